Context: an optimization exercise on an open-source flow, tuned for small area. The choices shown serve that exercise and are no tape-out recipe. Only simulation tests tie the RTL to the original design; equivalence was not proved. Runs are listed by start time; runs that overlapped did not see each other's results, and the first one shown may already differ from the original design. Not every run is shown, and edits may drop behaviour that the tests do not exercise. No activity file was given, so power comes from the tool's default toggle rates.

**design.v**
```verilog
package dist_pkg;
    localparam int NUM_JOB_TYPES = 4;
    localparam int NUM_FTHREADS  = 4;
    localparam int JOB_TY_W      = 2;
    localparam int JOB_W      = 128;
    localparam int OPCODE_W   = 16;
    localparam int ADDR_W     = 58;
    localparam int OFFSET_W   = 32;
    localparam int CMD_W      = 8;
    localparam int PARAM_W    = 16;
    localparam int CMD_LINE_W = CMD_W + ADDR_W + ADDR_W + PARAM_W;
    localparam int JOB_CMD_LSB    = 0;
    localparam int JOB_PARAM_LSB  = 8;
    localparam int JOB_RD_OFS_LSB = 32;
    localparam int JOB_WR_OFS_LSB = 64;
    localparam logic [1:0] DIST_READY    = 2'b00;
    localparam logic [1:0] DIST_SCHEDULE = 2'b01;
    localparam logic [1:0] DIST_SUCCESS  = 2'b10;
    localparam logic [1:0] DIST_FAIL     = 2'b11;
endpackage
module job_distributor (
    input  logic             clk,
    input  logic             rst_n,
    input  logic [4*16-1:0]  fthread_config,
    input  logic             fthread_config_valid,
    input  logic [4*16-1:0]  job_config,
    input  logic             job_config_valid,
    input  logic [3:0]       job_queue_valid,
    input  logic [4*128-1:0] job_queue_data,
    output logic [3:0]       job_queue_ready,
    input  logic [57:0]      ws_base_addr,
    input  logic             ws_base_addr_valid,
    output logic [4*140-1:0] fthread_job,
    output logic [3:0]       fthread_job_valid,
    input  logic [3:0]       fthread_done
);
    logic [3:0][15:0] fthread_opcode;
    logic [3:0][15:0] job_opcode;
    logic [57:0]      base_q;
    always_ff @(posedge clk) begin
        if (fthread_config_valid) fthread_opcode <= fthread_config;
        if (job_config_valid)     job_opcode     <= job_config;
        if (ws_base_addr_valid)   base_q         <= ws_base_addr;
    end
    logic [1:0] phase;
    logic [1:0] cur_type;
    logic [1:0] job_index;
    logic [3:0] busy;
    logic [3:0] pick_q;
    assign job_index = cur_type - 2'd1;
    always_ff @(posedge clk) begin
        if (!rst_n) begin
            phase    <= 2'd0;
            cur_type <= 2'd0;
        end else begin
            if (phase == 2'd0) begin
                cur_type <= cur_type + 2'd1;
                if (job_queue_valid[cur_type]) phase <= 2'd1;
            end else begin
                phase <= phase + 2'd1;
            end
        end
    end
    logic [3:0] avail;
    logic [3:0] pick;
    logic [15:0] type_opcode;
    assign type_opcode = job_opcode[job_index];
    always_comb begin
        for (int f = 0; f < 4; f++) begin
            avail[f] = (type_opcode == fthread_opcode[f]) && !busy[f];
        end
    end
    assign pick = avail & (~avail + 4'd1);
    always_ff @(posedge clk) begin
        if (phase == 2'd1) pick_q <= pick;
    end
    logic [3:0] job_set;
    assign job_set = (phase == 2'd2) ? pick_q : 4'd0;
    always_ff @(posedge clk) begin
        if (!rst_n) begin
            busy <= 4'd0;
        end else begin
            busy <= job_set | (busy & ~fthread_done);
        end
    end
    always_comb begin
        job_queue_ready = 4'd0;
        job_queue_ready[job_index] = (phase == 2'd2) && (|pick_q);
    end
    assign fthread_job_valid = (phase == 2'd3) ? pick_q : 4'd0;
    logic [127:0] sel_word;
    assign sel_word = job_queue_data[job_index*128 +: 128];
    logic [7:0]  cmd_q;
    logic [15:0] param_q;
    logic [32:0] rd_lo_q;
    logic [32:0] wr_lo_q;
    always_ff @(posedge clk) begin
        cmd_q   <= sel_word[7:0];
        param_q <= sel_word[23:8];
        rd_lo_q <= {1'b0, base_q[31:0]} + {1'b0, sel_word[63:32]};
        wr_lo_q <= {1'b0, base_q[31:0]} + {1'b0, sel_word[95:64]};
    end
    logic [25:0] rd_hi;
    logic [25:0] wr_hi;
    assign rd_hi = base_q[57:32] + {25'd0, rd_lo_q[32]};
    assign wr_hi = base_q[57:32] + {25'd0, wr_lo_q[32]};
    logic [139:0] job_line;
    assign job_line = {cmd_q, rd_hi, rd_lo_q[31:0], wr_hi, wr_lo_q[31:0], param_q};
    assign fthread_job = {4{job_line}};
endmodule
```
**run.sh**
```bash
#!/bin/bash
# synth_recipe.tcl (not shown) runs the flow's synth.tcl, then flattens the netlist and writes it again
# the make line also repeats each setting of config.mk as NAME=value (left out here)
make -C /OpenROAD-flow-scripts/flow DESIGN_CONFIG=/design/flow/config.mk WORK_HOME=/design/flow/orfs CLKGATE_MAP_FILE= SYNTH_SCRIPT=/design/flow/synth_recipe.tcl finish
```
**config.mk**
```make
export PLATFORM = sky130hd
export DESIGN_NAME = job_distributor
export DESIGN_NICKNAME = job_distributor
export VERILOG_FILES = /design/flow/design.v
export SDC_FILE = /design/flow/constraint.sdc
export NUM_CORES = 4
export LEC_CHECK = 0
export CAP_MARGIN = 20
export CORE_AREA = 10 10 490 490
export DIE_AREA = 0 0 500 500
export SLEW_MARGIN = 20
```
**constraint.sdc**
```tcl
create_clock -name core_clock -period 5.0 [get_ports {clk}]
set_input_delay 1.0000 -clock core_clock [delete_from_list [all_inputs] [get_ports {clk}]]
set_output_delay 1.0000 -clock core_clock [all_outputs]
set_load 0.01 [all_outputs]
```
==> results of run 1 <==
==> sequential cells by signal, summed over array words and instances (netlist names) <==
register / count
busy: 4
fthread_opcode: 64
param_q: 16
cmd_q: 8
rd_lo_q: 33
phase: 2
base_q: 58
job_opcode: 64
pick_q: 4
cur_type: 2
wr_lo_q: 33
==> kinds of logic after synthesis <==
group / synth area share
compound gates: 0.0669
xor+xnor: 0.0776
fa+ha+maj: 0.0506
buf+inv: 0.205
flops: 0.407
mux: 0.125
simple gates: 0.0678
==> final timing paths <==
check	start	endpoint	slack, ns	cells after the start
worst min register to register	busy[0]$_SDFF_PN0_	busy[0]$_SDFF_PN0_	0.51	2
worst min-delay path	busy[0]$_SDFF_PN0_	busy[0]$_SDFF_PN0_	0.51	2
worst max-delay path	base_q[41]$_DFFE_PP_	fthread_job[346]	0.15	8
worst max register to register	cur_type[1]$_SDFFE_PN0P_	rd_lo_q[27]$_DFF_P_	0.46	14
==> cell usage after synthesis (27+ instances only) <==
| cell type | instances |
|---|---|
| a21o_1 | 30 |
| a21oi_1 | 60 |
| buf_4 | 484 |
| dfxtp_1 | 98 |
| edfxtp_1 | 190 |
| ha_1 | 73 |
| mux4_2 | 105 |
| nand2_1 | 64 |
| nand3_1 | 27 |
| nor2_1 | 67 |
| o21ai_0 | 31 |
| xnor2_1 | 84 |
| xor2_1 | 83 |
==> metal layers <==
| metal | vias to the layer above | global-route usage | wire length (µm) |
|---|---|---|---|
| li1 | 6898 | - | - |
| met1 | 7613 | 0.119 | 53500 |
| met2 | 1079 | 0.191 | 70300 |
| met3 | 219 | 0.0405 | 14200 |
| met4 | 38 | 0.0352 | 4580 |
| met5 | - | 0 | 255 |
==> through the flow <==
step / setup slack (ns) / util / TNS [ns] / power, W / cells
after detailed placement: -0.359 / 0.134 / -1.74 / 0.0175 / 5343
final: 0.151 / 0.141 / 0 / 0.0202 / 5450
after floorplan: 0.602 / - / 0 / 0.0112 / 1632
after CTS: 0.0205 / 0.140 / 0 / 0.0208 / 5418
after global placement: -0.312 / 0.134 / -1.45 / 0.0174 / 5342
after global routing: 0.00886 / 0.141 / 0 / 0.0214 / 5427
==> worst register-to-register path, cell delays in order, from the launching register on <==
cell and delay [ns]:
dfxtp_1 0.36, inv_1 0.08, ha_4 0.50, buf_12 0.30, mux4_2 0.50, ha_1 0.32, and3_1 0.18, nand2_1 0.08
o31ai_1 0.77, o211ai_1 0.16, buf_4 0.21, a311oi_1 0.55, buf_4 0.23, a21boi_1 0.07, xnor2_1 0.12
==> final cells by class <==
cell class / count / area share
Sequential cell: 288 / 0.237
Inverter: 23 / 0.00267
Tap cell: 3026 / 0.117
Clock inverter: 29 / 0.0107
Clock buffer: 46 / 0.0326
Multi-Input combinational cell: 801 / 0.227
Timing Repair Buffer: 1205 / 0.370
Antenna cell: 32 / 0.00248
==> power breakdown <==
part	internal [W]	total [W]	switching (W)
clock	0.00177	0.00314	0.00136
combinational	0.00633	0.0131	0.00675
sequential	0.00318	0.00397	0.000787
==> impl_metrics.ini, run 1 <==
[clocking]
cts.path.max_buffers = 3
h-tree-depth = 2
clkLatencyLatePin_ns = 0.65
root_buffer = clkbuf_16
cts_buffers = 41
cts_tree = built
cts_sinks = 288
holdBufCountCts = 0
cts_resized = 0
cts_setup_buffers = 0
clkTransAtPathRegs_ns = 0.06

[timing]
drv_slew = 0
holdWs_ns = 0.510
setup_violations = 0
worst_pin_slew_ns = 0.951
hold_viol = 0
slew_headroom = 0.361
post-route-period-util = 0.970
min_period_ns = 4.85
fmaxAchievable_mhz = 206
rsz0062_at_grt = false
finClkSkew_ns = 0.0249

[finish]
final_layout_size_suffix_gt1_frac = 0.116
final_cell_mix = clkdlybuf4s50_1, edfxtp_1, mux4_2
regArea_mm2 = 0.00767
final_cell_area_mm2 = 0.0323
fillers = 25700
final_common_cell = clkdlybuf4s50_1
syn2layout_area_growth_pct = 71.5
nNetsFinal = 3146
multiInputGateArea_mm2 = 0.00735

[grt]
grt_pass1_vias = 16900
track_usage = 0.108
antenna_found_initial = 101
grt_pass1_wl_um = 178000
grt_max_degree = 65
grt-ovfl-total = 0

[synthesis]
synth_flop_cell = edfxtp_1
async_flop_share = 0
yosysTopAreaCell = edfxtp_1
synth_area_per_cell_um2 = 11.6
ys_seq_elements = 288
synthTopCellsByArea = edfxtp_1, buf_4, mux4_2
synth_cell_type_count = 65
synth_top_area_share = 0.303
yosysSeqAreaShare = 0.407
synth_edf_count = 190
yosysWarnings = 1
synth_cells = 1632
postSynthNetCount = 2418
syn_area_mm2 = 0.0189

[routing]
wl_um = 143000
ant_nets = 0
vias = 15800
drc_errors = 0
wl_per_cell_um = 26.2
initialDrtViolationCount = 1068
viasPerCell = 2.91
first_pass_iters = 5

[place]
placed_area_mm2 = 0.0309
dp_hpwl_um = 129000
portBuffers = 1118
gp_congestion = 0.947

[setup_path]
cpPeakStageDelay_ns = 0.67
cp_common_cell = and3_1
cpLargestDelayFamily = simple AND/OR/NAND/NOR gates
cp_slowest_cell = clkdlybuf4s50_1
cp.arrival_ns = 3.85
cp-end-kind = output pin
criticalPathCategory = reg -> out
startpoint_type = register
cp_cell_sequence = and4_1 -> and3_1 -> and3_1 -> nand3_1 -> or2_2 -> nor2_1 -> xor2_1 -> clkdlybuf4s50_1
worstPathRequired_ns = 4.00
path_max_fanout = 8
critPathBufInv = 1

[die]
initial_core_util = 0.0821
die-area_mm2 = 0.250
pin_count = 1279
coreArea_mm2 = 0.230
die_h_um = 500
die_w_um = 500
rows = 176

[pwr]
ir_drop_mv = 0.333
p_per_area_mw_per_mm2 = 624
leakage_nw = 11.1

[worst_hold_path]
hold_path.class = reg -> reg

[flow_run]
maxCapViolations = 0

[status]
status = finished clean
==> run 2, diff against run 1 <==
==> flow/run.sh (new file) <==
#!/bin/bash
# Standard ORFS layout with two changes: port buffers use the smallest
# buffer cell, and CTS inserts no dummy loads. Each tool's output goes to a
# log in the work folder (ORFS also keeps its per-step logs under orfs/logs).
set -euo pipefail
export BUFFER_PORTS_ARGS="-buffer_cell sky130_fd_sc_hd__buf_1"
export CTS_ARGS="-sink_clustering_enable -repair_clock_nets -dont_use_dummy_load"
bash standard.sh > standard.log 2>&1
==> standard.sh (new file) <==
#!/bin/bash
# synth_recipe.tcl (not shown) runs the flow's synth.tcl, then flattens the netlist and writes it again
# the make line also repeats each setting of config.mk as NAME=value (left out here)
make -C /OpenROAD-flow-scripts/flow DESIGN_CONFIG=/design/flow/config.mk WORK_HOME=/design/flow/orfs CLKGATE_MAP_FILE= SYNTH_SCRIPT=/design/flow/synth_recipe.tcl "${@:-finish}"
removed: run.sh
==> impl_metrics.ini, run 2 <==
[synthesis]
synthMuxAreaShare = 0.125
synthAdderAreaFrac = 0.0506
async_flop_share = 0
synth_area_per_cell_um2 = 11.6
postSynthNetCount = 2418
yosysSeqAreaShare = 0.407
synth_edf_count = 190
synthTopCellsByArea = edfxtp_1, buf_4, mux4_2
synth_flop_cell = edfxtp_1
synth_xor_area_frac = 0.0776
syn_area_mm2 = 0.0189
synth_top_area_share = 0.303
synth_comb_area_leader = buffers and inverters
synth_cell_type_count = 65
synthTopCellsByCount = buf_4, edfxtp_1, mux4_2
synth_cells = 1632
yosysTopAreaCell = edfxtp_1
synth_compound_area_frac = 0.0669
yosysWarnings = 1
ys_seq_elements = 288
synth.most_common_cell = buf_4
synth-simple-area-share = 0.0678

[grt]
track_usage = 0.105
grtUsageMet1 = 0.111
grt_pass1_vias = 16400
antenna_found_initial = 141
top_usage_layer = met2
use_met2 = 0.187
grt-ovfl-total = 0
grt_pass1_wl_um = 173000
grt_max_degree = 65
use_met3 = 0.0489

[place]
portBuffers = 1118
gp_congestion = 0.954
placed_area_mm2 = 0.0235
dp_hpwl_um = 127000
dp.cells = 5299

[finish]
layout.cells.non_filler = 5368
postLayoutCoreUtil = 0.107
final_cell_area_mm2 = 0.0246
final_cell_mix = buf_1, edfxtp_1, mux4_2
final_layout_size_suffix_gt1_frac = 0.0886
top_regs = fthread_opcode (64), job_opcode (64), base_q (58)
nNetsFinal = 3102
final_common_cell = buf_1
syn2layout_area_growth_pct = 30.3

[die]
pin_count = 1279
initial_core_util = 0.0821
die-area_mm2 = 0.250
die_w_um = 500
rows = 176
die_h_um = 500
coreArea_mm2 = 0.230

[setup_path]
cp-end-kind = register
cp-startpoint = cur_type[1]$_SDFFE_PN0P_
path_max_fanout = 14
criticalPathCategory = reg -> reg
worstPathRequired_ns = 5.54
r2r-start = cur_type[1]$_SDFFE_PN0P_
ff2ff_setup_slack_ns = 0.33
startpoint_type = register
cpPeakStageDelay_ns = 0.71
cp_cell_sequence = inv_1 -> ha_4 -> buf_12 -> mux4_2 -> ha_1 -> a211oi_1 -> nor2_1 -> o31ai_1 -> o31ai_1 -> buf_4 -> o211ai_1 -> buf_4 -> a311oi_1 -> a221oi_1 -> xnor2_1
cp_slowest_cell = o31ai_1
cp.arrival_ns = 5.22

[routing]
first_pass_iters = 5
wl_per_cell_um = 26.0
wl_um = 139000
vias = 15700
ant_nets = 0
drc_errors = 0
initialDrtViolationCount = 1184
viasPerCell = 2.93

[timing]
slew_headroom = 0.365
hold_viol = 0
post-route-period-util = 0.935
min_period_ns = 4.67
finalSetupTns_ns = 0
drv_slew = 0
setup_violations = 0
finClkSkew_ns = 0.0735
fmaxAchievable_mhz = 214
rsz0062_at_grt = false
worst_pin_slew_ns = 0.952

[clocking]
cts_setup_buffers = 0
cts.path.max_buffers = 3
h-tree-depth = 2
cts_tree = built
holdBufCountCts = 0
cts_buffers = 41
cts_resized = 0
clkTransAtPathRegs_ns = 0.06
root_buffer = clkbuf_16
cts_sinks = 288
clkLatencyLatePin_ns = 0.64

[pwr]
leakage_nw = 7.64
sw_frac_of_total = 0.508
p_per_area_mw_per_mm2 = 687
ir_drop_mv = 0.442
p_total_w = 0.0169
seq_power_share = 0.233
p_switching_w = 0.00857
p_int_w = 0.00831
pwr-share-comb = 0.616
power_frac_clock = 0.150

[flow_run]
maxCapViolations = 0

[worst_hold_path]
hp-start = busy[1]$_SDFF_PN0_
hold_path.class = reg -> reg

[status]
status = finished clean
[run 2: cell counts after synthesis]
Identical to the previous run, type by type.
[run 2: final timing paths]
check,to,cells after the start
worst max-delay path,rd_lo_q[31]$_DFF_P_,15
worst min-delay path,busy[1]$_SDFF_PN0_,2
worst max register to register,rd_lo_q[31]$_DFF_P_,15
worst min register to register,busy[1]$_SDFF_PN0_,2
[run 2: critical path: cells and delay by family, from the launching register on]
family | cells | cell delay (ns)
fa+ha+maj | 2 | 0.78
buf+inv | 4 | 0.73
simple gates | 1 | 0.14
compound gates | 6 | 1.92
mux | 1 | 0.44
flops | 1 | 0.36
xor+xnor | 1 | 0.15
[run 2: layout make-up]
class	count	area, µm²
Antenna cell	28	70.1
Clock buffer	41	1030
Fill cell	26500	205000
Inverter	23	86.3
Multi-Input combinational cell	801	7330
Sequential cell	288	7670
Tap cell	3026	3790
Timing Repair Buffer	1161	4600
[run 2: cells by family (layout without fill, tap and decap cells)]
logic type	after synthesis	after routing
buffers and inverters	543	1225
DFF	288	288
and+or+nand+nor	261	261
AOI/OAI and AO/OA	193	193
xor gates and xnor gates	167	167
muxes	105	105
adders and majority gates	75	75
other	0	28
[run 2: metrics by stage]
stage	hold slack [ns]	worst slack (ns)
after floorplan	0.449	0.602
after global placement	0.505	0.117
after detailed placement	0.513	0.172
after CTS	0.431	0.187
after global routing	0.461	0.0902
final	0.506	0.325
[run 2: power groups by stage]
stage          registers (W)  logic (W)  clock network (W)
3_3_place_gp         0.00396     0.0108                  0
3_5_place_dp         0.00399     0.0108                  0
6_report             0.00393     0.0104            0.00254
5_1_grt              0.00399     0.0113            0.00277
2_1_floorplan        0.00363    0.00759                  0
4_1_cts              0.00395     0.0108            0.00272
[run 2: layer usage]
metal,wire (µm),part of all wire
met1,48900,0.35
met2,68300,0.49
met3,17100,0.12
met4,4730,0.034
met5,450,0.0032
==> run 3, diff against run 2 <==
--- a/flow/run.sh
+++ b/flow/run.sh
@@ -5,4 +5,4 @@
 set -euo pipefail
 export BUFFER_PORTS_ARGS="-buffer_cell sky130_fd_sc_hd__buf_1"
-export CTS_ARGS="-sink_clustering_enable -repair_clock_nets -dont_use_dummy_load"
+export CTS_ARGS="-sink_clustering_enable -repair_clock_nets -dont_use_dummy_load -buf_list sky130_fd_sc_hd__clkbuf_4"
 bash standard.sh > standard.log 2>&1
--- a/config.mk
+++ b/config.mk
@@ -7,5 +7,6 @@
 export LEC_CHECK = 0
 export CAP_MARGIN = 20
-export CORE_AREA = 10 10 490 490
-export DIE_AREA = 0 0 500 500
+export CORE_AREA = 5 5 375 375
+export CTS_BUF_LIST = sky130_fd_sc_hd__clkbuf_4
+export DIE_AREA = 0 0 380 380
 export SLEW_MARGIN = 20
==> impl_metrics.ini, run 3 <==
[timing]
finalSetupTns_ns = 0
slew_headroom = 0.264
finClkSkew_ns = 0.130
post-route-period-util = 0.934
setup_violations = 0
hold_viol = 0
holdWs_ns = 0.239
drv_slew = 0
fmaxAchievable_mhz = 214
rsz0062_at_grt = false
worst_pin_slew_ns = 1.10
min_period_ns = 4.67

[place]
portBuffers = 1118
gp_congestion = 0.933
placed_area_mm2 = 0.0218
dp.cells = 4039
dp_hpwl_um = 90300

[pwr]
p_switching_w = 0.00773
ir_drop_mv = 0.319
p_int_w = 0.00755
p_total_w = 0.0153
leakage_nw = 7.49
pwr-share-comb = 0.596
seq_power_share = 0.281
p_per_area_mw_per_mm2 = 677
power_frac_clock = 0.122
sw_frac_of_total = 0.506

[status]
check-failures = antenna violations
status = finished with violations

[die]
pin_count = 1279
die_h_um = 380
coreArea_mm2 = 0.136
rows = 135
initial_core_util = 0.139
die_w_um = 380
die-area_mm2 = 0.144

[clocking]
root_buffer = clkbuf_4
cts_buffers = 93
clkLatencyLatePin_ns = 0.93
cts_sinks = 288
h-tree-depth = 3
cts.path.max_buffers = 3
cts_tree = built
cts_setup_buffers = 0
clkTransAtPathRegs_ns = 0.06

[finish]
top_regs = fthread_opcode (64), job_opcode (64), base_q (58)
layout.cells.non_filler = 4161
fillers = 15200
final_cell_mix = buf_1, edfxtp_1, mux4_2
final_cell_area_mm2 = 0.0226
final_layout_size_suffix_gt1_frac = 0.104
final_common_cell = buf_1
syn2layout_area_growth_pct = 19.7
nNetsFinal = 3140

[synthesis]
ys_seq_elements = 288
synth_flop_cell = edfxtp_1
synth_cells = 1632
synth_cell_type_count = 65
synth_area_per_cell_um2 = 11.6
synth.most_common_cell = buf_4
yosysWarnings = 1
postSynthNetCount = 2418
yosysTopAreaCell = edfxtp_1
synth_top_area_share = 0.303
synthTopCellsByArea = edfxtp_1, buf_4, mux4_2
syn_area_mm2 = 0.0189
yosysSeqAreaShare = 0.407
synthTopCellsByCount = buf_4, edfxtp_1, mux4_2
synth_edf_count = 190
async_flop_share = 0

[setup_path]
startpoint_type = register
path_max_fanout = 7
cp-end-kind = output pin
worstPathRequired_ns = 4.00
criticalPathCategory = reg -> out
cp.arrival_ns = 3.67

[routing]
drc_errors = 0
vias = 15500
wl_um = 104000
wl_per_cell_um = 24.9
first_pass_iters = 5
ant_nets = 1
viasPerCell = 3.73
initialDrtViolationCount = 970

[grt]
antenna_found_initial = 58
grt_pass1_wl_um = 135000
grt-ovfl-total = 0
track_usage = 0.137
grt_max_degree = 59
grt_pass1_vias = 15900

[flow_run]
maxCapViolations = 0

[worst_hold_path]
hold_path.class = in -> reg
## run 3: cell families (layout without fill, tap and decap cells)
| family | Yosys count | after routing | share of synthesized area |
|---|---|---|---|
| AO/OA/AOI/OAI | 193 | 193 | 0.0669 |
| XOR/XNOR | 167 | 167 | 0.0776 |
| adder cells (fa/ha/maj) | 75 | 75 | 0.0506 |
| buffers and inverters | 543 | 1263 | 0.205 |
| flip-flops | 288 | 288 | 0.407 |
| multiplexers | 105 | 105 | 0.125 |
| other | 0 | 28 | 0 |
| AND/OR/NAND/NOR | 261 | 261 | 0.0678 |
## run 3: final timing paths
check	startpoint	endpoint	slack, ns	cells past startpoint
max	rd_lo_q[32]$_DFF_P_	fthread_job[118]	0.33	7
min	fthread_config[20]	fthread_opcode[20]$_DFFE_PP_	0.24	1
max reg2reg	cur_type[1]$_SDFFE_PN0P_	rd_lo_q[31]$_DFF_P_	0.42	14
min reg2reg	busy[1]$_SDFF_PN0_	busy[1]$_SDFF_PN0_	0.49	2
## run 3: layout make-up
class / count / area (µm²) / area share
inverter: 23 / 86.3 / 0.00382
multi-input combinational: 801 / 7350 / 0.326
antenna: 28 / 70.1 / 0.00310
sequential: 288 / 7670 / 0.340
clock buffer: 93 / 698 / 0.0309
tap: 1781 / 2230 / 0.0987
timing repair buffer: 1147 / 4470 / 0.198
## run 3: what timing repair did
item,4_1_cts,5_1_grt
endpoints found under the hold margin,1,0
gates resized for setup,1,0
endpoints found under the setup margin,1,0
hold buffers,1,0
## run 3: per-stage QoR
stage | utilization | setup slack, ns
final | 0.166 | 0.332
after global routing | 0.166 | 0.0355
after CTS | 0.166 | 0.0771
after detailed placement | 0.160 | 0.396
after global placement | 0.160 | 0.412
after floorplan | - | 0.602
## run 3: power by group through the flow
stage	registers [W]	clock network, W	logic, W
4_1_cts	0.00435	0.00204	0.00932
2_1_floorplan	0.00363	0	0.00759
6_report	0.00430	0.00186	0.00911
5_1_grt	0.00441	0.00213	0.00989
3_5_place_dp	0.00438	0	0.00925
3_3_place_gp	0.00437	0	0.00927
## run 3: worst max-delay path: stages, from the launching register on
cell and delay, ns:
dfxtp_1 0.42, ha_1 0.21, ha_1 0.22, nand3_1 0.19, nor2_1 0.64, nand2_1 0.16
xnor2_1 0.72, buf_1 0.22
## run 3: layer usage
metal | track usage | up-vias | share of wire
met5 | 0 | - | 0.0027
met3 | 0.0617 | 211 | 0.11
li1 | - | 6865 | -
met2 | 0.233 | 949 | 0.48
met4 | 0.0493 | 44 | 0.036
met1 | 0.150 | 7447 | 0.37
==> run 4, diff against run 3 <==
--- a/flow/run.sh
+++ b/flow/run.sh
@@ -6,3 +6,4 @@
 export BUFFER_PORTS_ARGS="-buffer_cell sky130_fd_sc_hd__buf_1"
 export CTS_ARGS="-sink_clustering_enable -repair_clock_nets -dont_use_dummy_load -buf_list sky130_fd_sc_hd__clkbuf_4"
+export PLACE_PINS_ARGS="-min_distance 1 -min_distance_in_tracks"
 bash standard.sh > standard.log 2>&1
--- a/config.mk
+++ b/config.mk
@@ -7,6 +7,6 @@
 export LEC_CHECK = 0
 export CAP_MARGIN = 20
-export CORE_AREA = 5 5 375 375
+export CORE_AREA = 5 5 245 245
 export CTS_BUF_LIST = sky130_fd_sc_hd__clkbuf_4
-export DIE_AREA = 0 0 380 380
+export DIE_AREA = 0 0 250 250
 export SLEW_MARGIN = 20
==> impl_metrics.ini, run 4 <==
[status]
status = finished clean

[timing]
drv_slew = 0
worst_pin_slew_ns = 0.914
holdWs_ns = 0.329
min_period_ns = 4.33
fmaxAchievable_mhz = 231
slew_headroom = 0.391
finClkSkew_ns = 0.123
finalSetupTns_ns = 0
setup_violations = 0
post-route-period-util = 0.865
timing.final.ws_setup_ns = 0.673
rsz0062_at_grt = false
hold_viol = 0

[worst_hold_path]
hold_path.class = in -> reg
whs_path_depth = 1
hold_end = job_opcode[7]$_DFFE_PP_
hp-start = job_config[7]

[clocking]
cts_tree = built
cts_buffers = 81
cts_setup_buffers = 0
holdBufCountCts = 0
cts_resized = 0
cts_sinks = 288
root_buffer = clkbuf_4
cts.path.max_buffers = 3
clkTransAtPathRegs_ns = 0.07
h-tree-depth = 3
clkLatencyLatePin_ns = 0.83

[synthesis]
synth_top_area_share = 0.303
synth_flop_cell = edfxtp_1
ys_seq_elements = 288
synthTopCellsByArea = edfxtp_1, buf_4, mux4_2
synth_edf_count = 190
async_flop_share = 0
synth_cells = 1632
yosysSeqAreaShare = 0.407
synth.most_common_cell = buf_4
synthTopCellsByCount = buf_4, edfxtp_1, mux4_2
yosysTopAreaCell = edfxtp_1
synth_area_per_cell_um2 = 11.6
yosysWarnings = 1
postSynthNetCount = 2418
syn_area_mm2 = 0.0189
synth_cell_type_count = 65

[grt]
antenna_found_initial = 29
grt_pass1_vias = 15500
grt_pass1_wl_um = 94200
track_usage = 0.196
grt_max_degree = 48
grt-ovfl-total = 0

[setup_path]
cp_cell_sequence = inv_1 -> ha_4 -> mux4_2 -> ha_1 -> fa_1 -> a21oi_1 -> nor3_1 -> nor4_2 -> a211oi_1 -> o2111ai_1 -> nand2_1 -> o41ai_1 -> xnor2_1
cpPeakStageDelay_ns = 0.53
worstPathRequired_ns = 5.67
cp-end-kind = register
cp-startpoint = cur_type[1]$_SDFFE_PN0P_
reg2reg_to = wr_lo_q[30]$_DFF_P_
reg2reg_depth = 13
r2r-start = cur_type[1]$_SDFFE_PN0P_
cp.arrival_ns = 5.00
startpoint_type = register
cp_slowest_cell = ha_4
path_max_fanout = 25
ff2ff_setup_slack_ns = 0.67
criticalPathCategory = reg -> reg

[finish]
syn2layout_area_growth_pct = 11.4
fillers = 5676
final_layout_size_suffix_gt1_frac = 0.0917
final_common_cell = buf_1
final_cell_mix = buf_1, edfxtp_1, mux4_2
top_regs = fthread_opcode (64), job_opcode (64), base_q (58)
final_cell_area_mm2 = 0.0210
nNetsFinal = 3110

[pwr]
ir_drop_mv = 0.307
leakage_nw = 7.33
p_per_area_mw_per_mm2 = 660

[place]
gp_congestion = 0.967
portBuffers = 1118
dp_slack_ns = 0.580
dp_hpwl_um = 55300
placed_area_mm2 = 0.0204

[flow_run]
maxCapViolations = 0

[routing]
wl_met1_um = 23700
first_pass_iters = 7
wl_met3_um = 7900
highest_layer = met5
initialDrtViolationCount = 1104
dr_wl_met2_um = 30000
wl_um = 65800
wl_per_cell_um = 21.2
vias = 15300
drc_errors = 0
ant_nets = 0
viasPerCell = 4.93

[die]
initial_core_util = 0.329
die_w_um = 250
die-area_mm2 = 0.0625
die_h_um = 250
coreArea_mm2 = 0.0574
rows = 88
pin_count = 1279
[run 4: cell types whose count changed in the layout (fill, tap and decap cells not counted), moves of 2 or more]
cell,previous run,this run
buf_12,4,2
diode_2,28,20
buf_4,24,9
clkbuf_4,94,81
[run 4: kinds of logic after synthesis]
| family | synth area share |
|---|---|
| flops | 0.407 |
| simple gates | 0.0678 |
| buf+inv | 0.205 |
| mux | 0.125 |
| compound gates | 0.0669 |
| fa+ha+maj | 0.0506 |
| xor+xnor | 0.0776 |
[run 4: layout make-up]
class	count	area (µm²)	share of cell area
sequential	288	7670	0.365
multi-input combinational	801	7330	0.349
timing repair buffer	1129	4310	0.205
tap	765	957	0.0455
clock buffer	81	608	0.0289
inverter	23	86.3	0.00411
antenna	20	50.0	0.00238
[run 4: layer usage]
layer,GRT usage,up-vias
met3,0.0819,279
met1,0.220,7092
met2,0.308,1142
met4,0.124,22
met5,0,-
li1,-,6782
[run 4: where the power goes]
| group | switching (W) | internal (W) | total [W] | leakage, nW |
|---|---|---|---|---|
| combinational | 0.00508 | 0.00342 | 0.00850 | 4.27 |
| sequential | 0.000581 | 0.00318 | 0.00376 | 2.69 |
| clock | 0.000878 | 0.000730 | 0.00161 | 0.373 |
[run 4: critical path: cells and delay by family, from the launching register on]
kind	cells	cell delay, ns
fa+ha+maj	3	1.19
xor+xnor	1	0.17
simple gates	3	0.77
compound gates	4	1.28
mux	1	0.38
buf+inv	1	0.09
flops	1	0.37
[run 4: worst max-delay path by stage]
stage                                     end  depth (start not counted)
after floorplan           wr_lo_q[30]$_DFF_P_                         17
after global placement    wr_lo_q[30]$_DFF_P_                         12
after detailed placement  wr_lo_q[30]$_DFF_P_                         12
after CTS                  job_queue_ready[0]                          6
after global routing      wr_lo_q[30]$_DFF_P_                         13
final                     wr_lo_q[30]$_DFF_P_                         13
[run 4: through the flow]
stage	power [W]	utilization	instances
2_1_floorplan	0.0112	-	1632
3_3_place_gp	0.0122	0.355	3006
3_5_place_dp	0.0123	0.355	3006
4_1_cts	0.0140	0.365	3087
5_1_grt	0.0148	0.366	3102
6_report	0.0139	0.366	3107
==> run 5, diff against run 4 <==
--- a/design.v
+++ b/design.v
@@ -19,4 +19,48 @@
     localparam logic [1:0] DIST_FAIL     = 2'b11;
 endpackage
+module addr_lo #(
+    parameter int A1 = 7,
+    parameter int A2 = 14,
+    parameter int A3 = 21,
+    parameter int A4 = 28
+) (
+    input  logic        clk,
+    input  logic [31:0] base,
+    input  logic [31:0] ofs,
+    output logic [31:0] sum,
+    output logic        cout
+);
+    logic [31:0] s_d;
+    logic [31:0] s_q;
+    logic [4:0]  c_d;
+    logic [4:0]  c_q;
+    logic [32:0] c;
+    for (genvar i = 0; i < 32; i++) begin : g_r
+        logic ci;
+        if (i == 0 || i == A3) begin : g_c0
+            assign ci = 1'b0;
+        end else if (i == A1) begin : g_c1
+            assign ci = c_q[0];
+        end else if (i == A2) begin : g_c2
+            assign ci = c_q[1];
+        end else if (i == A4) begin : g_c4
+            assign ci = c_q[3];
+        end else begin : g_cn
+            assign ci = c[i];
+        end
+        assign s_d[i]   = base[i] ^ ofs[i] ^ ci;
+        assign c[i+1]   = (base[i] & ofs[i]) | (ci & (base[i] ^ ofs[i]));
+    end
+    assign c[0] = 1'b0;
+    assign c_d  = {c[32], c[A4], c[A3], c[A2], c[A1]};
+    always_ff @(posedge clk) begin
+        s_q <= s_d;
+        c_q <= c_d;
+    end
+    logic        inc_c;
+    assign {inc_c, sum[31:A3]} = {1'b0, s_q[31:A3]} + {{(32-A3){1'b0}}, c_q[2]};
+    assign sum[A3-1:0] = s_q[A3-1:0];
+    assign cout = c_q[4] | inc_c;
+endmodule
 module job_distributor (
     input  logic             clk,
@@ -35,4 +79,7 @@
     input  logic [3:0]       fthread_done
 );
+    localparam int A1 = 7;
+    localparam int A2 = 14;
+    localparam int A3 = 21;
     logic [3:0][15:0] fthread_opcode;
     logic [3:0][15:0] job_opcode;
@@ -44,26 +91,35 @@
     end
     logic [1:0] phase;
-    logic [1:0] cur_type;
-    logic [1:0] job_index;
+    logic [3:0] q_oh;
+    logic       q_inc;
+    logic       take;
     logic [3:0] busy;
     logic [3:0] pick_q;
-    assign job_index = cur_type - 2'd1;
+    assign take = (phase == 2'd0) && |(job_queue_valid & q_oh);
+    assign q_inc = (phase == 2'd0) ? !take : (phase == 2'd3);
     always_ff @(posedge clk) begin
         if (!rst_n) begin
-            phase    <= 2'd0;
-            cur_type <= 2'd0;
+            phase <= 2'd0;
+            q_oh  <= 4'b0001;
         end else begin
             if (phase == 2'd0) begin
-                cur_type <= cur_type + 2'd1;
-                if (job_queue_valid[cur_type]) phase <= 2'd1;
+                if (take) phase <= 2'd1;
             end else begin
                 phase <= phase + 2'd1;
             end
+            if (q_inc) begin
+                q_oh <= {q_oh[2:0], q_oh[3]};
+            end
         end
     end
-    logic [3:0] avail;
-    logic [3:0] pick;
+    logic [3:0]  avail;
+    logic [3:0]  pick;
     logic [15:0] type_opcode;
-    assign type_opcode = job_opcode[job_index];
+    always_comb begin
+        type_opcode = '0;
+        for (int t = 0; t < 4; t++) begin
+            type_opcode |= job_opcode[t] & {16{q_oh[t]}};
+        end
+    end
     always_comb begin
         for (int f = 0; f < 4; f++) begin
@@ -84,27 +140,40 @@
         end
     end
-    always_comb begin
-        job_queue_ready = 4'd0;
-        job_queue_ready[job_index] = (phase == 2'd2) && (|pick_q);
-    end
+    assign job_queue_ready = q_oh & {4{(phase == 2'd2) && (|pick_q)}};
     assign fthread_job_valid = (phase == 2'd3) ? pick_q : 4'd0;
     logic [127:0] sel_word;
-    assign sel_word = job_queue_data[job_index*128 +: 128];
+    always_comb begin
+        sel_word = '0;
+        for (int k = 0; k < 4; k++) begin
+            sel_word |= job_queue_data[k*128 +: 128] & {128{q_oh[k]}};
+        end
+    end
+    logic [31:0] rd_ofs, wr_ofs;
+    assign rd_ofs = sel_word[63:32];
+    assign wr_ofs = sel_word[95:64];
     logic [7:0]  cmd_q;
     logic [15:0] param_q;
-    logic [32:0] rd_lo_q;
-    logic [32:0] wr_lo_q;
     always_ff @(posedge clk) begin
         cmd_q   <= sel_word[7:0];
         param_q <= sel_word[23:8];
-        rd_lo_q <= {1'b0, base_q[31:0]} + {1'b0, sel_word[63:32]};
-        wr_lo_q <= {1'b0, base_q[31:0]} + {1'b0, sel_word[95:64]};
     end
-    logic [25:0] rd_hi;
-    logic [25:0] wr_hi;
-    assign rd_hi = base_q[57:32] + {25'd0, rd_lo_q[32]};
-    assign wr_hi = base_q[57:32] + {25'd0, wr_lo_q[32]};
+    logic [31:0] rd_lo, wr_lo;
+    logic        rd_cout, wr_cout;
+    addr_lo #(.A1(A1), .A2(A2), .A3(A3)) rd_lo_inst (
+        .clk, .base(base_q[31:0]), .ofs(rd_ofs), .sum(rd_lo), .cout(rd_cout)
+    );
+    addr_lo #(.A1(A1), .A2(A2), .A3(A3)) wr_lo_inst (
+        .clk, .base(base_q[31:0]), .ofs(wr_ofs), .sum(wr_lo), .cout(wr_cout)
+    );
+    logic [25:0] ones;
+    logic [25:0] rd_hi, wr_hi;
+    assign ones[0] = 1'b1;
+    for (genvar k = 1; k < 26; k++) begin : g_ones
+        assign ones[k] = ones[k-1] & base_q[32+k-1];
+    end
+    assign rd_hi = base_q[57:32] ^ (ones & {26{rd_cout}});
+    assign wr_hi = base_q[57:32] ^ (ones & {26{wr_cout}});
     logic [139:0] job_line;
-    assign job_line = {cmd_q, rd_hi, rd_lo_q[31:0], wr_hi, wr_lo_q[31:0], param_q};
+    assign job_line = {cmd_q, rd_hi, rd_lo, wr_hi, wr_lo, param_q};
     assign fthread_job = {4{job_line}};
 endmodule
--- a/flow/run.sh
+++ b/flow/run.sh
@@ -5,5 +5,5 @@
 set -euo pipefail
 export BUFFER_PORTS_ARGS="-buffer_cell sky130_fd_sc_hd__buf_1"
-export CTS_ARGS="-sink_clustering_enable -repair_clock_nets -dont_use_dummy_load -buf_list sky130_fd_sc_hd__clkbuf_4"
+export CTS_ARGS="-sink_clustering_enable -repair_clock_nets -dont_use_dummy_load -buf_list sky130_fd_sc_hd__clkbuf_8 -sink_clustering_size 16 -sink_clustering_max_diameter 50"
 export PLACE_PINS_ARGS="-min_distance 1 -min_distance_in_tracks"
 bash standard.sh > standard.log 2>&1
--- a/config.mk
+++ b/config.mk
@@ -7,6 +7,5 @@
 export LEC_CHECK = 0
 export CAP_MARGIN = 20
-export CORE_AREA = 5 5 245 245
-export CTS_BUF_LIST = sky130_fd_sc_hd__clkbuf_4
-export DIE_AREA = 0 0 250 250
+export CORE_AREA = 5 5 205 205
+export DIE_AREA = 0 0 210 210
 export SLEW_MARGIN = 20
==> impl_metrics.ini, run 5 <==
[status]
status = finished clean

[die]
die_h_um = 210
rows = 73
coreArea_mm2 = 0.0396
pin_count = 1279
die_w_um = 210
die-area_mm2 = 0.0441
initial_core_util = 0.447

[setup_path]
cpLargestDelayFamily = simple AND/OR/NAND/NOR gates
critPathBufInv = 1
reg2reg_depth = 12
startpoint_type = register
ff2ff_setup_slack_ns = 0.90
cp_cell_sequence = and4_1 -> a41oi_2 -> nor2_1 -> and2_1 -> nand2_1 -> xnor2_1 -> buf_1
cp.arrival_ns = 3.19
path_max_fanout = 12
criticalPathCategory = reg -> out
cp_slowest_cell = xnor2_1
r2r-start = q_oh[2]$_SDFFE_PN0P_
cpPeakStageDelay_ns = 0.48
cp.depth = 7
reg2reg_to = rd_lo_inst.s_q[27]$_DFF_P_
cp-end-kind = output pin
worstPathRequired_ns = 4.00

[grt]
grt_pass1_wl_um = 91900
track_usage = 0.279
grtUsageMet1 = 0.306
use_met3 = 0.0964
grt_pass1_vias = 14500
antenna_found_initial = 46
grt-ovfl-total = 0
grt_max_degree = 71
top_usage_layer = met2
use_met2 = 0.464

[synthesis]
yosysSeqAreaShare = 0.444
synth.most_common_cell = buf_4
synth_area_per_cell_um2 = 11.1
synth_cell_type_count = 50
synth_top_area_share = 0.322
synth_flop_cell = edfxtp_1
yosysTopAreaCell = edfxtp_1
postSynthNetCount = 2374
synth_edf_count = 190
yosysWarnings = 2
synthTopCellsByCount = buf_4, edfxtp_1, dfxtp_1
synth_cells = 1589
syn_area_mm2 = 0.0177
synthTopCellsByArea = edfxtp_1, buf_4, dfxtp_1
async_flop_share = 0
ys_seq_elements = 298

[finish]
final_layout_size_suffix_gt1_frac = 0.0432
syn2layout_area_growth_pct = 10.8
nNetsFinal = 3032
final_cell_mix = buf_1, edfxtp_1, a22oi_1
postLayoutCoreUtil = 0.495
top_regs = fthread_opcode (64), job_opcode (64), base_q (58)
final_common_cell = buf_1

[worst_hold_path]
hold_path.class = reg -> reg
hp-start = busy[3]$_SDFF_PN0_
whs_path_depth = 2
hold_end = busy[3]$_SDFF_PN0_

[routing]
wl_per_cell_um = 23.8
ant_nets = 0
initialDrtViolationCount = 1020
vias = 14500
viasPerCell = 5.14
drc_errors = 0
first_pass_iters = 7
wl_um = 67100

[clocking]
cts.path.max_buffers = 3
clkLatencyLatePin_ns = 0.57
cts_tree = built
cts_buffers = 38
clkTransAtPathRegs_ns = 0.07
cts_setup_buffers = 0
root_buffer = clkbuf_8
cts_resized = 0
cts_sinks = 298
h-tree-depth = 2
holdBufCountCts = 0

[timing]
setup_violations = 0
post-route-period-util = 0.838
finalSetupTns_ns = 0
slew_headroom = 0.323
fmaxAchievable_mhz = 239
min_period_ns = 4.19
finClkSkew_ns = 0.0627
worst_pin_slew_ns = 1.02
drv_slew = 0
rsz0062_at_grt = false
hold_viol = 0

[pwr]
p_total_w = 0.0108
p_per_area_mw_per_mm2 = 552
ir_drop_mv = 0.276
leakage_nw = 7.06

[place]
dp_hpwl_um = 56200
portBuffers = 1118
gp_congestion = 0.995

[flow_run]
maxCapViolations = 0
-- run 5: cell count changes after synthesis, moves of 32 or more --
cell      change
a22oi_1     +106
mux4_2      -105
inv_1        +66
ha_1         -59
fa_1         +58
xor2_1       -51
a22o_1       +40
a221oi_1     +39
nor2_1       -39
nand2_1      +36
a21oi_1      -32
-- run 5: cell type report --
cell class              instances  area (µm²)
clock buffers                  38         523
multi-input cells             687        5770
repair buffers               1134        4350
inverters                      88         330
flip-flops and latches        298        7880
well taps                     525         657
fillers                      3795       20000
diodes                         45         113
-- run 5: worst max-delay path by stage --
stage,from,endpoint,slack (ns)
4_1_cts,wr_lo_inst.s_q[23]$_DFF_P_,fthread_job[64],0.73
5_1_grt,wr_lo_inst.s_q[23]$_DFF_P_,fthread_job[64],0.57
3_5_place_dp,job_queue_data[334],wr_lo_inst.s_q[20]$_DFF_P_,0.52
3_3_place_gp,job_queue_data[334],wr_lo_inst.s_q[20]$_DFF_P_,0.53
2_1_floorplan,q_oh[1]$_SDFFE_PN0P_,wr_lo_inst.s_q[13]$_DFF_P_,0.51
6_report,wr_lo_inst.s_q[23]$_DFF_P_,fthread_job[483],0.81
-- run 5: layer usage --
layer | vias to the layer above | routed length, µm
li1 | 6402 | -
met1 | 6782 | 23100
met2 | 1009 | 32300
met3 | 273 | 7210
met4 | 16 | 4390
met5 | - | 101
-- run 5: logic make-up (layout without fill, tap and decap cells) --
family,after synthesis,count (layout),share of synthesized area
AOI/OAI and AO/OA,251,251,0.119
xor gates and xnor gates,100,100,0.0494
adders and majority gates,74,74,0.0777
buffers and inverters,604,1260,0.230
DFF,298,298,0.444
muxes,4,4,0.00226
other,0,45,0
and+or+nand+nor,258,258,0.0773
-- run 5: per-stage QoR --
stage	setup WS (ns)	instances	hold slack, ns	area (µm²)
after floorplan	0.512	1589	0.451	17700
after global placement	0.534	2732	0.474	19000
after detailed placement	0.519	2732	0.486	19000
after CTS	0.731	2770	0.493	19500
after global routing	0.574	2801	0.510	19600
final	0.811	2815	0.488	19600
-- run 5: tightest hold or removal path, delay by kind of cell (launching register included) --
family | cells | cell delay (ns)
flops | 1 | 0.31
simple gates | 1 | 0.06
compound gates | 1 | 0.06
-- run 5: power breakdown --
group,total (W),switching [W],internal [W]
logic,0.00537,0.00348,0.00189
registers,0.00397,0.000717,0.00325
clock network,0.00150,0.000822,0.000674
total,0.0108,0.00502,0.00581
==> run 6, diff against run 5 <==
--- a/flow/run.sh
+++ b/flow/run.sh
@@ -5,5 +5,5 @@
 set -euo pipefail
 export BUFFER_PORTS_ARGS="-buffer_cell sky130_fd_sc_hd__buf_1"
-export CTS_ARGS="-sink_clustering_enable -repair_clock_nets -dont_use_dummy_load -buf_list sky130_fd_sc_hd__clkbuf_8 -sink_clustering_size 16 -sink_clustering_max_diameter 50"
+export CTS_ARGS="-sink_clustering_enable -repair_clock_nets -dont_use_dummy_load -buf_list sky130_fd_sc_hd__clkbuf_4 -sink_clustering_size 10 -sink_clustering_max_diameter 40"
 export PLACE_PINS_ARGS="-min_distance 1 -min_distance_in_tracks"
 bash standard.sh > standard.log 2>&1
--- a/config.mk
+++ b/config.mk
@@ -7,5 +7,5 @@
 export LEC_CHECK = 0
 export CAP_MARGIN = 20
-export CORE_AREA = 5 5 205 205
-export DIE_AREA = 0 0 210 210
+export CORE_AREA = 5 5 185 185
+export DIE_AREA = 0 0 190 190
 export SLEW_MARGIN = 20
==> impl_metrics.ini, run 6 <==
[pwr]
seq_power_share = 0.376
sw_frac_of_total = 0.474
p_int_w = 0.00553
power_frac_clock = 0.109
ir_drop_mv = 0.443
p_per_area_mw_per_mm2 = 545
leakage_nw = 6.98
pwr-share-comb = 0.514
p_switching_w = 0.00499
p_total_w = 0.0105

[setup_path]
reg2reg_depth = 11
cp_slowest_cell = dfxtp_4
startpoint_type = register
criticalPathCategory = reg -> reg
critPathBufInv = 2
path_max_fanout = 44
cp-end-kind = register
cp_cell_sequence = a22oi_1 -> nand2_1 -> fa_1 -> inv_1 -> fa_1 -> fa_1 -> fa_1 -> fa_1 -> fa_1 -> inv_1 -> fa_1
cpPeakStageDelay_ns = 0.77
cpLargestDelayFamily = adder cells
cp.arrival_ns = 4.84
ff2ff_setup_slack_ns = 0.66
cp_common_cell = fa_1
reg2reg_to = wr_lo_inst.s_q[20]$_DFF_P_
r2r-start = q_oh[0]$_SDFFE_PN1P_
worstPathRequired_ns = 5.50

[synthesis]
synth_cells = 1589
yosysSeqAreaShare = 0.444
synth_area_per_cell_um2 = 11.1
postSynthNetCount = 2374
yosysWarnings = 2
ys_seq_elements = 298
synth_top_area_share = 0.322
yosysTopAreaCell = edfxtp_1
synthTopCellsByCount = buf_4, edfxtp_1, dfxtp_1
synth_flop_cell = edfxtp_1
async_flop_share = 0
synth.most_common_cell = buf_4
synth_cell_type_count = 50
synth_edf_count = 190
syn_area_mm2 = 0.0177
synthTopCellsByArea = edfxtp_1, buf_4, dfxtp_1

[worst_hold_path]
hold_path.class = in -> reg
hold_end = fthread_opcode[8]$_DFFE_PP_
hp-start = fthread_config[8]
whs_path_depth = 1

[grt]
grt_pass1_wl_um = 87400
grt-ovfl-total = 0
grt_max_degree = 46
antenna_found_initial = 57
track_usage = 0.329
grt_pass1_vias = 13400

[clocking]
root_buffer = clkbuf_4
cts.path.max_buffers = 3
clkTransAtPathRegs_ns = 0.11
clkLatencyLatePin_ns = 0.64
cts_resized = 0
holdBufCountCts = 0
cts_sinks = 298
h-tree-depth = 2
cts_setup_buffers = 0
cts_tree = built
cts_buffers = 41

[die]
die_h_um = 190
coreArea_mm2 = 0.0323
pin_count = 1279
rows = 66
die_w_um = 190
initial_core_util = 0.549
die-area_mm2 = 0.0361

[timing]
fmaxAchievable_mhz = 230
min_period_ns = 4.34
finalSetupTns_ns = 0
slew_headroom = 0.300
hold_viol = 0
rsz0062_at_grt = false
setup_violations = 0
post-route-period-util = 0.869
finClkSkew_ns = 0.0920
drv_slew = 0
worst_pin_slew_ns = 1.05

[finish]
final_layout_size_suffix_gt1_frac = 0.0453
final_common_cell = buf_1
fillers = 2938
top_regs = fthread_opcode (64), job_opcode (64), base_q (58)
syn2layout_area_growth_pct = 8.98
final_cell_mix = buf_1, edfxtp_1, a22oi_1
nNetsFinal = 3037

[status]
status = finished clean

[routing]
drc_errors = 0
viasPerCell = 5.29
initialDrtViolationCount = 1218
first_pass_iters = 7
wl_per_cell_um = 23.9
wl_um = 65500
ant_nets = 0
vias = 14500

[flow_run]
maxCapViolations = 0

[place]
portBuffers = 1118
gp_congestion = 0.992
dp_hpwl_um = 55200
run 6: cell counts after synthesis:
No cell type changed its count.
run 6: cells by family after synthesis:
logic type                 synth area share
DFF                                   0.444
adders and majority gates            0.0777
muxes                               0.00226
and+or+nand+nor                      0.0773
buffers and inverters                 0.230
xor gates and xnor gates             0.0494
AOI/OAI and AO/OA                     0.119
run 6: metrics by stage:
| step | cells | worst slack (ns) | util | area, µm² | hold slack [ns] |
|---|---|---|---|---|---|
| final | 2738 | 0.657 | 0.598 | 19300 | 0.472 |
| after detailed placement | 2651 | 0.519 | 0.585 | 18900 | 0.482 |
| after global placement | 2651 | 0.553 | 0.585 | 18900 | 0.469 |
| after global routing | 2724 | 0.449 | 0.597 | 19300 | 0.422 |
| after floorplan | 1589 | 0.512 | - | 17700 | 0.451 |
| after CTS | 2692 | 0.653 | 0.594 | 19200 | 0.421 |
run 6: layout make-up:
cell class	count	area, µm²	share of cell area
repair buffers	1136	4350	0.225
multi-input cells	687	5770	0.299
clock buffers	41	308	0.0159
inverters	88	330	0.0171
well taps	442	553	0.0287
flip-flops and latches	298	7880	0.408
diodes	46	115	0.00596
run 6: power groups by stage:
stage / sequential, W / combinational [W] / clock, W
after detailed placement: 0.00399 / 0.00537 / 0
final: 0.00396 / 0.00541 / 0.00115
after floorplan: 0.00371 / 0.00519 / 0
after global routing: 0.00402 / 0.00587 / 0.00129
after global placement: 0.00396 / 0.00532 / 0
after CTS: 0.00393 / 0.00538 / 0.00118
run 6: worst max-delay path by stage:
| stage | depth (start not counted) | to | start | slack, ns |
|---|---|---|---|---|
| CTS | 7 | fthread_job[353] | wr_lo_inst.s_q[23]$_DFF_P_ | 0.65 |
| floorplan | 16 | wr_lo_inst.s_q[13]$_DFF_P_ | q_oh[1]$_SDFFE_PN0P_ | 0.51 |
| detailed placement | 12 | wr_lo_inst.s_q[20]$_DFF_P_ | job_queue_data[78] | 0.52 |
| global placement | 12 | wr_lo_inst.s_q[20]$_DFF_P_ | job_queue_data[78] | 0.55 |
| global route | 8 | fthread_job[396] | rd_lo_inst.s_q[21]$_DFF_P_ | 0.45 |
| finish | 11 | wr_lo_inst.s_q[20]$_DFF_P_ | q_oh[0]$_SDFFE_PN1P_ | 0.66 |
run 6: routing by layer:
layer | vias to the layer above | part of all wire | track usage | wire length, µm
met5 | - | 0.0033 | 0 | 215
met4 | 30 | 0.053 | 0.174 | 3460
met3 | 260 | 0.13 | 0.123 | 8430
met2 | 1065 | 0.47 | 0.524 | 30500
met1 | 6707 | 0.35 | 0.390 | 22800
li1 | 6430 | - | - | -
==> run 7, diff against run 6 <==
--- a/flow/run.sh
+++ b/flow/run.sh
@@ -7,3 +7,4 @@
 export CTS_ARGS="-sink_clustering_enable -repair_clock_nets -dont_use_dummy_load -buf_list sky130_fd_sc_hd__clkbuf_4 -sink_clustering_size 10 -sink_clustering_max_diameter 40"
 export PLACE_PINS_ARGS="-min_distance 1 -min_distance_in_tracks"
+export RECOVER_POWER=100
 bash standard.sh > standard.log 2>&1
==> impl_metrics.ini, run 7 <==
[timing]
rsz0062_at_grt = false
fmaxAchievable_mhz = 222
finClkSkew_ns = 0.0921
worst_pin_slew_ns = 2.49
finalSetupTns_ns = 0
min_period_ns = 4.50
slew_headroom = -0.663
post-route-period-util = 0.900
setup_violations = 0
hold_viol = 0
drv_slew = 155

[clocking]
cts_buffers = 41
clkTransAtPathRegs_ns = 0.11
cts.path.max_buffers = 3
clkLatencyLatePin_ns = 0.64
cts_setup_buffers = 0
cts_tree = built
cts_sinks = 298
holdBufCountCts = 0
cts_resized = 0
root_buffer = clkbuf_4
h-tree-depth = 2

[finish]
top_regs = fthread_opcode (64), job_opcode (64), base_q (58)
syn2layout_area_growth_pct = 8.64
final_common_cell = buf_1
final_layout_size_suffix_gt1_frac = 0.0400
fillers = 2946
final_cell_mix = buf_1, edfxtp_1, a22oi_1
nNetsFinal = 3037

[place]
dp_hpwl_um = 55200
gp_congestion = 0.992
portBuffers = 1118

[synthesis]
synth-simple-area-share = 0.0773
yosysTopAreaCell = edfxtp_1
synth_xor_area_frac = 0.0494
synth_compound_area_frac = 0.119
yosysSeqAreaShare = 0.444
postSynthNetCount = 2374
ys_seq_elements = 298
synthMuxAreaShare = 0.00226
synth_cell_type_count = 50
synth_flop_cell = edfxtp_1
synth_cells = 1589
async_flop_share = 0
synth_edf_count = 190
synthAdderAreaFrac = 0.0777
synth_comb_area_leader = buffers and inverters
synthTopCellsByCount = buf_4, edfxtp_1, dfxtp_1
synth_area_per_cell_um2 = 11.1
syn_area_mm2 = 0.0177
synth_top_area_share = 0.322
synth.most_common_cell = buf_4
synthTopCellsByArea = edfxtp_1, buf_4, dfxtp_1
yosysWarnings = 2

[routing]
ant_nets = 0
drc_errors = 0
wl_um = 65500
wl_per_cell_um = 23.9
initialDrtViolationCount = 1228
vias = 14500
viasPerCell = 5.30
first_pass_iters = 7

[setup_path]
startpoint_type = register
criticalPathCategory = reg -> out
cp.arrival_ns = 3.50
path_max_fanout = 12
cp-end-kind = output pin
worstPathRequired_ns = 4.00

[grt]
grt_max_degree = 46
grt-ovfl-total = 0
antenna_found_initial = 57
grt_pass1_vias = 13400
track_usage = 0.329
grt_pass1_wl_um = 87400

[die]
die_h_um = 190
die_w_um = 190
initial_core_util = 0.549
pin_count = 1279
coreArea_mm2 = 0.0323
die-area_mm2 = 0.0361
rows = 66

[pwr]
ir_drop_mv = 0.444
leakage_nw = 6.93
p_per_area_mw_per_mm2 = 545
p_total_w = 0.0105

[flow_run]
maxCapViolations = 4

[worst_hold_path]
hold_path.class = in -> reg

[status]
status = finished with violations
check-failures = max-capacitance violations, max-slew violations
run 7: kinds of logic (layout without fill, tap and decap cells):
family | count (synthesis) | in the layout
AOI/OAI and AO/OA | 251 | 251
muxes | 4 | 4
and+or+nand+nor | 258 | 258
DFF | 298 | 298
adders and majority gates | 74 | 74
xor gates and xnor gates | 100 | 100
other | 0 | 45
buffers and inverters | 604 | 1265
run 7: critical path, stage by stage, from the launching register on:
cell,delay [ns]
dfxtp_1,0.34
ha_1,0.17
and2_0,0.24
a41oi_1,0.40
nor2_1,0.49
and2_1,0.46
nand2_1,0.13
xnor2_1,0.41
buf_1,0.21
run 7: metal layers:
metal / vias to the layer above / track usage / wire (µm)
li1: 6433 / - / -
met1: 6696 / 0.390 / 22600
met2: 1090 / 0.524 / 30500
met3: 253 / 0.123 / 8690
met4: 32 / 0.174 / 3470
met5: - / 0 / 228
run 7: layout make-up:
class                      count  area (µm²)  share of cell area
inverter                      88         330              0.0172
clock buffer                  41         308              0.0160
sequential                   298        7880               0.410
tap                          442         553              0.0287
timing repair buffer        1136        4330               0.225
multi-input combinational    687        5730               0.298
antenna                       45         113             0.00585
run 7: worst paths after layout:
| kind | start | end | slack (ns) | depth (start not counted) |
|---|---|---|---|---|
| min | job_config[3] | job_opcode[3]$_DFFE_PP_ | 0.47 | 1 |
| max reg2reg | q_oh[1]$_SDFFE_PN0P_ | rd_lo_inst.s_q[6]$_DFF_P_ | 0.61 | 9 |
| min reg2reg | busy[2]$_SDFF_PN0_ | busy[2]$_SDFF_PN0_ | 0.49 | 2 |
| max | wr_lo_inst.s_q[21]$_DFF_P_ | fthread_job[351] | 0.50 | 8 |
run 7: power by group:
| part | internal, W | leakage [nW] | switching (W) | total [W] |
|---|---|---|---|---|
| Combinational | 0.00189 | 3.97 | 0.00349 | 0.00538 |
| Clock | 0.000377 | 0.189 | 0.000767 | 0.00114 |
| Sequential | 0.00325 | 2.77 | 0.000706 | 0.00395 |
run 7: metrics by stage:
step / hold WS, ns / instance area (µm²) / util / std cells / setup WS, ns
global route: 0.422 / 19200 / 0.595 / 2724 / 0.244
CTS: 0.421 / 19200 / 0.594 / 2692 / 0.653
global placement: 0.469 / 18900 / 0.585 / 2651 / 0.553
floorplan: 0.451 / 17700 / - / 1589 / 0.512
finish: 0.469 / 19200 / 0.596 / 2737 / 0.501
detailed placement: 0.482 / 18900 / 0.585 / 2651 / 0.519
==> run 8, diff against run 7 <==
--- a/flow/run.sh
+++ b/flow/run.sh
@@ -7,4 +7,3 @@
 export CTS_ARGS="-sink_clustering_enable -repair_clock_nets -dont_use_dummy_load -buf_list sky130_fd_sc_hd__clkbuf_4 -sink_clustering_size 10 -sink_clustering_max_diameter 40"
 export PLACE_PINS_ARGS="-min_distance 1 -min_distance_in_tracks"
-export RECOVER_POWER=100
 bash standard.sh > standard.log 2>&1
--- a/config.mk
+++ b/config.mk
@@ -6,6 +6,6 @@
 export NUM_CORES = 4
 export LEC_CHECK = 0
-export CAP_MARGIN = 20
+export CAP_MARGIN = 5
 export CORE_AREA = 5 5 185 185
 export DIE_AREA = 0 0 190 190
-export SLEW_MARGIN = 20
+export SLEW_MARGIN = 5
==> impl_metrics.ini, run 8 <==
[routing]
initialDrtViolationCount = 1218
vias = 14500
wl_um = 65400
first_pass_iters = 8
viasPerCell = 5.29
drc_errors = 0
wl_per_cell_um = 23.9
ant_nets = 0

[setup_path]
r2r-start = q_oh[0]$_SDFFE_PN1P_
path_max_fanout = 44
endpoint = wr_lo_inst.s_q[20]$_DFF_P_
cp.arrival_ns = 4.84
cp-end-kind = register
reg2reg_depth = 11
reg2reg_to = wr_lo_inst.s_q[20]$_DFF_P_
cp-startpoint = q_oh[0]$_SDFFE_PN1P_
ff2ff_setup_slack_ns = 0.66
worstPathRequired_ns = 5.50
startpoint_type = register
criticalPathCategory = reg -> reg

[clocking]
h-tree-depth = 2
clkTransAtPathRegs_ns = 0.11
cts_sinks = 298
root_buffer = clkbuf_4
cts_buffers = 41
holdBufCountCts = 0
cts_resized = 0
cts.path.max_buffers = 3
cts_setup_buffers = 0
cts_tree = built
clkLatencyLatePin_ns = 0.64

[synthesis]
synth_edf_count = 190
syn_area_mm2 = 0.0177
synthAdderAreaFrac = 0.0777
synth_flop_cell = edfxtp_1
synth.most_common_cell = buf_4
synthTopCellsByArea = edfxtp_1, buf_4, dfxtp_1
async_flop_share = 0
postSynthNetCount = 2374
synth_top_area_share = 0.322
yosysWarnings = 2
synth-simple-area-share = 0.0773
synth_cells = 1589
yosysTopAreaCell = edfxtp_1
ys_seq_elements = 298
synth_cell_type_count = 50
synthTopCellsByCount = buf_4, edfxtp_1, dfxtp_1
synth_area_per_cell_um2 = 11.1
synth_comb_area_leader = buffers and inverters
synth_compound_area_frac = 0.119
synth_xor_area_frac = 0.0494
yosysSeqAreaShare = 0.444
synthMuxAreaShare = 0.00226

[die]
die_w_um = 190
coreArea_mm2 = 0.0323
die-area_mm2 = 0.0361
rows = 66
initial_core_util = 0.549
pin_count = 1279
die_h_um = 190

[grt]
grt-ovfl-total = 0
antenna_found_initial = 57
use_met2 = 0.524
use_met3 = 0.123
grtUsageMet1 = 0.390
grt_pass1_vias = 13400
grt_max_degree = 46
track_usage = 0.329
grt_pass1_wl_um = 87400
top_usage_layer = met2

[timing]
timing.final.ws_setup_ns = 0.657
min_period_ns = 4.34
fmaxAchievable_mhz = 230
rsz0062_at_grt = false
finalSetupTns_ns = 0
finClkSkew_ns = 0.0927
drv_slew = 0
hold_viol = 0
setup_violations = 0
post-route-period-util = 0.869
slew_headroom = 0.229
worst_pin_slew_ns = 1.16

[place]
dp.cells = 2651
portBuffers = 1118
dp_slack_ns = 0.519
dp_hpwl_um = 55200
gp_congestion = 0.992

[pwr]
p_total_w = 0.0105
leakage_nw = 6.98
p_per_area_mw_per_mm2 = 544
ir_drop_mv = 0.443

[finish]
nNetsFinal = 3037
top_regs = fthread_opcode (64), job_opcode (64), base_q (58)
postLayoutCoreUtil = 0.598
final_common_cell = buf_1
syn2layout_area_growth_pct = 8.98
fillers = 2938
final_cell_mix = buf_1, edfxtp_1, a22oi_1
layout.cells.non_filler = 2738
final_layout_size_suffix_gt1_frac = 0.0453

[flow_run]
maxCapViolations = 0

[worst_hold_path]
hold_path.class = in -> reg

[status]
status = finished clean
## run 8: power breakdown
part           switching [W]  total (W)  internal [W]
Clock               0.000770    0.00115      0.000377
Sequential          0.000711    0.00396       0.00324
Combinational        0.00350    0.00541       0.00190
## run 8: area by class of cell
cell class / instances / area [µm²] / share of cell area
Timing Repair Buffer: 1136 / 4350 / 0.225
Inverter: 88 / 330 / 0.0171
Sequential cell: 298 / 7880 / 0.408
Antenna cell: 46 / 115 / 0.00596
Multi-Input combinational cell: 687 / 5770 / 0.299
Tap cell: 442 / 553 / 0.0287
Clock buffer: 41 / 308 / 0.0159
## run 8: routing by layer
| layer | part of all wire | wire length (µm) | up-vias |
|---|---|---|---|
| li1 | - | - | 6428 |
| met1 | 0.35 | 22800 | 6706 |
| met2 | 0.47 | 30500 | 1059 |
| met3 | 0.13 | 8420 | 262 |
| met4 | 0.054 | 3520 | 30 |
| met5 | 0.0033 | 215 | - |
## run 8: cell families after synthesis
kind of cell,count (synthesis)
xor+xnor,100
simple gates,258
mux,4
fa+ha+maj,74
buf+inv,604
flops,298
compound gates,251
## run 8: how the worst min path moves through the flow
stage | from | end | slack, ns | cells past startpoint
after floorplan | busy[0]$_SDFF_PN0_ | busy[0]$_SDFF_PN0_ | 0.45 | 2
after global placement | busy[3]$_SDFF_PN0_ | busy[3]$_SDFF_PN0_ | 0.47 | 2
after detailed placement | busy[3]$_SDFF_PN0_ | busy[3]$_SDFF_PN0_ | 0.48 | 2
after CTS | fthread_config[8] | fthread_opcode[8]$_DFFE_PP_ | 0.42 | 1
after global routing | job_config[1] | job_opcode[1]$_DFFE_PP_ | 0.42 | 1
final | fthread_config[8] | fthread_opcode[8]$_DFFE_PP_ | 0.47 | 1
## run 8: metrics by stage
stage                     hold slack, ns  cell area [µm²]
after floorplan                    0.451            17700
after CTS                          0.421            19200
after global placement             0.469            18900
after detailed placement           0.482            18900
after global routing               0.422            19300
final                              0.472            19300
## run 8: worst max-delay path: stages, from the launching register on
cell     delay [ns]
dfxtp_4        0.77
a22oi_1        0.19
nand2_1        0.25
fa_1           0.23
inv_1          0.06
fa_1           0.44
fa_1           0.44
fa_1           0.45
fa_1           0.44
fa_1           0.41
inv_1          0.09
fa_1           0.42
==> run 9, diff against run 8 <==
--- a/config.mk
+++ b/config.mk
@@ -6,6 +6,8 @@
 export NUM_CORES = 4
 export LEC_CHECK = 0
-export CAP_MARGIN = 5
+export CAP_MARGIN = 20
 export CORE_AREA = 5 5 185 185
 export DIE_AREA = 0 0 190 190
-export SLEW_MARGIN = 5
+export GPL_ROUTABILITY_DRIVEN = 0
+export GPL_TIMING_DRIVEN = 0
+export SLEW_MARGIN = 20
==> impl_metrics.ini, run 9 <==
[synthesis]
async_flop_share = 0
ys_seq_elements = 298
yosysWarnings = 2
yosysSeqAreaShare = 0.444
synth_cell_type_count = 50
postSynthNetCount = 2374
syn_area_mm2 = 0.0177
synth_edf_count = 190
synth_cells = 1589
synth_flop_cell = edfxtp_1
synth_area_per_cell_um2 = 11.1
yosysTopAreaCell = edfxtp_1
synth.most_common_cell = buf_4
synthTopCellsByArea = edfxtp_1, buf_4, dfxtp_1
synth_top_area_share = 0.322
synthTopCellsByCount = buf_4, edfxtp_1, dfxtp_1

[timing]
fmaxAchievable_mhz = 206
min_period_ns = 4.84
hold_viol = 0
post-route-period-util = 0.969
worst_pin_slew_ns = 0.811
finClkSkew_ns = 0.0630
slew_headroom = 0.459
finalSetupTns_ns = 0
drv_slew = 0
setup_violations = 0
holdWs_ns = 0.488
rsz0062_at_grt = false

[setup_path]
worstPathRequired_ns = 5.49
cp_slowest_cell = fa_1
cp-startpoint = q_oh[1]$_SDFFE_PN0P_
startpoint_type = register
cp.arrival_ns = 5.34
path_max_fanout = 19
criticalPathCategory = reg -> reg
cp_cell_sequence = buf_6 -> buf_6 -> buf_4 -> clkbuf_4 -> a22oi_1 -> nand2_1 -> fa_1 -> inv_1 -> fa_1 -> fa_1 -> fa_1 -> fa_1 -> fa_1 -> inv_1 -> fa_1
cp_common_cell = fa_1
cpPeakStageDelay_ns = 0.46
cpLargestDelayFamily = adder cells
r2r-start = q_oh[1]$_SDFFE_PN0P_
cp-end-kind = register
critPathBufInv = 6

[clocking]
holdBufCountCts = 0
cts.path.max_buffers = 3
h-tree-depth = 2
cts_setup_buffers = 0
cts_tree = built
clkLatencyLatePin_ns = 0.66
cts_sinks = 298
cts_buffers = 43
clkTransAtPathRegs_ns = 0.12
root_buffer = clkbuf_4

[routing]
drc_errors = 0
viasPerCell = 5.26
vias = 17100
first_pass_iters = 8
ant_nets = 0
initialDrtViolationCount = 1431
wl_per_cell_um = 23.5
wl_um = 76300

[flow_run]
maxCapViolations = 0

[grt]
grt_max_degree = 34
track_usage = 0.394
antenna_found_initial = 70
grt_pass1_wl_um = 105000
grt-ovfl-total = 0
grt_pass1_vias = 16700

[pwr]
ir_drop_mv = 0.477
p_per_area_mw_per_mm2 = 561
leakage_nw = 9.29

[place]
portBuffers = 1117
dp_hpwl_um = 64900
dp.cells = 3152

[die]
die_h_um = 190
coreArea_mm2 = 0.0323
die_w_um = 190
rows = 66
pin_count = 1279
initial_core_util = 0.549
die-area_mm2 = 0.0361

[worst_hold_path]
hold_path.class = in -> reg
hp-start = job_config[51]

[finish]
layout.cells.non_filler = 3247
regArea_mm2 = 0.00787
top_regs = fthread_opcode (64), job_opcode (64), base_q (58)
nNetsFinal = 3535
multiInputGateArea_mm2 = 0.00577
final_cell_mix = buf_1, buf_4, edfxtp_1
fillers = 2627
final_common_cell = buf_1
syn2layout_area_growth_pct = 29.9
final_layout_size_suffix_gt1_frac = 0.206

[status]
status = finished clean
run 9: metal layers:
layer  global-route usage  wire length, µm  share of wire  vias to the layer above
li1                     -                -              -                     7450
met4                0.294             6410          0.084                       30
met3                0.177            10300           0.13                      433
met5              0.00687              221         0.0029                        -
met2                0.598            34000           0.45                     1379
met1                0.434            25300           0.33                     7790
run 9: cell type report:
type,count,share of cell area
flip-flops and latches,298,0.342
multi-input cells,687,0.251
repair buffers,1121,0.186
plain buffers,511,0.163
well taps,442,0.0240
inverters,88,0.0144
clock buffers,43,0.0140
diodes,57,0.00620
run 9: timing repair:
action,in CTS,in global routing
endpoints found under the setup margin,23,4
pin swaps,0,0
gates cloned,0,0
resized for setup,7,3
run 9: logic make-up after synthesis:
group,Yosys count,synth area share
and+or+nand+nor,258,0.0773
adders and majority gates,74,0.0777
xor gates and xnor gates,100,0.0494
buffers and inverters,604,0.230
muxes,4,0.00226
DFF,298,0.444
AOI/OAI and AO/OA,251,0.119
run 9: final timing paths:
check                                             endpoint  depth (start not counted)  slack (ns)
worst max-delay path            wr_lo_inst.s_q[20]$_DFF_P_                         15        0.16
worst min-delay path              job_opcode[51]$_DFFE_PP_                          1        0.49
worst max register to register  wr_lo_inst.s_q[20]$_DFF_P_                         15        0.16
worst min register to register          busy[1]$_SDFF_PN0_                          2        0.50
run 9: metrics by stage:
stage | cell area (µm²) | total power (W) | utilization | setup slack, ns
2_1_floorplan | 17700 | 0.00890 | - | 0.512
3_3_place_gp | 22500 | 0.0115 | 0.696 | -0.841
3_5_place_dp | 22500 | 0.0117 | 0.698 | -0.929
4_1_cts | 22900 | 0.0128 | 0.708 | 0.0746
5_1_grt | 23000 | 0.0136 | 0.712 | 0.0345
6_report | 23000 | 0.0129 | 0.713 | 0.157
run 9: power breakdown:
part / internal [W] / switching (W) / total (W)
clock network: 0.000396 / 0.000774 / 0.00117
logic: 0.00364 / 0.00425 / 0.00789
registers: 0.00324 / 0.000597 / 0.00384
total: 0.00728 / 0.00562 / 0.0129
==> run 10, diff against run 9 <==
--- a/flow/run.sh
+++ b/flow/run.sh
@@ -5,5 +5,5 @@
 set -euo pipefail
 export BUFFER_PORTS_ARGS="-buffer_cell sky130_fd_sc_hd__buf_1"
-export CTS_ARGS="-sink_clustering_enable -repair_clock_nets -dont_use_dummy_load -buf_list sky130_fd_sc_hd__clkbuf_4 -sink_clustering_size 10 -sink_clustering_max_diameter 40"
+export CTS_ARGS="-sink_clustering_enable -repair_clock_nets -dont_use_dummy_load -buf_list {sky130_fd_sc_hd__clkbuf_2 sky130_fd_sc_hd__clkbuf_4 sky130_fd_sc_hd__clkbuf_8} -sink_clustering_size 10 -sink_clustering_max_diameter 40"
 export PLACE_PINS_ARGS="-min_distance 1 -min_distance_in_tracks"
 bash standard.sh > standard.log 2>&1
--- a/config.mk
+++ b/config.mk
@@ -9,5 +9,3 @@
 export CORE_AREA = 5 5 185 185
 export DIE_AREA = 0 0 190 190
-export GPL_ROUTABILITY_DRIVEN = 0
-export GPL_TIMING_DRIVEN = 0
 export SLEW_MARGIN = 20
==> impl_metrics.ini, run 10 <==
[synthesis]
synthTopCellsByArea = edfxtp_1, buf_4, dfxtp_1
synth_edf_count = 190
synth.most_common_cell = buf_4
synth_flop_cell = edfxtp_1
yosysSeqAreaShare = 0.444
synthTopCellsByCount = buf_4, edfxtp_1, dfxtp_1
synth_top_area_share = 0.322
synth_cell_type_count = 50
ys_seq_elements = 298
synth_area_per_cell_um2 = 11.1
postSynthNetCount = 2374
yosysWarnings = 2
yosysTopAreaCell = edfxtp_1
async_flop_share = 0
syn_area_mm2 = 0.0177
synth_cells = 1589

[worst_hold_path]
hold_end = busy[2]$_SDFF_PN0_
hp-start = busy[2]$_SDFF_PN0_
hold_path.class = reg -> reg
whs_path_depth = 2

[grt]
grt_pass1_wl_um = 87400
track_usage = 0.330
grt-ovfl-total = 0
grt_pass1_vias = 13400
antenna_found_initial = 56
grt_max_degree = 46

[finish]
final_layout_size_suffix_gt1_frac = 0.0453
top_regs = fthread_opcode (64), job_opcode (64), base_q (58)
fillers = 2883
final_cell_area_mm2 = 0.0196
syn2layout_area_growth_pct = 10.4
final_common_cell = buf_1
nNetsFinal = 3037
final_cell_mix = buf_1, edfxtp_1, a22oi_1

[timing]
rsz0062_at_grt = false
drv_slew = 0
hold_viol = 0
worst_pin_slew_ns = 1.04
finClkSkew_ns = 0.0489
finalSetupTns_ns = 0
min_period_ns = 4.31
fmaxAchievable_mhz = 232
setup_violations = 0
post-route-period-util = 0.862
slew_headroom = 0.308

[setup_path]
r2r-start = q_oh[0]$_SDFFE_PN1P_
criticalPathCategory = reg -> reg
reg2reg_depth = 11
reg2reg_to = wr_lo_inst.s_q[20]$_DFF_P_
worstPathRequired_ns = 5.39
cp-startpoint = q_oh[0]$_SDFFE_PN1P_
cp.arrival_ns = 4.70
path_max_fanout = 44
cp-end-kind = register
startpoint_type = register
ff2ff_setup_slack_ns = 0.69

[place]
portBuffers = 1118
dp_hpwl_um = 55200
gp_congestion = 0.992
placed_area_mm2 = 0.0189

[routing]
vias = 14400
drc_errors = 0
first_pass_iters = 6
initialDrtViolationCount = 1111
wl_um = 65400
viasPerCell = 5.28
ant_nets = 0
wl_per_cell_um = 23.9

[flow_run]
maxCapViolations = 0

[pwr]
p_per_area_mw_per_mm2 = 558
leakage_nw = 7.08
ir_drop_mv = 0.443

[clocking]
root_buffer = clkbuf_8
cts_buffers = 41
cts_setup_buffers = 0
clkTransAtPathRegs_ns = 0.07
cts_tree = built
h-tree-depth = 2
cts_resized = 0
cts_sinks = 298
clkLatencyLatePin_ns = 0.52
holdBufCountCts = 0
cts.path.max_buffers = 3

[die]
rows = 66
die_h_um = 190
coreArea_mm2 = 0.0323
pin_count = 1279
die-area_mm2 = 0.0361
die_w_um = 190
initial_core_util = 0.549

[status]
status = finished clean
run 10: cell types whose count changed in the layout (fill, tap and decap cells not counted), sizes merged:
cell	change
diode	-14
clkbuf	-24
buf	-474
run 10: report_power, final:
part	internal (W)	switching (W)	total, W
registers	0.00325	0.000707	0.00396
logic	0.00190	0.00349	0.00540
clock network	0.000725	0.000819	0.00154
total	0.00588	0.00502	0.0109
run 10: worst max-delay path, cell delays in order (launching register included):
cell and delay (ns):
dfxtp_4 0.75, a22oi_1 0.19, nand2_1 0.25, fa_1 0.23, inv_1 0.06, fa_1 0.43
fa_1 0.43, fa_1 0.45, fa_1 0.44, fa_1 0.41, inv_1 0.09, fa_1 0.42
run 10: cells by family (layout without fill, tap and decap cells):
group,Yosys count,in the layout,share of synthesized area
buffers and inverters,604,1265,0.230
other,0,43,0
AOI/OAI and AO/OA,251,251,0.119
xor gates and xnor gates,100,100,0.0494
DFF,298,298,0.444
adders and majority gates,74,74,0.0777
and+or+nand+nor,258,258,0.0773
muxes,4,4,0.00226
run 10: cell type report:
cell class | instances | area (µm²) | share of cell area
flip-flops and latches | 298 | 7880 | 0.403
multi-input cells | 687 | 5770 | 0.295
repair buffers | 1136 | 4350 | 0.222
clock buffers | 41 | 564 | 0.0289
well taps | 442 | 553 | 0.0283
inverters | 88 | 330 | 0.0169
diodes | 43 | 108 | 0.00550
run 10: worst max-delay path by stage:
stage | end
after floorplan | wr_lo_inst.s_q[13]$_DFF_P_
after global placement | wr_lo_inst.s_q[20]$_DFF_P_
after detailed placement | wr_lo_inst.s_q[20]$_DFF_P_
after CTS | wr_lo_inst.s_q[20]$_DFF_P_
after global routing | wr_lo_inst.s_q[20]$_DFF_P_
final | wr_lo_inst.s_q[20]$_DFF_P_
run 10: metal layers:
metal	vias up	GRT usage	wire, µm
met2	1044	0.524	30500
met5	-	0	186
li1	6412	-	-
met4	26	0.174	3560
met3	253	0.126	7940
met1	6711	0.388	23200
run 10: metrics by stage:
stage               hold slack [ns]  cells  utilization  setup WS [ns]  power, W
floorplan                     0.451   1589            -          0.512   0.00890
global placement              0.469   2651        0.585          0.553   0.00928
detailed placement            0.482   2651        0.585          0.519   0.00936
CTS                           0.491   2692        0.602          0.715    0.0109
global route                  0.513   2721        0.604          0.509    0.0116
finish                        0.484   2735        0.606          0.692    0.0109
==> run 11, diff against run 10 <==
==> flow/run.sh (replaced) <==
#!/bin/bash
# Standard ORFS layout with two changes: port buffers use the smallest
# buffer cell, and CTS inserts no dummy loads. Each tool's output goes to a
# log in the work folder (ORFS also keeps its per-step logs under orfs/logs).
set -euo pipefail
export BUFFER_PORTS_ARGS="-buffer_cell sky130_fd_sc_hd__buf_1"
export CTS_ARGS="-sink_clustering_enable -repair_clock_nets -dont_use_dummy_load -buf_list sky130_fd_sc_hd__clkbuf_4 -sink_clustering_size 8 -sink_clustering_max_diameter 40"
export PLACE_PINS_ARGS="-min_distance 1 -min_distance_in_tracks"
bash standard.sh > standard.log 2>&1
==> impl_metrics.ini, run 11 <==
[finish]
layout.cells.non_filler = 2742
nNetsFinal = 3042
top_regs = fthread_opcode (64), job_opcode (64), base_q (58)
final_common_cell = buf_1
final_layout_size_suffix_gt1_frac = 0.0475
regArea_mm2 = 0.00788
final_cell_mix = buf_1, edfxtp_1, a22oi_1
multiInputGateArea_mm2 = 0.00577
fillers = 2935
syn2layout_area_growth_pct = 9.18

[flow_run]
maxCapViolations = 0

[die]
die_h_um = 190
rows = 66
initial_core_util = 0.549
pin_count = 1279
die-area_mm2 = 0.0361
coreArea_mm2 = 0.0323
die_w_um = 190

[synthesis]
synthTopCellsByCount = buf_4, edfxtp_1, dfxtp_1
synth_cells = 1589
yosysTopAreaCell = edfxtp_1
syn_area_mm2 = 0.0177
synth_flop_cell = edfxtp_1
synth.most_common_cell = buf_4
async_flop_share = 0
yosysSeqAreaShare = 0.444
synthTopCellsByArea = edfxtp_1, buf_4, dfxtp_1
synth_area_per_cell_um2 = 11.1
synth_top_area_share = 0.322
ys_seq_elements = 298
synth_cell_type_count = 50
yosysWarnings = 2
synth_edf_count = 190
postSynthNetCount = 2374

[routing]
viasPerCell = 5.28
wl_per_cell_um = 23.8
wl_um = 65300
drc_errors = 0
first_pass_iters = 7
ant_nets = 0
vias = 14500
initialDrtViolationCount = 1179

[worst_hold_path]
hp-start = fthread_config[7]
whs_path_depth = 1
hold_path.class = in -> reg
hold_end = fthread_opcode[7]$_DFFE_PP_

[setup_path]
worstPathRequired_ns = 4.00
ff2ff_setup_slack_ns = 0.65
reg2reg_depth = 11
criticalPathCategory = reg -> out
reg2reg_to = wr_lo_inst.s_q[20]$_DFF_P_
r2r-start = q_oh[0]$_SDFFE_PN1P_
path_max_fanout = 12
cp-end-kind = output pin
cpPeakStageDelay_ns = 0.46
startpoint_type = register
cp_cell_sequence = and4_1 -> a41oi_2 -> nor2_1 -> and2_1 -> nand3_1 -> xnor2_1 -> buf_1
cp.arrival_ns = 3.41
cp_slowest_cell = and2_1

[place]
portBuffers = 1118
dp.cells = 2651
dp_hpwl_um = 55200
gp_congestion = 0.992

[grt]
top_usage_layer = met2
grt_pass1_vias = 13500
grt_max_degree = 46
grt_pass1_wl_um = 87300
track_usage = 0.329
use_met2 = 0.525
use_met3 = 0.126
antenna_found_initial = 56
grt-ovfl-total = 0
grtUsageMet1 = 0.387

[timing]
finClkSkew_ns = 0.143
min_period_ns = 4.41
holdWs_ns = 0.425
setup_violations = 0
drv_slew = 0
post-route-period-util = 0.881
rsz0062_at_grt = false
slew_headroom = 0.313
hold_viol = 0
fmaxAchievable_mhz = 227
finalSetupTns_ns = 0
worst_pin_slew_ns = 1.03

[pwr]
p_total_w = 0.0106
p_per_area_mw_per_mm2 = 546
leakage_nw = 7.00
ir_drop_mv = 0.443

[clocking]
cts_sinks = 298
cts_tree = built
holdBufCountCts = 0
clkTransAtPathRegs_ns = 0.09
h-tree-depth = 2
clkLatencyLatePin_ns = 0.73
cts.path.max_buffers = 3
root_buffer = clkbuf_4
cts_setup_buffers = 0
cts_resized = 0
cts_buffers = 46

[status]
status = finished clean
[run 11: where the power goes]
part	internal, W	switching (W)
combinational	0.00191	0.00349
sequential	0.00325	0.000714
clock	0.000421	0.000780
total	0.00557	0.00499
[run 11: cell families after synthesis]
| family | synth area share |
|---|---|
| AOI/OAI and AO/OA | 0.119 |
| xor gates and xnor gates | 0.0494 |
| adders and majority gates | 0.0777 |
| buffers and inverters | 0.230 |
| DFF | 0.444 |
| muxes | 0.00226 |
| and+or+nand+nor | 0.0773 |
[run 11: final cells by class]
type                            instances  area share
Clock buffer                           46      0.0179
Sequential cell                       298       0.408
Inverter                               88      0.0171
Antenna cell                           45     0.00582
Timing Repair Buffer                 1136       0.225
Multi-Input combinational cell        687       0.298
Tap cell                              442      0.0286
[run 11: worst max-delay path: cells and delay by family, from the launching register on]
family | cells | cell delay [ns]
XOR/XNOR | 1 | 0.36
AND/OR/NAND/NOR | 4 | 1.38
buffers and inverters | 1 | 0.23
flip-flops | 1 | 0.40
AO/OA/AOI/OAI | 1 | 0.30
[run 11: worst max path at each step]
stage	start	to
after global routing	wr_lo_inst.s_q[24]$_DFF_P_	fthread_job[353]
after floorplan	q_oh[1]$_SDFFE_PN0P_	wr_lo_inst.s_q[13]$_DFF_P_
after detailed placement	job_queue_data[78]	wr_lo_inst.s_q[20]$_DFF_P_
after global placement	job_queue_data[78]	wr_lo_inst.s_q[20]$_DFF_P_
final	wr_lo_inst.s_q[24]$_DFF_P_	fthread_job[490]
after CTS	wr_lo_inst.s_q[24]$_DFF_P_	fthread_job[353]
[run 11: metal layers]
metal  up-vias  part of all wire  routed length [µm]
li1       6450                 -                   -
met5         -            0.0031                 205
met1      6697              0.35               22700
met2      1051              0.46               30000
met3       258              0.13                8510
met4        28             0.059                3890
[run 11: per-stage QoR]
| step | util | instance area [µm²] | setup WS, ns |
|---|---|---|---|
| after CTS | 0.595 | 19200 | 0.598 |
| final | 0.599 | 19300 | 0.593 |
| after global routing | 0.598 | 19300 | 0.426 |
| after floorplan | - | 17700 | 0.512 |
| after global placement | 0.585 | 18900 | 0.553 |
| after detailed placement | 0.585 | 18900 | 0.519 |
==> run 12, diff against run 11 <==
==> flow/run.sh (replaced) <==
#!/bin/bash
# The standard ORFS layout (standard.sh, standard synthesis unchanged)
# with these layout choices:
#  - every port still gets its own buffer, but the smallest one (buf_1);
#  - pins may sit one routing track apart, so a small die fits all ports;
set -euo pipefail
export BUFFER_PORTS_ARGS="-buffer_cell sky130_fd_sc_hd__buf_1"
export PLACE_PINS_ARGS="-min_distance 1 -min_distance_in_tracks"
export CTS_ARGS="-sink_clustering_enable -repair_clock_nets -dont_use_dummy_load -buf_list sky130_fd_sc_hd__clkbuf_4 -sink_clustering_size 8 -sink_clustering_max_diameter 40"
bash standard.sh > standard.log 2>&1
==> impl_metrics.ini, run 12 <==
[status]
status = finished clean

[synthesis]
syn_area_mm2 = 0.0177
ys_seq_elements = 298
synthAdderAreaFrac = 0.0777
synth_flop_cell = edfxtp_1
synth_comb_area_leader = buffers and inverters
synth-simple-area-share = 0.0773
synthMuxAreaShare = 0.00226
synth_edf_count = 190
postSynthNetCount = 2374
synth_area_per_cell_um2 = 11.1
synth_compound_area_frac = 0.119
synth.most_common_cell = buf_4
synth_top_area_share = 0.322
async_flop_share = 0
synthTopCellsByArea = edfxtp_1, buf_4, dfxtp_1
synth_cells = 1589
yosysTopAreaCell = edfxtp_1
yosysWarnings = 2
synthTopCellsByCount = buf_4, edfxtp_1, dfxtp_1
yosysSeqAreaShare = 0.444
synth_xor_area_frac = 0.0494
synth_cell_type_count = 50

[die]
rows = 66
pin_count = 1279
die_w_um = 190
initial_core_util = 0.549
die-area_mm2 = 0.0361
die_h_um = 190
coreArea_mm2 = 0.0323

[clocking]
h-tree-depth = 2
holdBufCountCts = 0
cts_tree = built
cts_buffers = 46
cts_resized = 0
cts_setup_buffers = 0
cts.path.max_buffers = 3
root_buffer = clkbuf_4
clkLatencyLatePin_ns = 0.73
cts_sinks = 298
clkTransAtPathRegs_ns = 0.09

[finish]
final_common_cell = buf_1
nNetsFinal = 3042
syn2layout_area_growth_pct = 9.18
postLayoutCoreUtil = 0.599
final_cell_mix = buf_1, edfxtp_1, a22oi_1
top_regs = fthread_opcode (64), job_opcode (64), base_q (58)
final_layout_size_suffix_gt1_frac = 0.0475

[timing]
post-route-period-util = 0.881
rsz0062_at_grt = false
setup_violations = 0
timing.final.ws_setup_ns = 0.593
hold_viol = 0
finClkSkew_ns = 0.143
finalSetupTns_ns = 0
worst_pin_slew_ns = 1.03
slew_headroom = 0.313
fmaxAchievable_mhz = 227
drv_slew = 0
min_period_ns = 4.41

[setup_path]
startpoint_type = register
path_max_fanout = 12
cp-end-kind = output pin
criticalPathCategory = reg -> out
cp.arrival_ns = 3.41
worstPathRequired_ns = 4.00

[place]
portBuffers = 1118
dp_hpwl_um = 55200
gp_congestion = 0.992
dp_slack_ns = 0.519

[grt]
grt-ovfl-total = 0
grt_max_degree = 46
track_usage = 0.329
grt_pass1_vias = 13500
grt_pass1_wl_um = 87300
antenna_found_initial = 56

[pwr]
leakage_nw = 7.00
ir_drop_mv = 0.443
p_per_area_mw_per_mm2 = 546
p_total_w = 0.0106

[routing]
vias = 14500
drc_errors = 0
wl_um = 65300
ant_nets = 0
first_pass_iters = 7
initialDrtViolationCount = 1179
wl_per_cell_um = 23.8
viasPerCell = 5.28

[worst_hold_path]
hold_path.class = in -> reg

[flow_run]
maxCapViolations = 0
run 12: cell counts after synthesis:
Identical to the previous run, type by type.
run 12: logic make-up (layout without fill, tap and decap cells):
kind of cell	count (synthesis)	in the layout
buffers and inverters	604	1270
DFF	298	298
and+or+nand+nor	258	258
AOI/OAI and AO/OA	251	251
xor gates and xnor gates	100	100
adders and majority gates	74	74
muxes	4	4
other	0	45
run 12: per-layer routing:
layer,share of wire,vias up,GRT usage,wire (µm)
met4,0.059,28,0.175,3890
met5,0.0031,-,0,205
li1,-,6450,-,-
met1,0.35,6697,0.387,22700
met2,0.46,1051,0.525,30000
met3,0.13,258,0.126,8510
run 12: worst max-delay path, cell delays in order (launching register included):
cell     delay [ns]
dfxtp_1        0.40
and4_1         0.34
a41oi_2        0.30
nor2_1         0.42
and2_1         0.46
nand3_1        0.16
xnor2_1        0.36
buf_1          0.23
run 12: per-stage QoR:
stage / instances / cell area, µm² / hold slack [ns]
floorplan: 1589 / 17700 / 0.451
global route: 2727 / 19300 / 0.391
detailed placement: 2651 / 18900 / 0.482
global placement: 2651 / 18900 / 0.469
finish: 2742 / 19300 / 0.425
CTS: 2697 / 19200 / 0.388
run 12: area by class of cell:
| class | instances | area, µm² |
|---|---|---|
| fillers | 2935 | 13000 |
| flip-flops and latches | 298 | 7880 |
| multi-input cells | 687 | 5770 |
| repair buffers | 1136 | 4350 |
| well taps | 442 | 553 |
| clock buffers | 46 | 345 |
| inverters | 88 | 330 |
| diodes | 45 | 113 |
run 12: worst paths after layout:
check                              from                          end  slack, ns  depth (start not counted)
max          wr_lo_inst.s_q[24]$_DFF_P_             fthread_job[490]       0.59                          7
min                   fthread_config[7]  fthread_opcode[7]$_DFFE_PP_       0.43                          1
max reg2reg        q_oh[0]$_SDFFE_PN1P_   wr_lo_inst.s_q[20]$_DFF_P_       0.65                         11
min reg2reg          busy[2]$_SDFF_PN0_           busy[2]$_SDFF_PN0_       0.49                          2
run 12: power breakdown:
group          total (W)  switching (W)  internal (W)  leakage [nW]
clock            0.00120       0.000780      0.000421         0.212
sequential       0.00396       0.000714       0.00325          2.77
combinational    0.00540        0.00349       0.00191          4.02
total             0.0106        0.00499       0.00557          7.00
==> run 13, diff against run 12 <==
--- a/design.v
+++ b/design.v
@@ -79,7 +79,7 @@
     input  logic [3:0]       fthread_done
 );
-    localparam int A1 = 7;
-    localparam int A2 = 14;
-    localparam int A3 = 21;
+    localparam int A1 = 8;
+    localparam int A2 = 15;
+    localparam int A3 = 22;
     logic [3:0][15:0] fthread_opcode;
     logic [3:0][15:0] job_opcode;
==> impl_metrics.ini, run 13 <==
[routing]
first_pass_iters = 6
vias = 14600
ant_nets = 0
viasPerCell = 5.39
wl_um = 66800
drc_errors = 0
wl_per_cell_um = 24.6
initialDrtViolationCount = 1170

[timing]
post-route-period-util = 0.843
min_period_ns = 4.21
rsz0062_at_grt = false
hold_viol = 0
finalSetupTns_ns = 0
slew_headroom = 0.356
timing.final.ws_setup_ns = 0.786
drv_slew = 0
fmaxAchievable_mhz = 237
setup_violations = 0
finClkSkew_ns = 0.0895
worst_pin_slew_ns = 0.967

[finish]
top_regs = fthread_opcode (64), job_opcode (64), base_q (58)
final_common_cell = buf_1
syn2layout_area_growth_pct = 9.11
final_cell_mix = buf_1, edfxtp_1, a22oi_1
postLayoutCoreUtil = 0.590
fillers = 2944
nNetsFinal = 3029
final_layout_size_suffix_gt1_frac = 0.0419

[clocking]
clkLatencyLatePin_ns = 0.68
h-tree-depth = 2
cts_sinks = 298
holdBufCountCts = 0
cts_resized = 0
clkTransAtPathRegs_ns = 0.09
cts_tree = built
cts_setup_buffers = 0
cts_buffers = 48
root_buffer = clkbuf_4
cts.path.max_buffers = 3

[grt]
use_met2 = 0.523
top_usage_layer = met2
grt-ovfl-total = 0
grtUsageMet1 = 0.415
grt_max_degree = 40
antenna_found_initial = 46
track_usage = 0.339
grt_pass1_vias = 13800
use_met3 = 0.147
grt_pass1_wl_um = 90000

[pwr]
p_per_area_mw_per_mm2 = 547
leakage_nw = 7.00
ir_drop_mv = 0.281

[place]
dp_hpwl_um = 56500
portBuffers = 1118
gp_congestion = 0.980
dp_slack_ns = 0.403

[synthesis]
synth_comb_area_leader = buffers and inverters
synthAdderAreaFrac = 0.0788
synth.most_common_cell = buf_4
synth_xor_area_frac = 0.0481
synth_compound_area_frac = 0.115
synthMuxAreaShare = 0.00229
yosysWarnings = 2
synth-simple-area-share = 0.0717
synth_cell_type_count = 44
synth_area_per_cell_um2 = 11.1
async_flop_share = 0
synth_cells = 1575
ys_seq_elements = 298
synth_edf_count = 190
synthTopCellsByCount = buf_4, edfxtp_1, a22oi_1
synth_top_area_share = 0.327
synthTopCellsByArea = edfxtp_1, buf_4, dfxtp_1
postSynthNetCount = 2360
yosysSeqAreaShare = 0.450
yosysTopAreaCell = edfxtp_1
syn_area_mm2 = 0.0175
synth_flop_cell = edfxtp_1

[setup_path]
criticalPathCategory = reg -> out
cp-end-kind = output pin
path_max_fanout = 9
startpoint_type = register
cp.arrival_ns = 3.21
worstPathRequired_ns = 4.00

[status]
status = finished clean

[worst_hold_path]
hold_path.class = in -> reg

[die]
coreArea_mm2 = 0.0323
die_h_um = 190
pin_count = 1279
initial_core_util = 0.541
die_w_um = 190
rows = 66
die-area_mm2 = 0.0361

[flow_run]
maxCapViolations = 0
## run 13: cell count changes after synthesis, moves of 5 or more
cell / before / now
buf_1: 17 / 8
nand4_1: 15 / 7
and3_1: 23 / 18
clkbuf_1: 24 / 35
or4b_1: 0 / 7
nor2_1: 28 / 22
nand2_1: 100 / 90
a22oi_4: 6 / 0
xor2_1: 32 / 62
nand3_1: 34 / 42
a22oi_1: 106 / 116
xnor2_1: 68 / 34
## run 13: cell families after synthesis
family	after synthesis
mux	4
buf+inv	606
xor+xnor	96
simple gates	244
flops	298
fa+ha+maj	74
compound gates	253
## run 13: through the flow
| stage | power [W] | area [µm²] | cells | hold slack, ns |
|---|---|---|---|---|
| 3_3_place_gp | 0.00915 | 18600 | 2636 | 0.471 |
| 4_1_cts | 0.0104 | 19000 | 2684 | 0.433 |
| 3_5_place_dp | 0.00921 | 18600 | 2636 | 0.485 |
| 5_1_grt | 0.0111 | 19000 | 2702 | 0.434 |
| 2_1_floorplan | 0.00876 | 17500 | 1575 | 0.454 |
| 6_report | 0.0104 | 19100 | 2711 | 0.473 |
## run 13: worst paths after layout
kind / from / to / depth (start not counted) / slack (ns)
worst max-delay path: rd_lo_inst.c_q[2]$_DFF_P_ / fthread_job[268] / 10 / 0.79
worst min-delay path: fthread_config[56] / fthread_opcode[56]$_DFFE_PP_ / 1 / 0.47
worst max register to register: q_oh[2]$_SDFFE_PN0P_ / wr_lo_inst.s_q[7]$_DFF_P_ / 12 / 0.83
worst min register to register: wr_lo_inst.c_q[3]$_DFF_P_ / wr_lo_inst.s_q[28]$_DFF_P_ / 1 / 0.49
## run 13: layout make-up
class / count / area [µm²] / area share
multi-input combinational: 671 / 5520 / 0.290
clock buffer: 48 / 360 / 0.0189
tap: 442 / 553 / 0.0290
inverter: 87 / 327 / 0.0171
antenna: 27 / 67.6 / 0.00354
timing repair buffer: 1138 / 4350 / 0.228
sequential: 298 / 7880 / 0.414
## run 13: per-layer routing
layer  up-vias  part of all wire  wire length [µm]
met5         -            0.0051               341
met1      6769              0.36             24200
met3       278              0.14              9020
met4        48             0.047              3140
met2      1137              0.45             30100
li1       6374                 -                 -
## run 13: worst max-delay path, stage by stage (launching register included)
cell	delay (ns)
dfxtp_1	0.32
ha_1	0.17
ha_1	0.18
and3_1	0.24
a41o_1	0.30
nor2b_1	0.17
buf_4	0.18
nand3_1	0.24
nor2_1	0.20
xor2_1	0.33
buf_1	0.22
## run 13: where the power goes
| part | switching, W | leakage [nW] | internal, W |
|---|---|---|---|
| registers | 0.000691 | 2.77 | 0.00325 |
| logic | 0.00346 | 4.01 | 0.00182 |
| clock network | 0.000773 | 0.221 | 0.000440 |
==> run 14, diff against run 13 <==
--- a/design.v
+++ b/design.v
@@ -80,6 +80,7 @@
 );
     localparam int A1 = 8;
-    localparam int A2 = 15;
-    localparam int A3 = 22;
+    localparam int A2 = 16;
+    localparam int A3 = 24;
+    localparam int A4 = 28;
     logic [3:0][15:0] fthread_opcode;
     logic [3:0][15:0] job_opcode;
@@ -160,8 +161,8 @@
     logic [31:0] rd_lo, wr_lo;
     logic        rd_cout, wr_cout;
-    addr_lo #(.A1(A1), .A2(A2), .A3(A3)) rd_lo_inst (
+    addr_lo #(.A1(A1), .A2(A2), .A3(A3), .A4(A4)) rd_lo_inst (
         .clk, .base(base_q[31:0]), .ofs(rd_ofs), .sum(rd_lo), .cout(rd_cout)
     );
-    addr_lo #(.A1(A1), .A2(A2), .A3(A3)) wr_lo_inst (
+    addr_lo #(.A1(A1), .A2(A2), .A3(A3), .A4(A4)) wr_lo_inst (
         .clk, .base(base_q[31:0]), .ofs(wr_ofs), .sum(wr_lo), .cout(wr_cout)
     );
==> impl_metrics.ini, run 14 <==
[timing]
finalSetupTns_ns = 0
min_period_ns = 4.42
rsz0062_at_grt = false
post-route-period-util = 0.884
setup_violations = 0
fmaxAchievable_mhz = 226
slew_headroom = 0.344
finClkSkew_ns = 0.0958
hold_viol = 0
drv_slew = 0
worst_pin_slew_ns = 0.984

[clocking]
cts.path.max_buffers = 3
cts_setup_buffers = 0
cts_sinks = 298
h-tree-depth = 2
cts_resized = 0
clkTransAtPathRegs_ns = 0.09
root_buffer = clkbuf_4
holdBufCountCts = 0
clkLatencyLatePin_ns = 0.69
cts_buffers = 48
cts_tree = built

[die]
die_w_um = 190
die-area_mm2 = 0.0361
pin_count = 1279
initial_core_util = 0.541
coreArea_mm2 = 0.0323
die_h_um = 190
rows = 66

[setup_path]
cp_cell_sequence = a22oi_1 -> nand2_1 -> fa_1 -> inv_1 -> fa_1 -> fa_1 -> fa_1 -> fa_1 -> fa_1 -> fa_1 -> inv_1 -> fa_1
cp-end-kind = register
cp_common_cell = fa_1
cp.arrival_ns = 4.93
cp_slowest_cell = dfxtp_4
worstPathRequired_ns = 5.51
startpoint_type = register
path_max_fanout = 19
cpPeakStageDelay_ns = 0.56
criticalPathCategory = reg -> reg

[finish]
nNetsFinal = 3012
final_cell_mix = buf_1, edfxtp_1, a22oi_1
regArea_mm2 = 0.00788
top_regs = fthread_opcode (64), job_opcode (64), base_q (58)
fillers = 2972
multiInputGateArea_mm2 = 0.00549
final_common_cell = buf_1
final_layout_size_suffix_gt1_frac = 0.0413
layout.cells.non_filler = 2696
syn2layout_area_growth_pct = 8.73

[synthesis]
postSynthNetCount = 2355
async_flop_share = 0
synth_flop_cell = edfxtp_1
synth_top_area_share = 0.326
ys_seq_elements = 298
synth_area_per_cell_um2 = 11.1
synthTopCellsByArea = edfxtp_1, buf_4, dfxtp_1
synth.most_common_cell = buf_4
yosysSeqAreaShare = 0.450
syn_area_mm2 = 0.0175
yosysWarnings = 2
synthTopCellsByCount = buf_4, edfxtp_1, a22oi_1
synth_edf_count = 190
synth_cell_type_count = 44
synth_cells = 1570
yosysTopAreaCell = edfxtp_1

[place]
gp_congestion = 0.943
dp_hpwl_um = 51400
dp.cells = 2619
portBuffers = 1118

[routing]
drc_errors = 0
wl_per_cell_um = 23.0
viasPerCell = 5.35
ant_nets = 0
initialDrtViolationCount = 1226
vias = 14400
first_pass_iters = 39
wl_um = 62000

[grt]
grt_pass1_vias = 13700
track_usage = 0.312
grt-ovfl-total = 0
antenna_found_initial = 39
grt_pass1_wl_um = 84600
grt_max_degree = 51

[pwr]
ir_drop_mv = 0.285
p_per_area_mw_per_mm2 = 550
leakage_nw = 6.84

[flow_run]
maxCapViolations = 0

[worst_hold_path]
hold_path.class = in -> reg

[status]
status = finished clean
==> run 14: report_power, final <==
| group | switching (W) | total (W) | internal, W |
|---|---|---|---|
| combinational | 0.00348 | 0.00532 | 0.00185 |
| clock | 0.000781 | 0.00122 | 0.000439 |
| sequential | 0.000653 | 0.00390 | 0.00325 |
| total | 0.00491 | 0.0104 | 0.00553 |
==> run 14: cells by family after synthesis <==
| kind of cell | Yosys count | share of synthesized area |
|---|---|---|
| multiplexers | 4 | 0.00229 |
| AO/OA/AOI/OAI | 256 | 0.116 |
| adder cells (fa/ha/maj) | 74 | 0.0788 |
| AND/OR/NAND/NOR | 234 | 0.0713 |
| buffers and inverters | 612 | 0.236 |
| flip-flops | 298 | 0.450 |
| XOR/XNOR | 92 | 0.0461 |
==> run 14: metrics by stage <==
stage | utilization | area (µm²) | power, W | setup WS, ns | hold slack, ns
after floorplan | - | 17500 | 0.00883 | 0.122 | 0.451
after global routing | 0.588 | 19000 | 0.0111 | 0.404 | 0.425
after detailed placement | 0.575 | 18600 | 0.00921 | 0.159 | 0.476
final | 0.589 | 19000 | 0.0104 | 0.578 | 0.477
after CTS | 0.586 | 18900 | 0.0104 | 0.557 | 0.427
after global placement | 0.575 | 18600 | 0.00912 | 0.188 | 0.472
==> run 14: worst max-delay path, delay by kind of cell, from the launching register on <==
family / cells / cell delay (ns)
simple gates: 1 / 0.14
compound gates: 1 / 0.18
flops: 1 / 0.56
buf+inv: 2 / 0.15
fa+ha+maj: 8 / 3.21
==> run 14: worst paths after layout <==
path,end,depth (start not counted),from,slack [ns]
setup / recovery,wr_lo_inst.s_q[15]$_DFF_P_,12,q_oh[3]$_SDFFE_PN0P_,0.58
hold reg to reg,busy[1]$_SDFF_PN0_,2,busy[1]$_SDFF_PN0_,0.48
setup reg to reg,wr_lo_inst.s_q[15]$_DFF_P_,12,q_oh[3]$_SDFFE_PN0P_,0.58
hold / removal,fthread_opcode[21]$_DFFE_PP_,1,fthread_config[21],0.48
==> run 14: layer usage <==
layer	global-route usage	vias to the layer above	share of wire
met3	0.102	280	0.12
li1	-	6350	-
met5	0	-	0.0019
met1	0.389	6681	0.37
met4	0.138	18	0.050
met2	0.500	1086	0.46
==> run 14: area by class of cell <==
class                      instances  share of cell area
antenna                           29             0.00382
clock buffer                      48              0.0190
inverter                          83              0.0164
multi-input combinational        660               0.289
sequential                       298               0.415
tap                              442              0.0291
timing repair buffer            1136               0.228

separate check: timing with driven ports:
The flow's constraints put no driver on any port. The routed layouts listed below were extracted and timed again, unchanged, in two steps. Step 1 assumes that a clkbuf_16 drives the clock port and a buf_2 every other input. Step 2, shift: input delay + t, output delay - t, t = (earliest + latest rising clock arrival at the registers) / 2. This alone moves slack from input paths to output paths. Three values: no drivers, after step 1, after step 2; two values: the first two.
run	shift t [ns]	slack for setup (ns)	worst data-port slew with drivers (ns)
run 1	0.709	0.151 / 0.082 / -0.204	0.35
run 2	0.680	0.325 / 0.306 / 0.108	0.29
run 3	0.916	0.332 / 0.278 / 0.322	0.26
run 4	0.821	0.673 / 0.673 / 0.444	0.15
run 5	0.588	0.811 / 0.760 / 0.508	0.17
run 6	0.664	0.657 / 0.620 / 0.475	0.18
run 7	0.671	0.501 / 0.450 / 0.477	0.18
run 8	0.664	0.657 / 0.620 / 0.474	0.18
run 9	0.680	0.157 / 0.157 / 0.157	0.22
run 10	0.571	0.692 / 0.692 / 0.476	0.16
run 11	0.701	0.593 / 0.540 / 0.387	0.19
run 12	0.701	0.593 / 0.540 / 0.387	0.19
run 13	0.681	0.786 / 0.742 / 0.400	0.17
run 14	0.694	0.578 / 0.559 / 0.121	0.14
Met with ideal ports but missed after step 2: setup timing in run 1. The setup slack of run 14, which loses most, moves by -0.019 ns with the drivers and by -0.457 ns with both steps.
